Context: an optimization exercise on an open-source flow, tuned for small area, a short achievable clock period and few clock cycles. The choices shown serve that exercise and are no tape-out recipe.
Where RTL was checked, it was by simulation tests only, not by an equivalence proof against the original.
The runs stand in the order in which they began. Some may have run side by side, so a run need not build on the results above it, and the first need not be the original design.
Some runs may be left out. An edit can pass the tests and still lose a function that they never use.
No functional check of the RTL was part of runs 2, 3, 6 and 7.
Power and IR drop assume default switching activity.

==> design.v <==
`timescale 1ns / 1ps
package stpq_pkg;
   localparam int MODE_W   = 2;
   localparam int ID_W     = 8;
   localparam int DAYS_W   = 10;
   localparam int WEIGHT_W = 10;
   localparam int HOURS_W  = 12;
   localparam int SCORE_W  = 23;
   localparam int STATUS_W = 2;
   localparam int NUM_W    = WEIGHT_W + 16;
   localparam int DEN_W    = 24;
   typedef enum logic [MODE_W-1:0] {
      MODE_INSERT = 2'd0,
      MODE_READ   = 2'd1,
      MODE_CLEAR  = 2'd2,
      MODE_NOP    = 2'd3
   } mode_type;
   typedef enum logic [STATUS_W-1:0] {
      ST_OK      = 2'd0,
      ST_FULL    = 2'd1,
      ST_EMPTY   = 2'd2,
      ST_CLEARED = 2'd3
   } status_type;
   typedef struct packed {
      logic [ID_W-1:0]     task_id;
      logic [SCORE_W-1:0]  score;
      logic [DAYS_W-1:0]   days_left;
      logic [WEIGHT_W-1:0] weight_tenths;
      logic [HOURS_W-1:0]  hours_tenths;
   } entry_type;
   localparam int ENTRY_W = ID_W + SCORE_W + DAYS_W + WEIGHT_W + HOURS_W;
endpackage
`timescale 1ns / 1ps
module stpq_divider (
   input  logic                         clock,
   input  logic                         reset,
   input  logic                         start,
   input  logic [stpq_pkg::NUM_W-1:0]   numerator,
   input  logic [stpq_pkg::DEN_W-1:0]   denominator,
   output logic                         done,
   output logic [stpq_pkg::SCORE_W-1:0] quotient
);
   localparam int CNT_W = $clog2(stpq_pkg::NUM_W + 1);
   logic [stpq_pkg::NUM_W-1:0] quo_ff, quo_in;
   logic [stpq_pkg::DEN_W:0]   rem_ff, rem_in;
   logic [stpq_pkg::DEN_W-1:0] den_ff, den_in;
   logic [CNT_W-1:0] cnt_ff, cnt_in;
   logic             busy_ff, busy_in;
   logic             done_ff, done_in;
   logic [stpq_pkg::DEN_W:0]   trial;
   logic [stpq_pkg::DEN_W:0]   diff;
   always_comb begin
      quo_in  = quo_ff;
      rem_in  = rem_ff;
      den_in  = den_ff;
      cnt_in  = cnt_ff;
      busy_in = busy_ff;
      done_in = 1'b0;
      trial   = {rem_ff[stpq_pkg::DEN_W-1:0], quo_ff[stpq_pkg::NUM_W-1]};
      diff    = trial - {1'b0, den_ff};
      if (start) begin
         quo_in  = numerator;
         rem_in  = '0;
         den_in  = denominator;
         cnt_in  = CNT_W'(stpq_pkg::NUM_W);
         busy_in = 1'b1;
      end else if (busy_ff) begin
         if (!diff[stpq_pkg::DEN_W]) begin
            rem_in = diff;
            quo_in = {quo_ff[stpq_pkg::NUM_W-2:0], 1'b1};
         end else begin
            rem_in = trial;
            quo_in = {quo_ff[stpq_pkg::NUM_W-2:0], 1'b0};
         end
         cnt_in = cnt_ff - 1'b1;
         if (cnt_ff == CNT_W'(1)) begin
            busy_in = 1'b0;
            done_in = 1'b1;
         end
      end
   end
   always_ff @(posedge clock) begin
      if (reset) begin
         busy_ff <= 1'b0;
         done_ff <= 1'b0;
         cnt_ff  <= '0;
      end else begin
         busy_ff <= busy_in;
         done_ff <= done_in;
         cnt_ff  <= cnt_in;
      end
      quo_ff <= quo_in;
      rem_ff <= rem_in;
      den_ff <= den_in;
   end
   assign done     = done_ff;
   assign quotient = quo_ff[stpq_pkg::SCORE_W-1:0];
endmodule
`timescale 1ns / 1ps
module sorted_insert_task_priority_queue #(
   parameter int TABLE_DEPTH = 16
) (
   input  logic        clock,
   input  logic        reset,
   input  logic        req_tvalid,
   output logic        req_tready,
   input  logic [47:0] req_tdata,
   output logic        rsp_tvalid,
   input  logic        rsp_tready,
   output logic [71:0] rsp_tdata,
   output logic        rsp_tlast,
   input  logic        csr_wen,
   input  logic        csr_wdata
);
   localparam int IDX_W = $clog2(TABLE_DEPTH);
   localparam int CNT_W = $clog2(TABLE_DEPTH + 1);
   typedef enum logic [8:0] {
      S_IDLE  = 9'b000000001,
      S_MUL   = 9'b000000010,
      S_DIV   = 9'b000000100,
      S_SRD   = 9'b000001000,
      S_SCMP  = 9'b000010000,
      S_MRD   = 9'b000100000,
      S_MWR   = 9'b001000000,
      S_RDRD  = 9'b010000000,
      S_RDOUT = 9'b100000000
   } state_type;
   state_type            state_ff, state_in;
   logic                 order_ff;
   logic [CNT_W-1:0]     count_ff, count_in;
   logic [CNT_W-1:0]     ptr_ff, ptr_in;
   stpq_pkg::entry_type            new_ff, new_in;
   logic [stpq_pkg::DEN_W-1:0]     den_ff, den_in;
   logic                 out_valid_ff, out_valid_in;
   logic [71:0]          out_data_ff, out_data_in;
   logic                 out_last_ff, out_last_in;
   logic [stpq_pkg::ENTRY_W-1:0]   mem [TABLE_DEPTH];
   stpq_pkg::entry_type            rd_data_ff;
   logic                 mem_we;
   logic [IDX_W-1:0]     mem_waddr, mem_raddr;
   stpq_pkg::entry_type            mem_wdata;
   logic                 mem_re;
   logic                 div_start, div_done;
   logic [stpq_pkg::SCORE_W-1:0]   div_q;
   logic                 ahead;
   stpq_divider u_div (
      .clock       (clock),
      .reset       (reset),
      .start       (div_start),
      .numerator   ({new_ff.weight_tenths, 16'h0000}),
      .denominator (den_ff),
      .done        (div_done),
      .quotient    (div_q)
   );
   function automatic logic [71:0] pack_rsp(stpq_pkg::status_type st, stpq_pkg::entry_type e);
      pack_rsp = {7'd0, e.hours_tenths, e.weight_tenths, e.days_left, e.score,
              e.task_id, st};
   endfunction
   assign ahead = order_ff ? (rd_data_ff.days_left < new_ff.days_left)
                           : (rd_data_ff.score > new_ff.score);
   always_comb begin
      state_in     = state_ff;
      count_in     = count_ff;
      ptr_in       = ptr_ff;
      new_in       = new_ff;
      den_in       = den_ff;
      out_valid_in = out_valid_ff;
      out_data_in  = out_data_ff;
      out_last_in  = out_last_ff;
      mem_we       = 1'b0;
      mem_waddr    = ptr_ff[IDX_W-1:0];
      mem_wdata    = new_ff;
      mem_re       = 1'b0;
      mem_raddr    = ptr_ff[IDX_W-1:0];
      div_start    = 1'b0;
      req_tready   = (state_ff == S_IDLE) && !out_valid_ff;
      if (out_valid_ff && rsp_tready) out_valid_in = 1'b0;
      unique case (state_ff)
         S_IDLE: begin
            if (req_tvalid && req_tready) begin
               unique case (req_tdata[1:0])
                  stpq_pkg::MODE_INSERT: begin
                     new_in.task_id       = req_tdata[9:2];
                     new_in.days_left     = req_tdata[19:10];
                     new_in.weight_tenths = req_tdata[29:20];
                     new_in.hours_tenths  = req_tdata[41:30];
                     new_in.score         = '0;
                     den_in = stpq_pkg::DEN_W'((stpq_pkg::DEN_W'(req_tdata[19:10]) + stpq_pkg::DEN_W'(1))
                              * (stpq_pkg::DEN_W'(req_tdata[41:30]) + stpq_pkg::DEN_W'(10)));
                     state_in = S_MUL;
                  end
                  stpq_pkg::MODE_READ: begin
                     if (count_ff == '0) begin
                        out_valid_in = 1'b1;
                        out_data_in  = pack_rsp(stpq_pkg::ST_EMPTY, '0);
                        out_last_in  = 1'b1;
                     end else begin
                        ptr_in   = '0;
                        state_in = S_RDRD;
                     end
                  end
                  stpq_pkg::MODE_CLEAR: begin
                     count_in     = '0;
                     out_valid_in = 1'b1;
                     out_data_in  = pack_rsp(stpq_pkg::ST_CLEARED, '0);
                     out_last_in  = 1'b1;
                  end
                  default: ;
               endcase
            end
         end
         S_MUL: begin
            div_start = 1'b1;
            state_in  = S_DIV;
         end
         S_DIV: begin
            if (div_done) begin
               new_in.score = div_q;
               if (count_ff == CNT_W'(TABLE_DEPTH)) begin
                  out_valid_in = 1'b1;
                  out_data_in  = pack_rsp(stpq_pkg::ST_FULL, new_in);
                  out_last_in  = 1'b1;
                  state_in     = S_IDLE;
               end else begin
                  ptr_in   = '0;
                  state_in = S_SRD;
               end
            end
         end
         S_SRD: begin
            if (ptr_ff == count_ff) begin
               ptr_in   = count_ff;
               state_in = S_MRD;
            end else begin
               mem_re   = 1'b1;
               state_in = S_SCMP;
            end
         end
         S_SCMP: begin
            if (ahead) begin
               ptr_in   = ptr_ff + 1'b1;
               state_in = S_SRD;
            end else begin
               den_in   = stpq_pkg::DEN_W'(ptr_ff);
               ptr_in   = count_ff;
               state_in = S_MRD;
            end
         end
         S_MRD: begin
            if (ptr_ff == CNT_W'(den_ff)) begin
               mem_we       = 1'b1;
               count_in     = count_ff + 1'b1;
               out_valid_in = 1'b1;
               out_data_in  = pack_rsp(stpq_pkg::ST_OK, new_ff);
               out_last_in  = 1'b1;
               state_in     = S_IDLE;
            end else begin
               mem_re    = 1'b1;
               mem_raddr = IDX_W'(ptr_ff - 1'b1);
               state_in  = S_MWR;
            end
         end
         S_MWR: begin
            mem_we    = 1'b1;
            mem_wdata = rd_data_ff;
            ptr_in    = ptr_ff - 1'b1;
            state_in  = S_MRD;
         end
         S_RDRD: begin
            if (!out_valid_ff || rsp_tready) begin
               mem_re   = 1'b1;
               state_in = S_RDOUT;
            end
         end
         S_RDOUT: begin
            out_valid_in = 1'b1;
            out_data_in  = pack_rsp(stpq_pkg::ST_OK, rd_data_ff);
            out_last_in  = (ptr_ff + 1'b1) == count_ff;
            ptr_in       = ptr_ff + 1'b1;
            state_in     = out_last_in ? S_IDLE : S_RDRD;
         end
         default: state_in = S_IDLE;
      endcase
   end
   logic [stpq_pkg::DEN_W-1:0] den_fix;
   always_comb begin
      den_fix = den_in;
      if (state_ff == S_SRD && ptr_ff == count_ff) den_fix = stpq_pkg::DEN_W'(count_ff);
   end
   always_ff @(posedge clock) begin
      if (mem_we) mem[mem_waddr] <= mem_wdata;
      if (mem_re) rd_data_ff <= mem[mem_raddr];
   end
   always_ff @(posedge clock) begin
      if (reset) begin
         state_ff     <= S_IDLE;
         order_ff     <= 1'b0;
         count_ff     <= '0;
         out_valid_ff <= 1'b0;
      end else begin
         state_ff     <= state_in;
         count_ff     <= count_in;
         out_valid_ff <= out_valid_in;
         if (csr_wen) order_ff <= csr_wdata;
      end
      ptr_ff      <= ptr_in;
      new_ff      <= new_in;
      den_ff      <= den_fix;
      out_data_ff <= out_data_in;
      out_last_ff <= out_last_in;
   end
   assign rsp_tvalid = out_valid_ff;
   assign rsp_tdata  = out_data_ff;
   assign rsp_tlast  = out_last_ff;
endmodule
==> run.sh <==
#!/bin/bash
# synth_recipe.tcl (not shown) runs the flow's synth.tcl, then flattens the netlist and writes it again
# the make line also repeats each setting of config.mk as NAME=value (left out here)
make -C /OpenROAD-flow-scripts/flow DESIGN_CONFIG=/design/flow/config.mk WORK_HOME=/design/flow/orfs CLKGATE_MAP_FILE= SYNTH_SCRIPT=/design/flow/synth_recipe.tcl finish
==> config.mk <==
export PLATFORM = sky130hd
export DESIGN_NAME = sorted_insert_task_priority_queue
export DESIGN_NICKNAME = sorted_insert_task_priority_queue
export VERILOG_FILES = /design/flow/design.v
export SDC_FILE = /design/flow/constraint.sdc
export NUM_CORES = 4
export LEC_CHECK = 0
export CAP_MARGIN = 20
export CORE_MARGIN = 2
export CORE_UTILIZATION = 40
export SLEW_MARGIN = 20
==> constraint.sdc <==
create_clock -name core_clock -period 9.0 [get_ports {clock}]
set_input_delay 1.8000 -clock core_clock [delete_from_list [all_inputs] [get_ports {clock}]]
set_output_delay 1.8000 -clock core_clock [all_outputs]
set_load 0.01 [all_outputs]
==> impl_metrics.ini, run 1 <==
[synthesis]
synthTopCellsByCount = edfxtp_1, mux2i_1, o22ai_1
postSynthAreaPerCell_um2 = 14.0
synth.area.top_cells = edfxtp_1, mux2i_1, mux4_2, o22ai_1, fa_1
synth_most_common_cell = edfxtp_1
ys_seq_area_frac = 0.608
syn_area_um2 = 64100
ys_types = 79
ys.warnings.count = 2
post-synth-top-area-cell = edfxtp_1
async_reset_ff_frac = 0
ys.flop_type = edfxtp_1
ys_seq_elements = 1326
synth_edf_count = 1244
syn_inst = 4570
synthDominantCellAreaShare = 0.582

[sta]
holdWs_ns = 0.425
period_minus_slack_ns = 7.58
skew_ns = 0.0551
finalMaxSlewViolations = 0
setup_tns_ns = 0
setup_slack_ns = 1.42
setup_violations = 0
hold_viol = 0
slew_headroom = 0.281
rsz0062_at_grt = false
worstMarginPinSlew_ns = 1.08
fin_crit_sh = 0.842
fmax_ghz = 0.132

[clocking]
cts.htree.levels = 4
clk_pin_slew_worst_paths_ns = 0.05
cts.repair.resized = 0
clk_path_buf_depth = 3
tritoncts = built
numCtsBuffers = 147
post_cts_buffers = 0
clock_sink_count = 1326
insertion_delay_ns = 0.80
postCtsHoldBufs = 0
clock-root-buffer = clkbuf_16

[floorplanning]
io-pin-count = 129
die_y_um = 404
core_area_um2 = 159000
initial_utilization = 0.404
num_rows = 146
die_area_um2 = 164000
die_x_um = 404

[critical_path]
max_stage_delay_ns = 0.63
cp_max_fo = 6
cp_cell_sequence = clkdlybuf4s50_1, and3_1, and3_1, nand3_1, xnor2_1, nand2_1, fa_1, inv_1, fa_1, fa_1, fa_1, fa_1, ha_1, a21oi_1, nand2b_1, nor2b_1, a211oi_1, nor3_1, or4_1, nand3_1
worstSetupPathType = input port to register
crit_arrival_ns = 8.29
cp_slowest_cell = xnor2_1
crit_required_ns = 9.72
cp-start-kind = input port
path_delay_family = adder cells
critPathBufInv = 2
end_kind = register
timing.critical_path.mode_cell = fa_1

[grt]
grt_max_degree = 127
antenna_found_initial = 9
grt_first_pass_wirelength_um = 256000
grt_overflow_total = 0
grt_use_total = 0.211
grt_pass1_vias = 39500

[layout]
register_area_um2 = 39000
syn2layout_area_growth_pct = 13.4
n_fill_cell = 13800
drive_above_1_share = 0.104
layout.nets = 4960
n_antenna_cell = 0
multi_input_comb_area_um2 = 23400

[place]
portBuffers = 115
hpwl_um = 98600
place_ws_ns = 0.701
place.gp.congestion = 0.868

[run_status]
outcome = complete, no violations

[drt]
drc = 0
ant_nets = 0
drt_iter0_markers = 4091
finalWirelength_um = 174000
dr.pass1.iters = 6
avgViaCountPerCell = 5.83
vias = 40100
wl_per_cell_um = 25.4

[power]
power.total_uw = 22200
cellLeakagePower_uw = 0.0266
powerDensity_nw_per_um2 = 306
peakVddDrop_mv = 0.304

[run]
max_cap_viol_count = 0

[min_path]
min_path_type = register to register
[flip-flops by register name (all words and copies together), names as in the netlist, 24 cells and up]
signal / count
mem: 1008
u_div.den_ff: 24
u_div.rem_ff: 24
den_ff: 24
rd_data_ff: 63
u_div.quo_ff: 26
out_data_ff: 65
new_ff: 63
[kinds of logic (layout without fill, tap and decap cells)]
logic type,count (synthesis),in the layout,share of synthesized area
fa+ha+maj,231,231,0.0567
xor+xnor,86,86,0.0117
compound gates,743,743,0.0754
simple gates,889,889,0.0677
flops,1326,1326,0.608
mux,794,794,0.149
buf+inv,500,720,0.0319
other cells,1,7,0.0000585
[routing by layer]
metal,vias up,GRT usage,part of all wire
met3,291,0.0386,0.078
met4,0,0.0690,0.028
met2,1509,0.336,0.46
met5,-,0,0
met1,20400,0.292,0.43
li1,17900,-,-
[per-stage QoR]
stage	std cells	area (um^2)	util
floorplan	4576	64200	-
global placement	6598	67900	0.428
detailed placement	6598	67900	0.428
CTS	6868	72700	0.458
global route	6868	72700	0.458
finish	6868	72700	0.458
[final timing paths]
| kind | from | end | slack, ns | depth (start not counted) |
|---|---|---|---|---|
| worst min-delay path | den_ff[17]$_SDFFE_PP0P_ | u_div.den_ff[17]$_DFFE_PP_ | 0.42 | 0 |
| worst min register to register | den_ff[17]$_SDFFE_PP0P_ | u_div.den_ff[17]$_DFFE_PP_ | 0.42 | 0 |
| worst max-delay path | req_tdata[12] | den_ff[23]$_SDFFE_PP0P_ | 1.42 | 20 |
| worst max register to register | state_ff[8]$_SDFFE_PP0P_ | mem[12][42]$_DFFE_PP_ | 3.91 | 7 |
[cell usage in the layout (no fill, tap or decap), types with 21 or more instances in the layout]
master / n
fa_1: 99
ha_1: 131
nor2b_1: 21
and2_1: 52
o21ai_0: 94
inv_1: 212
xnor2_1: 47
edfxtp_1: 1244
clkdlybuf4s50_1: 115
clkinv_1: 33
nor3_1: 147
or4_1: 66
mux2i_1: 668
o22ai_1: 381
clkbuf_16: 150
nor2_1: 137
a22o_1: 40
xor2_1: 37
buf_4: 117
nand3_1: 54
dfxtp_1: 81
a21oi_1: 82
clkbuf_1: 36
nand2_1: 287
a21o_1: 23
a221oi_1: 28
mux4_2: 126
[report_power, final]
group | leakage [uW] | internal [uW] | switching [uW]
combinational | 0.0123 | 3650 | 4890
sequential | 0.0119 | 7470 | 229
clock | 0.00233 | 3500 | 2510
[final cells by class]
cell class                      count  area share
Sequential cell                  1326       0.536
Multi-Input combinational cell   2750       0.322
Clock buffer                      187      0.0537
Tap cell                         2072      0.0357
Timing Repair Buffer              236      0.0290
Clock inverter                     83      0.0124
Inverter                          214      0.0111
Testbench counts, summed over its fixed seeds: cycles 70,023.
==> run 2, diff against run 1 <==
==> design.v (replaced) <==
`timescale 1ns / 1ps
package stpq_pkg;
   localparam int ID_W     = 8;
   localparam int DAYS_W   = 10;
   localparam int WEIGHT_W = 10;
   localparam int HOURS_W  = 12;
   localparam int SCORE_W  = 23;
   localparam int ENTRY_W  = ID_W + SCORE_W + DAYS_W + WEIGHT_W + HOURS_W;
   localparam logic [1:0] MODE_INSERT = 2'd0;
   localparam logic [1:0] MODE_READ   = 2'd1;
   localparam logic [1:0] MODE_CLEAR  = 2'd2;
   localparam logic [1:0] MODE_NOP    = 2'd3;
   localparam logic [1:0] ST_OK      = 2'd0;
   localparam logic [1:0] ST_FULL    = 2'd1;
   localparam logic [1:0] ST_EMPTY   = 2'd2;
   localparam logic [1:0] ST_CLEARED = 2'd3;
endpackage
`timescale 1ns / 1ps
module stpq_divider (
   input  logic        clock,
   input  logic        reset,
   input  logic        in_valid,
   output logic        in_ready,
   input  logic [10:0] in_a,
   input  logic [12:0] in_b,
   input  logic [9:0]  in_w,
   input  logic [39:0] in_tag,
   output logic        out_valid,    
   input  logic        out_free,     
   output logic [22:0] out_q,
   output logic [39:0] out_tag,
   output logic        busy          
);
   logic        m_valid;
   logic [23:0] m_s, m_c;
   logic [9:0]  m_w;
   logic [3:0]  m_n;
   logic [39:0] m_tag;
   logic        v_valid;
   logic [48:0] v_x;         
   logic [22:0] v_d;
   logic [23:0] v_d3;
   logic [3:0]  v_cnt;
   logic [39:0] v_tag;
   function automatic logic [3:0] blen(input logic [12:0] x);
      blen = 4'd0;
      for (int i = 0; i < 13; i++) if (x[i]) blen = 4'(i + 1);
   endfunction
   logic [23:0] pp [11];
   logic [23:0] l1 [8];
   logic [23:0] l2 [6];
   logic [23:0] l3 [4];
   logic [23:0] l4 [3];
   logic [23:0] p_s, p_c;
   always_comb begin
      for (int i = 0; i < 11; i++) pp[i] = in_a[i] ? (24'(in_b) << i) : 24'd0;
      for (int k = 0; k < 3; k++) begin
         l1[2*k]   = pp[3*k] ^ pp[3*k+1] ^ pp[3*k+2];
         l1[2*k+1] = ((pp[3*k] & pp[3*k+1]) | (pp[3*k] & pp[3*k+2]) | (pp[3*k+1] & pp[3*k+2])) << 1;
      end
      l1[6] = pp[9];
      l1[7] = pp[10];
      for (int k = 0; k < 2; k++) begin
         l2[2*k]   = l1[3*k] ^ l1[3*k+1] ^ l1[3*k+2];
         l2[2*k+1] = ((l1[3*k] & l1[3*k+1]) | (l1[3*k] & l1[3*k+2]) | (l1[3*k+1] & l1[3*k+2])) << 1;
      end
      l2[4] = l1[6];
      l2[5] = l1[7];
      for (int k = 0; k < 2; k++) begin
         l3[2*k]   = l2[3*k] ^ l2[3*k+1] ^ l2[3*k+2];
         l3[2*k+1] = ((l2[3*k] & l2[3*k+1]) | (l2[3*k] & l2[3*k+2]) | (l2[3*k+1] & l2[3*k+2])) << 1;
      end
      l4[0] = l3[0] ^ l3[1] ^ l3[2];
      l4[1] = ((l3[0] & l3[1]) | (l3[0] & l3[2]) | (l3[1] & l3[2])) << 1;
      l4[2] = l3[3];
      p_s   = l4[0] ^ l4[1] ^ l4[2];
      p_c   = ((l4[0] & l4[1]) | (l4[0] & l4[2]) | (l4[1] & l4[2])) << 1;
   end
   logic signed [6:0] sp;
   logic [3:0]        n_steps;
   always_comb begin
      sp = 7'(blen(13'(in_w))) + 7'sd17 - 7'(blen(13'(in_a))) - 7'(blen(in_b));
      if (sp < 7'sd1) n_steps = 4'd1;
      else            n_steps = 4'((sp + 7'sd2) >>> 1);
   end
   logic [23:0] s1, c1, s2, c2;
   logic [23:0] ld_d, ld_d3;
   logic [48:0] ld_x;
   always_comb begin
      ld_d  = m_s + m_c;
      s1    = m_s ^ m_c ^ (m_s << 1);
      c1    = ((m_s & m_c) | (m_s & (m_s << 1)) | (m_c & (m_s << 1))) << 1;
      s2    = s1 ^ c1 ^ (m_c << 1);
      c2    = ((s1 & c1) | (s1 & (m_c << 1)) | (c1 & (m_c << 1))) << 1;
      ld_d3 = s2 + c2;
      ld_x  = 49'(m_w) << (6'd42 - {1'b0, m_n, 1'b0});
   end
   logic [24:0] t;
   logic [25:0] d1, d2, d3;
   logic [1:0]  qd;
   logic [22:0] rn;
   always_comb begin
      t  = v_x[48:24];
      d1 = {1'b0, t} - {3'b0, v_d};
      d2 = {1'b0, t} - {2'b0, v_d, 1'b0};
      d3 = {1'b0, t} - {2'b0, v_d3};
      if (!d3[25])      begin qd = 2'd3; rn = d3[22:0]; end
      else if (!d2[25]) begin qd = 2'd2; rn = d2[22:0]; end
      else if (!d1[25]) begin qd = 2'd1; rn = d1[22:0]; end
      else              begin qd = 2'd0; rn = t[22:0];  end
   end
   logic v_last, m_go;
   assign v_last    = v_valid && (v_cnt == 4'd1);
   assign out_valid = v_last && out_free;
   assign out_q     = {v_x[20:0], qd};
   assign out_tag   = v_tag;
   assign m_go      = m_valid && (!v_valid || out_valid);
   assign in_ready  = !m_valid || m_go;
   assign busy      = m_valid || v_valid;
   always_ff @(posedge clock) begin
      if (reset) begin
         m_valid <= 1'b0;
         v_valid <= 1'b0;
      end else begin
         if (in_valid && in_ready) m_valid <= 1'b1;
         else if (m_go)            m_valid <= 1'b0;
         if (m_go)           v_valid <= 1'b1;
         else if (out_valid) v_valid <= 1'b0;
      end
      if (in_valid && in_ready) begin
         m_s   <= p_s;
         m_c   <= p_c;
         m_w   <= in_w;
         m_n   <= n_steps;
         m_tag <= in_tag;
      end
      if (m_go) begin
         v_x   <= ld_x;
         v_d   <= ld_d[22:0];
         v_d3  <= ld_d3;
         v_cnt <= m_n;
         v_tag <= m_tag;
      end else if (v_valid && !v_last) begin
         v_x   <= {rn, v_x[23:0], qd};
         v_cnt <= v_cnt - 4'd1;
      end
   end
endmodule
`timescale 1ns / 1ps
module sorted_insert_task_priority_queue #(
   parameter int TABLE_DEPTH = 16
) (
   input  logic        clock,
   input  logic        reset,
   input  logic        req_tvalid,
   output logic        req_tready,
   input  logic [47:0] req_tdata,
   output logic        rsp_tvalid,
   input  logic        rsp_tready,
   output logic [71:0] rsp_tdata,
   output logic        rsp_tlast,
   input  logic        csr_wen,
   input  logic        csr_wdata
);
   localparam int EW = stpq_pkg::ENTRY_W;    
   logic                 order_ff;
   logic [4:0]           count_ff;
   logic [15:0][3:0]     perm;
   logic [15:0][EW-1:0]  tbl;
   logic        a_valid;
   logic [1:0]  a_mode;
   logic [7:0]  a_id;
   logic [9:0]  a_d, a_w;
   logic [11:0] a_h;
   logic [10:0] a_a;
   logic [12:0] a_b;
   logic        u_valid;
   logic [22:0] u_score;
   logic [7:0]  u_id;
   logic [9:0]  u_d, u_w;
   logic [11:0] u_h;
   logic        s_active;
   logic [3:0]  s_ptr;
   logic        o_valid;
   logic [64:0] o_data;
   logic        o_last;
   logic        div_in_valid, div_in_ready, div_out_valid;
   logic [22:0] div_q;
   logic [39:0] div_tag;
   logic        div_busy;    
   stpq_divider u_div (
      .clock     (clock),
      .reset     (reset),
      .in_valid  (div_in_valid),
      .in_ready  (div_in_ready),
      .in_a      (a_a),
      .in_b      (a_b),
      .in_w      (a_w),
      .in_tag    ({a_h, a_w, a_d, a_id}),
      .out_valid (div_out_valid),
      .out_free  (!u_valid),
      .out_q     (div_q),
      .out_tag   (div_tag),
      .busy      (div_busy)
   );
   logic o_free, u_go, s_go, s_last, clr_go, a_go, a_go_safe;
   logic a_ins, a_rd, a_clr, a_nop;
   logic accept;
   assign a_ins = a_mode == stpq_pkg::MODE_INSERT;
   assign a_rd  = a_mode == stpq_pkg::MODE_READ;
   assign a_clr = a_mode == stpq_pkg::MODE_CLEAR;
   assign a_nop = a_mode == stpq_pkg::MODE_NOP;
   assign o_free  = !o_valid || rsp_tready;
   assign u_go    = u_valid && !s_active && o_free;
   assign s_go    = s_active && o_free;
   assign s_last  = (count_ff == 5'd0) || ({1'b0, s_ptr} == count_ff - 5'd1);
   assign clr_go  = a_valid && a_clr && !div_busy && !u_valid && !s_active && o_free;
   assign div_in_valid = a_valid && a_ins;
   always_comb begin
      a_go      = 1'b0;
      a_go_safe = 1'b0;
      unique case (a_mode)
         stpq_pkg::MODE_INSERT: begin
            a_go      = div_in_ready;
            a_go_safe = div_in_ready;
         end
         stpq_pkg::MODE_READ: begin
            a_go      = !div_busy && (!u_valid || u_go) && (!s_active || (s_go && s_last));
            a_go_safe = !div_busy && !u_valid && !s_active;
         end
         stpq_pkg::MODE_CLEAR: begin
            a_go      = clr_go;
            a_go_safe = !div_busy && !u_valid && !s_active && !o_valid;
         end
         default: begin
            a_go      = 1'b1;
            a_go_safe = 1'b1;
         end
      endcase
   end
   assign req_tready = !a_valid || a_go_safe;
   assign accept     = req_tvalid && req_tready;
   logic [15:0] ah_phys, ah_log, pre;
   logic        full;
   assign full = count_ff[4];
   always_comb begin
      for (int j = 0; j < 16; j++)
         ah_phys[j] = order_ff ? (tbl[j][40:31] < u_d) : (tbl[j][30:8] > u_score);
      for (int i = 0; i < 16; i++)
         ah_log[i] = (5'(i) < count_ff) && ah_phys[perm[i]];
      pre[0] = 1'b1;
      for (int i = 1; i < 16; i++) pre[i] = pre[i-1] && ah_log[i-1];
   end
   logic [EW-1:0] u_entry;
   assign u_entry = {u_h, u_w, u_d, u_score, u_id};
   logic [EW-1:0] s_entry;
   assign s_entry = tbl[perm[s_ptr]];
   always_ff @(posedge clock) begin
      if (reset) begin
         order_ff <= 1'b0;
         count_ff <= 5'd0;
         a_valid  <= 1'b0;
         u_valid  <= 1'b0;
         s_active <= 1'b0;
         o_valid  <= 1'b0;
      end else begin
         if (csr_wen) order_ff <= csr_wdata;
         if (accept)    a_valid <= 1'b1;
         else if (a_go) a_valid <= 1'b0;
         if (div_out_valid) u_valid <= 1'b1;
         else if (u_go)     u_valid <= 1'b0;
         if (a_valid && a_rd && a_go) s_active <= 1'b1;
         else if (s_go && s_last)     s_active <= 1'b0;
         if (u_go || s_go || clr_go) o_valid <= 1'b1;
         else if (rsp_tready)        o_valid <= 1'b0;
         if (clr_go)             count_ff <= 5'd0;
         else if (u_go && !full) count_ff <= count_ff + 5'd1;
      end
      if (accept) begin
         a_mode <= req_tdata[1:0];
         a_id   <= req_tdata[9:2];
         a_d    <= req_tdata[19:10];
         a_w    <= req_tdata[29:20];
         a_h    <= req_tdata[41:30];
         a_a    <= 11'(req_tdata[19:10]) + 11'd1;
         a_b    <= 13'(req_tdata[41:30]) + 13'd10;
      end
      if (div_out_valid) begin
         u_score <= div_q;
         {u_h, u_w, u_d, u_id} <= div_tag;
      end
      for (int j = 0; j < 16; j++)
         if (u_valid && !full && count_ff[3:0] == 4'(j)) tbl[j] <= u_entry;
      if (u_go && !full) begin
         for (int i = 0; i < 16; i++) begin
            if (pre[i] && !ah_log[i]) perm[i] <= count_ff[3:0];
            else if (!pre[i])         perm[i] <= (i == 0) ? perm[0] : perm[i-1];
         end
      end
      if (a_valid && a_rd && a_go) s_ptr <= 4'd0;
      else if (s_go)               s_ptr <= s_ptr + 4'd1;
      if (s_go) begin
         if (count_ff == 5'd0) o_data <= {63'd0, stpq_pkg::ST_EMPTY};
         else                  o_data <= {s_entry, stpq_pkg::ST_OK};
         o_last <= s_last;
      end else if (u_go) begin
         o_data <= {u_entry, full ? stpq_pkg::ST_FULL : stpq_pkg::ST_OK};
         o_last <= 1'b1;
      end else if (clr_go) begin
         o_data <= {63'd0, stpq_pkg::ST_CLEARED};
         o_last <= 1'b1;
      end
   end
   assign rsp_tvalid = o_valid;
   assign rsp_tdata  = {7'd0, o_data};
   assign rsp_tlast  = o_last;
endmodule
==> impl_metrics.ini, run 2 <==
[min_path]
worstHoldEndpoint = u_h[6]$_DFFE_PP_
whs_path_depth = 0
min_from = u_div.v_tag[34]$_DFFE_PP_
min_path_type = register to register

[critical_path]
regToRegEndpoint = perm[56]$_DFFE_PP_
cp_cell_sequence = inv_1, ha_1, nand4_1, nor4_1, o31ai_1, a21boi_0, nor3_2, buf_4, a22oi_2, o211ai_1, o22ai_1, o311ai_2, nor4_4, and2_0, a41oi_1
reg2reg_slack_ns = 2.03
end_kind = register
r2r_start = u_score[21]$_DFFE_PP_
path_delay_family = compound AO/OA/AOI/OAI gates
crit_required_ns = 9.46
worstSetupPathType = register to register
max_stage_delay_ns = 0.94
cp_max_fo = 18
crit_arrival_ns = 7.44
r2r_cells = 15
cp-start-kind = register
critPathBufInv = 2
cp_slowest_cell = edfxtp_1

[synthesis]
ys_seq_area_frac = 0.551
syn_area_um2 = 81800
synth_edf_count = 1490
syn_inst = 5819
ys_types = 95
async_reset_ff_frac = 0
post-synth-top-area-cell = edfxtp_1
ys_seq_elements = 1506
synth.area.top_cells = edfxtp_1, ha_1, mux4_2, fa_1, a21oi_1
ys.warnings.count = 7
ys.flop_type = edfxtp_1
synth_most_common_cell = edfxtp_1
synthTopCellsByCount = edfxtp_1, ha_1, nand2_1
postSynthAreaPerCell_um2 = 14.1
synthDominantCellAreaShare = 0.547

[sta]
worstMarginPinSlew_ns = 1.13
setup_violations = 0
rsz0062_at_grt = false
setup_tns_ns = 0
finalMaxSlewViolations = 0
skew_ns = 0.0444
hold_viol = 0
period_minus_slack_ns = 6.97
fin_crit_sh = 0.775
fmax_ghz = 0.143
slew_headroom = 0.241

[grt]
grt_pass1_vias = 52300
grt_use_total = 0.211
antenna_found_initial = 6
grt_overflow_total = 0
grt_first_pass_wirelength_um = 335000
grt_max_degree = 95

[drt]
ant_nets = 0
vias = 51400
drt_iter0_markers = 5043
drc = 0
avgViaCountPerCell = 5.82
wl_per_cell_um = 25.2
dr.pass1.iters = 6
finalWirelength_um = 222000

[power]
p_int_uw = 13600
p_clk_frac = 0.381
power_frac_seq = 0.429
peakVddDrop_mv = 0.237
switching_share = 0.265
net-switching-power_uw = 4880
combPwrFrac = 0.190
cellLeakagePower_uw = 0.0333
powerDensity_nw_per_um2 = 200

[floorplanning]
num_rows = 166
core_area_um2 = 204000
die_y_um = 456
initial_utilization = 0.401
io-pin-count = 129
die_x_um = 456
die_area_um2 = 208000

[clocking]
insertion_delay_ns = 0.83
cts.htree.levels = 4
clock-root-buffer = clkbuf_16
clk_pin_slew_worst_paths_ns = 0.06
post_cts_buffers = 0
tritoncts = built
clk_path_buf_depth = 3
cts.repair.resized = 0
postCtsHoldBufs = 0
numCtsBuffers = 168
clock_sink_count = 1506

[layout]
layout.nets = 6869
layout.cells.non_filler = 8826
syn2layout_area_growth_pct = 12.6
largest_reg_flops = 1008
layout_commonest_cell = edfxtp_1
largestRegisters = tbl (1008), o_data (65), perm (64)
final_util = 0.452
final_cell_area_um2 = 92200
drive_above_1_share = 0.133
layout_common_cells = edfxtp_1, ha_1, nand2_1
top_register = tbl

[run_status]
outcome = complete, no violations

[place]
place.gp.congestion = 0.920
hpwl_um = 151000
portBuffers = 115
dp.cells = 8515
place_area_um2 = 86600

[run]
max_cap_viol_count = 0
run 2: worst max path at each step:
stage	from	to	cells past startpoint
after floorplan	count_ff[0]$_SDFFE_PP0P_	tbl[0]$_DFFE_PP_	5
after global placement	u_score[21]$_DFFE_PP_	perm[56]$_DFFE_PP_	15
after detailed placement	u_score[21]$_DFFE_PP_	perm[59]$_DFFE_PP_	15
after CTS	u_score[21]$_DFFE_PP_	perm[56]$_DFFE_PP_	15
after global routing	u_score[21]$_DFFE_PP_	perm[56]$_DFFE_PP_	14
final	u_score[21]$_DFFE_PP_	perm[56]$_DFFE_PP_	15
run 2: worst register-to-register path: cells and delay by family, from the launching register on:
kind | cells | cell delay [ns]
AO/OA/AOI/OAI | 7 | 2.11
flip-flops | 1 | 0.94
AND/OR/NAND/NOR | 5 | 2.09
adder cells (fa/ha/maj) | 1 | 0.54
buffers and inverters | 2 | 0.95
run 2: kinds of logic after synthesis:
group	synth area share
adder cells (fa/ha/maj)	0.138
other	0.0000918
AO/OA/AOI/OAI	0.0864
multiplexers	0.111
AND/OR/NAND/NOR	0.0770
buffers and inverters	0.0241
XOR/XNOR	0.0126
flip-flops	0.551
run 2: layer usage:
layer	track usage	vias up	part of all wire
li1	-	23200	-
met1	0.288	26000	0.43
met2	0.346	1858	0.47
met3	0.0295	388	0.067
met4	0.0751	4	0.034
met5	0	-	0.00015
run 2: stage by stage:
stage                     worst slack, ns  hold slack, ns  total power [uW]
after floorplan                      3.11           0.400             10700
after global placement               2.27           0.402             11500
after detailed placement             2.21           0.405             11600
after CTS                            2.16           0.418             18600
after global routing                 1.72           0.420             19200
final                                2.03           0.414             18400
run 2: cell type report:
| class | count | area, um^2 |
|---|---|---|
| well taps | 2688 | 3360 |
| flip-flops and latches | 1506 | 45100 |
| inverters | 288 | 1080 |
| clock buffers | 207 | 4400 |
| repair buffers | 227 | 2020 |
| diodes | 1 | 2.50 |
| clock inverters | 103 | 1210 |
| fillers | 18000 | 112000 |
| multi-input cells | 3806 | 35000 |
run 2: power by group through the flow:
| stage | Clock [uW] | Combinational [uW] | Sequential (uW) |
|---|---|---|---|
| 6_report | 7020 | 3510 | 7900 |
| 5_1_grt | 7420 | 3910 | 7910 |
| 4_1_cts | 7160 | 3550 | 7900 |
| 3_5_place_dp | 0 | 3530 | 8050 |
| 3_3_place_gp | 0 | 3500 | 8050 |
| 2_1_floorplan | 0 | 2680 | 8000 |
==> run 3, diff against run 2 <==
--- a/design.v
+++ b/design.v
@@ -28,8 +28,7 @@
    output logic        out_valid,    
    input  logic        out_free,     
    output logic [22:0] out_q,
-   output logic [39:0] out_tag,
-   output logic        busy          
+   output logic [39:0] out_tag
 );
    logic        m_valid;
    logic [23:0] m_s, m_c;
@@ -116,7 +115,6 @@
    assign out_tag   = v_tag;
    assign m_go      = m_valid && (!v_valid || out_valid);
    assign in_ready  = !m_valid || m_go;
-   assign busy      = m_valid || v_valid;
    always_ff @(posedge clock) begin
       if (reset) begin
          m_valid <= 1'b0;
@@ -179,7 +177,6 @@
    logic [7:0]  u_id;
    logic [9:0]  u_d, u_w;
    logic [11:0] u_h;
-   logic        s_active;
    logic [3:0]  s_ptr;
    logic        o_valid;
    logic [64:0] o_data;
@@ -187,7 +184,6 @@
    logic        div_in_valid, div_in_ready, div_out_valid;
    logic [22:0] div_q;
    logic [39:0] div_tag;
-   logic        div_busy;    
    stpq_divider u_div (
       .clock     (clock),
       .reset     (reset),
@@ -200,44 +196,39 @@
       .out_valid (div_out_valid),
       .out_free  (!u_valid),
       .out_q     (div_q),
-      .out_tag   (div_tag),
-      .busy      (div_busy)
+      .out_tag   (div_tag)
    );
-   logic o_free, u_go, s_go, s_last, clr_go, a_go, a_go_safe;
-   logic a_ins, a_rd, a_clr, a_nop;
+   localparam int QD = 6;
+   localparam logic [1:0] Q_INS = 2'd0, Q_RD = 2'd1, Q_CLR = 2'd2;
+   logic [QD-1:0][1:0] q_kind;
+   logic [3:0]         q_cnt;
+   logic               q_push, q_pop;
+   logic [1:0]         q_push_kind;
+   logic o_free, h_ins, h_rd, h_clr, u_go, s_go, s_last, clr_go, a_go, a_go_safe;
    logic accept;
-   assign a_ins = a_mode == stpq_pkg::MODE_INSERT;
-   assign a_rd  = a_mode == stpq_pkg::MODE_READ;
-   assign a_clr = a_mode == stpq_pkg::MODE_CLEAR;
-   assign a_nop = a_mode == stpq_pkg::MODE_NOP;
-   assign o_free  = !o_valid || rsp_tready;
-   assign u_go    = u_valid && !s_active && o_free;
-   assign s_go    = s_active && o_free;
-   assign s_last  = (count_ff == 5'd0) || ({1'b0, s_ptr} == count_ff - 5'd1);
-   assign clr_go  = a_valid && a_clr && !div_busy && !u_valid && !s_active && o_free;
-   assign div_in_valid = a_valid && a_ins;
+   assign o_free = !o_valid || rsp_tready;
+   assign h_ins  = (q_cnt != 4'd0) && (q_kind[0] == Q_INS);
+   assign h_rd   = (q_cnt != 4'd0) && (q_kind[0] == Q_RD);
+   assign h_clr  = (q_cnt != 4'd0) && (q_kind[0] == Q_CLR);
+   assign u_go   = h_ins && u_valid && o_free;
+   assign s_go   = h_rd && o_free;
+   assign s_last = (count_ff == 5'd0) || ({1'b0, s_ptr} == count_ff - 5'd1);
+   assign clr_go = h_clr && o_free;
+   assign q_pop  = u_go || (s_go && s_last) || clr_go;
+   logic q_space;
+   assign q_space = q_cnt != 4'(QD);
+   assign div_in_valid = a_valid && (a_mode == stpq_pkg::MODE_INSERT) && q_space;
    always_comb begin
-      a_go      = 1'b0;
-      a_go_safe = 1'b0;
       unique case (a_mode)
-         stpq_pkg::MODE_INSERT: begin
-            a_go      = div_in_ready;
-            a_go_safe = div_in_ready;
-         end
-         stpq_pkg::MODE_READ: begin
-            a_go      = !div_busy && (!u_valid || u_go) && (!s_active || (s_go && s_last));
-            a_go_safe = !div_busy && !u_valid && !s_active;
-         end
-         stpq_pkg::MODE_CLEAR: begin
-            a_go      = clr_go;
-            a_go_safe = !div_busy && !u_valid && !s_active && !o_valid;
-         end
-         default: begin
-            a_go      = 1'b1;
-            a_go_safe = 1'b1;
-         end
+         stpq_pkg::MODE_INSERT: a_go = div_in_ready && q_space;
+         stpq_pkg::MODE_READ,
+         stpq_pkg::MODE_CLEAR:  a_go = q_space;
+         default:               a_go = 1'b1;
       endcase
    end
+   assign a_go_safe   = a_go;       
+   assign q_push      = a_valid && a_go && (a_mode != stpq_pkg::MODE_NOP);
+   assign q_push_kind = a_mode;     
    assign req_tready = !a_valid || a_go_safe;
    assign accept     = req_tvalid && req_tready;
    logic [15:0] ah_phys, ah_log, pre;
@@ -261,16 +252,17 @@
          count_ff <= 5'd0;
          a_valid  <= 1'b0;
          u_valid  <= 1'b0;
-         s_active <= 1'b0;
          o_valid  <= 1'b0;
+         q_cnt    <= 4'd0;
+         s_ptr    <= 4'd0;
       end else begin
          if (csr_wen) order_ff <= csr_wdata;
          if (accept)    a_valid <= 1'b1;
          else if (a_go) a_valid <= 1'b0;
          if (div_out_valid) u_valid <= 1'b1;
          else if (u_go)     u_valid <= 1'b0;
-         if (a_valid && a_rd && a_go) s_active <= 1'b1;
-         else if (s_go && s_last)     s_active <= 1'b0;
+         q_cnt <= q_cnt + 4'(q_push) - 4'(q_pop);
+         if (s_go) s_ptr <= s_last ? 4'd0 : s_ptr + 4'd1;
          if (u_go || s_go || clr_go) o_valid <= 1'b1;
          else if (rsp_tready)        o_valid <= 1'b0;
          if (clr_go)             count_ff <= 5'd0;
@@ -297,8 +289,14 @@
             else if (!pre[i])         perm[i] <= (i == 0) ? perm[0] : perm[i-1];
          end
       end
-      if (a_valid && a_rd && a_go) s_ptr <= 4'd0;
-      else if (s_go)               s_ptr <= s_ptr + 4'd1;
+      for (int k = 0; k < QD; k++) begin
+         if (q_pop) begin
+            if (q_push && 4'(k) == q_cnt - 4'd1) q_kind[k] <= q_push_kind;
+            else if (k < QD - 1)                q_kind[k] <= q_kind[k+1];
+         end else if (q_push && 4'(k) == q_cnt) begin
+            q_kind[k] <= q_push_kind;
+         end
+      end
       if (s_go) begin
          if (count_ff == 5'd0) o_data <= {63'd0, stpq_pkg::ST_EMPTY};
          else                  o_data <= {s_entry, stpq_pkg::ST_OK};
--- a/config.mk
+++ b/config.mk
@@ -5,7 +5,9 @@
 export SDC_FILE = /design/flow/constraint.sdc
 export NUM_CORES = 4
 export LEC_CHECK = 0
+export ABC_CLOCK_PERIOD_IN_PS = 3000
 export CAP_MARGIN = 20
 export CORE_MARGIN = 2
 export CORE_UTILIZATION = 40
+export SETUP_SLACK_MARGIN = 5
 export SLEW_MARGIN = 20
==> impl_metrics.ini, run 3 <==
[run_status]
outcome = complete, no violations

[place]
place.gp.congestion = 0.916
hpwl_um = 157000
portBuffers = 115
place_area_um2 = 87200

[grt]
grt_first_pass_wirelength_um = 354000
grt_overflow_total = 0
antenna_found_initial = 5
grt_pass1_vias = 53800
grt_max_degree = 107
grt_use_total = 0.227

[synthesis]
ys_seq_elements = 1521
ys_types = 91
ys.flop_type = edfxtp_1
ys_seq_area_frac = 0.551
synthDominantCellAreaShare = 0.547
synth_most_common_cell = edfxtp_1
syn_area_um2 = 82500
synth.area.top_cells = edfxtp_1, ha_1, mux4_2, fa_1, a21oi_1
syn_inst = 5868
ys.warnings.count = 7
async_reset_ff_frac = 0
synthTopCellsByCount = edfxtp_1, ha_1, nand2_1
postSynthAreaPerCell_um2 = 14.1
synth_edf_count = 1502
post-synth-top-area-cell = edfxtp_1

[critical_path]
worstSetupPathType = register to register
max_stage_delay_ns = 0.50
crit_arrival_ns = 5.69
cp_slowest_cell = mux4_2
end_kind = register
cp_cell_sequence = buf_12, inv_1, buf_6, ha_1, nand3_1, nor4_2, buf_4, o211ai_1, o211ai_1, nand2_2, and2_4, mux4_2, mux4_2, a21oi_4, and4bb_4, and4b_2, mux2_4
cp-start-kind = register
reg2reg_slack_ns = 3.89
path_delay_family = simple AND/OR/NAND/NOR gates
critPathBufInv = 4
crit_required_ns = 9.57
cp_max_fo = 17

[sta]
slew_headroom = 0.306
skew_ns = 0.0490
hold_viol = 0
fin_crit_sh = 0.568
finalMaxSlewViolations = 0
period_minus_slack_ns = 5.11
setup_violations = 0
fmax_ghz = 0.196
rsz0062_at_grt = true
worstMarginPinSlew_ns = 1.03
setup_tns_ns = 0

[power]
cellLeakagePower_uw = 0.0356
peakVddDrop_mv = 0.279
powerDensity_nw_per_um2 = 184

[drt]
finalWirelength_um = 242000
ant_nets = 0
wl_met3_um = 16200
top_layer = met4
met1_length_um = 100000
dr.pass1.iters = 6
avgViaCountPerCell = 5.88
vias = 54000
drt_iter0_markers = 5972
wl_per_cell_um = 26.4
wl_met2_um = 116000
drc = 0

[clocking]
clock_sink_count = 1521
cts.htree.levels = 4
numCtsBuffers = 168
clk_pin_slew_worst_paths_ns = 0.06
clock-root-buffer = clkbuf_16
clk_path_buf_depth = 3
tritoncts = built
insertion_delay_ns = 0.85

[layout]
largestRegisters = tbl (1008), o_data (65), perm (64)
layout.nets = 7236
top_register = tbl
syn2layout_area_growth_pct = 18.1
final_cell_area_um2 = 97400
layout_commonest_cell = edfxtp_1
n_fill_cell = 17600
largest_reg_flops = 1008
drive_above_1_share = 0.212
layout_common_cells = edfxtp_1, ha_1, nand2_1

[floorplanning]
die_area_um2 = 210000
initial_utilization = 0.403
die_y_um = 458
num_rows = 166
die_x_um = 458
io-pin-count = 129
core_area_um2 = 205000

[min_path]
min_path_type = register to register

[run]
max_cap_viol_count = 0
## run 3: changes by cell type in the layout (fill, tap and decap cells not counted), sizes merged, moves of 29 or more
cell      previous run  this run
buf                112       407
o211ai              31        74
o21ai              257       289
a22o                76        38
a21oi              267       310
clkinvlp             6        35
nand2              318       364
## run 3: path summary, 6_finish.rpt
path | startpoint | endpoint | cells after the start
setup / recovery | u_score[16]$_DFFE_PP_ | perm[42]$_DFFE_PP_ | 17
hold / removal | u_div.v_tag[3]$_DFFE_PP_ | u_id[3]$_DFFE_PP_ | 0
setup reg to reg | u_score[16]$_DFFE_PP_ | perm[42]$_DFFE_PP_ | 17
hold reg to reg | u_div.v_tag[3]$_DFFE_PP_ | u_id[3]$_DFFE_PP_ | 0
## run 3: logic make-up after synthesis
kind of cell / synth area share
adder cells (fa/ha/maj): 0.139
multiplexers: 0.112
AND/OR/NAND/NOR: 0.0787
XOR/XNOR: 0.0121
AO/OA/AOI/OAI: 0.0827
buffers and inverters: 0.0238
flip-flops: 0.551
other: 0.0000910
## run 3: area by class of cell
class,instances,area [um^2],share of cell area
Clock inverter,111,1240,0.0128
Antenna cell,3,7.51,0.0000771
Sequential cell,1521,45500,0.467
Inverter,289,1210,0.0124
Clock buffer,197,4400,0.0451
Multi-Input combinational cell,3849,36800,0.377
Timing Repair Buffer,524,4930,0.0506
Tap cell,2688,3360,0.0345
## run 3: report_power, final
group | switching [uW] | internal (uW) | total (uW) | leakage (uW)
combinational | 1460 | 1160 | 2610 | 0.0190
sequential | 157 | 8160 | 8320 | 0.0138
clock | 2980 | 4050 | 7030 | 0.00275
total | 4590 | 13400 | 18000 | 0.0356
## run 3: metal layers
| layer | up-vias | global-route usage |
|---|---|---|
| met5 | - | 0 |
| met2 | 2142 | 0.374 |
| met4 | 0 | 0.0881 |
| met3 | 466 | 0.0340 |
| met1 | 27400 | 0.302 |
| li1 | 23900 | - |
## run 3: through the flow
step | total power, uW | setup WS [ns] | hold WS [ns] | std cells | util
global placement | 10900 | 2.16 | 0.402 | 8560 | 0.426
finish | 18000 | 3.89 | 0.414 | 9182 | 0.476
global route | 18700 | 3.86 | 0.421 | 9180 | 0.476
detailed placement | 11000 | 2.06 | 0.405 | 8560 | 0.426
CTS | 18000 | 3.97 | 0.416 | 9089 | 0.468
floorplan | 10100 | 4.41 | 0.400 | 5874 | -
## run 3: worst reg2reg max path, stage by stage, from the launching register on
cell and delay (ns):
edfxtp_1 0.41, buf_12 0.17, inv_1 0.07, buf_6 0.18
ha_1 0.33, nand3_1 0.14, nor4_2 0.30, buf_4 0.20
o211ai_1 0.20, o211ai_1 0.30, nand2_2 0.17, and2_4 0.22
mux4_2 0.44, mux4_2 0.50, a21oi_4 0.15, and4bb_4 0.40
and4b_2 0.36, mux2_4 0.31
## run 3: repair_timing
| action | in CTS | in global routing |
|---|---|---|
| hold endpoints to repair | 0 | 0 |
| endpoints found under the setup margin | 220 | 173 |
| gates cloned | 5 | 1 |
| hold buffers | 0 | 0 |
| pin swaps | 51 | 85 |
| gates resized for setup | 277 | 165 |
| setup buffers | 216 | 89 |
==> run 4, diff against run 3 <==
--- a/design.v
+++ b/design.v
@@ -16,7 +16,9 @@
    localparam logic [1:0] ST_CLEARED = 2'd3;
 endpackage
 `timescale 1ns / 1ps
-module stpq_divider (
+module stpq_divider #(
+   parameter int NV = 2
+) (
    input  logic        clock,
    input  logic        reset,
    input  logic        in_valid,
@@ -24,27 +26,31 @@
    input  logic [10:0] in_a,
    input  logic [12:0] in_b,
    input  logic [9:0]  in_w,
+   input  logic [3:0]  in_lw,        
+   input  logic [4:0]  in_lab,       
    input  logic [39:0] in_tag,
    output logic        out_valid,    
    input  logic        out_free,     
    output logic [22:0] out_q,
-   output logic [39:0] out_tag
+   output logic [39:0] out_tag,
+   output logic [20:0] out_q_hi,
+   output logic [1:0]  out_q_lo,
+   output logic [3:1]  out_q_lt,     
+   output logic        m_valid_next
 );
+   localparam int PW = (NV > 1) ? $clog2(NV) : 1;
    logic        m_valid;
    logic [23:0] m_s, m_c;
    logic [9:0]  m_w;
    logic [3:0]  m_n;
    logic [39:0] m_tag;
-   logic        v_valid;
-   logic [48:0] v_x;         
-   logic [22:0] v_d;
-   logic [23:0] v_d3;
-   logic [3:0]  v_cnt;
-   logic [39:0] v_tag;
-   function automatic logic [3:0] blen(input logic [12:0] x);
-      blen = 4'd0;
-      for (int i = 0; i < 13; i++) if (x[i]) blen = 4'(i + 1);
-   endfunction
+   logic [NV-1:0]        v_valid;
+   logic [NV-1:0][48:0]  v_x;         
+   logic [NV-1:0][22:0]  v_d;
+   logic [NV-1:0][23:0]  v_d3;
+   logic [NV-1:0][3:0]   v_cnt;
+   logic [NV-1:0][39:0]  v_tag;
+   logic [PW-1:0]        in_ptr, out_ptr;
    logic [23:0] pp [11];
    logic [23:0] l1 [8];
    logic [23:0] l2 [6];
@@ -78,7 +84,7 @@
    logic signed [6:0] sp;
    logic [3:0]        n_steps;
    always_comb begin
-      sp = 7'(blen(13'(in_w))) + 7'sd17 - 7'(blen(13'(in_a))) - 7'(blen(in_b));
+      sp = 7'(in_lw) + 7'sd17 - 7'(in_lab);
       if (sp < 7'sd1) n_steps = 4'd1;
       else            n_steps = 4'((sp + 7'sd2) >>> 1);
    end
@@ -94,36 +100,56 @@
       ld_d3 = s2 + c2;
       ld_x  = 49'(m_w) << (6'd42 - {1'b0, m_n, 1'b0});
    end
-   logic [24:0] t;
-   logic [25:0] d1, d2, d3;
-   logic [1:0]  qd;
-   logic [22:0] rn;
+   logic [NV-1:0][1:0]  qd;
+   logic [NV-1:0][3:1]  lt;
+   logic [NV-1:0][22:0] rn;
    always_comb begin
-      t  = v_x[48:24];
-      d1 = {1'b0, t} - {3'b0, v_d};
-      d2 = {1'b0, t} - {2'b0, v_d, 1'b0};
-      d3 = {1'b0, t} - {2'b0, v_d3};
-      if (!d3[25])      begin qd = 2'd3; rn = d3[22:0]; end
-      else if (!d2[25]) begin qd = 2'd2; rn = d2[22:0]; end
-      else if (!d1[25]) begin qd = 2'd1; rn = d1[22:0]; end
-      else              begin qd = 2'd0; rn = t[22:0];  end
+      for (int u = 0; u < NV; u++) begin
+         logic [24:0] t;
+         logic [25:0] d1, d2, d3;
+         t  = v_x[u][48:24];
+         d1 = {1'b0, t} - {3'b0, v_d[u]};
+         d2 = {1'b0, t} - {2'b0, v_d[u], 1'b0};
+         d3 = {1'b0, t} - {2'b0, v_d3[u]};
+         lt[u] = {d3[25], d2[25], d1[25]};
+         if (!d3[25])      begin qd[u] = 2'd3; rn[u] = d3[22:0]; end
+         else if (!d2[25]) begin qd[u] = 2'd2; rn[u] = d2[22:0]; end
+         else if (!d1[25]) begin qd[u] = 2'd1; rn[u] = d1[22:0]; end
+         else              begin qd[u] = 2'd0; rn[u] = t[22:0];  end
+      end
    end
-   logic v_last, m_go;
-   assign v_last    = v_valid && (v_cnt == 4'd1);
-   assign out_valid = v_last && out_free;
-   assign out_q     = {v_x[20:0], qd};
-   assign out_tag   = v_tag;
-   assign m_go      = m_valid && (!v_valid || out_valid);
+   logic [NV-1:0] v_last, v_take;
+   logic          m_go;
+   always_comb begin
+      for (int u = 0; u < NV; u++) begin
+         v_last[u] = v_valid[u] && (v_cnt[u] == 4'd1);
+         v_take[u] = v_last[u] && out_free && (out_ptr == PW'(u));
+      end
+   end
+   assign out_valid = |v_take;
+   assign out_q_hi  = v_x[out_ptr][20:0];
+   assign out_q_lo  = qd[out_ptr];
+   assign out_q_lt  = lt[out_ptr];
+   assign out_q     = {out_q_hi, out_q_lo};
+   assign out_tag   = v_tag[out_ptr];
+   assign m_go      = m_valid && (!v_valid[in_ptr] || v_take[in_ptr]);
    assign in_ready  = !m_valid || m_go;
+   assign m_valid_next = !reset && ((in_valid && in_ready) || (m_valid && !m_go));
    always_ff @(posedge clock) begin
       if (reset) begin
          m_valid <= 1'b0;
-         v_valid <= 1'b0;
+         v_valid <= '0;
+         in_ptr  <= '0;
+         out_ptr <= '0;
       end else begin
          if (in_valid && in_ready) m_valid <= 1'b1;
          else if (m_go)            m_valid <= 1'b0;
-         if (m_go)           v_valid <= 1'b1;
-         else if (out_valid) v_valid <= 1'b0;
+         for (int u = 0; u < NV; u++) begin
+            if (m_go && in_ptr == PW'(u)) v_valid[u] <= 1'b1;
+            else if (v_take[u])           v_valid[u] <= 1'b0;
+         end
+         if (m_go)      in_ptr  <= (in_ptr == PW'(NV - 1)) ? '0 : in_ptr + 1'b1;
+         if (out_valid) out_ptr <= (out_ptr == PW'(NV - 1)) ? '0 : out_ptr + 1'b1;
       end
       if (in_valid && in_ready) begin
          m_s   <= p_s;
@@ -132,15 +158,17 @@
          m_n   <= n_steps;
          m_tag <= in_tag;
       end
-      if (m_go) begin
-         v_x   <= ld_x;
-         v_d   <= ld_d[22:0];
-         v_d3  <= ld_d3;
-         v_cnt <= m_n;
-         v_tag <= m_tag;
-      end else if (v_valid && !v_last) begin
-         v_x   <= {rn, v_x[23:0], qd};
-         v_cnt <= v_cnt - 4'd1;
+      for (int u = 0; u < NV; u++) begin
+         if (m_go && in_ptr == PW'(u)) begin
+            v_x[u]   <= ld_x;
+            v_d[u]   <= ld_d[22:0];
+            v_d3[u]  <= ld_d3;
+            v_cnt[u] <= m_n;
+            v_tag[u] <= m_tag;
+         end else if (v_valid[u] && !v_last[u]) begin
+            v_x[u]   <= {rn[u], v_x[u][23:0], qd[u]};
+            v_cnt[u] <= v_cnt[u] - 4'd1;
+         end
       end
    end
 endmodule
@@ -172,19 +200,31 @@
    logic [11:0] a_h;
    logic [10:0] a_a;
    logic [12:0] a_b;
+   logic [3:0]  a_lw;
+   logic [4:0]  a_lab;
    logic        u_valid;
+   logic        u_sent;    
    logic [22:0] u_score;
    logic [7:0]  u_id;
    logic [9:0]  u_d, u_w;
    logic [11:0] u_h;
+   logic [15:0] u_ah;      
    logic [3:0]  s_ptr;
    logic        o_valid;
    logic [64:0] o_data;
    logic        o_last;
+   function automatic logic [3:0] blen(input logic [12:0] x);
+      blen = 4'd0;
+      for (int i = 0; i < 13; i++) if (x[i]) blen = 4'(i + 1);
+   endfunction
    logic        div_in_valid, div_in_ready, div_out_valid;
    logic [22:0] div_q;
    logic [39:0] div_tag;
-   stpq_divider u_div (
+   logic [20:0] div_q_hi;
+   logic [1:0]  div_q_lo;
+   logic [3:1]  div_q_lt;
+   logic        div_m_next;
+   stpq_divider #(.NV(2)) u_div (
       .clock     (clock),
       .reset     (reset),
       .in_valid  (div_in_valid),
@@ -192,11 +232,17 @@
       .in_a      (a_a),
       .in_b      (a_b),
       .in_w      (a_w),
+      .in_lw     (a_lw),
+      .in_lab    (a_lab),
       .in_tag    ({a_h, a_w, a_d, a_id}),
       .out_valid (div_out_valid),
-      .out_free  (!u_valid),
+      .out_free  (!u_valid || u_sent || u_go),
       .out_q     (div_q),
-      .out_tag   (div_tag)
+      .out_tag   (div_tag),
+      .out_q_hi  (div_q_hi),
+      .out_q_lo  (div_q_lo),
+      .out_q_lt  (div_q_lt),
+      .m_valid_next (div_m_next)
    );
    localparam int QD = 6;
    localparam logic [1:0] Q_INS = 2'd0, Q_RD = 2'd1, Q_CLR = 2'd2;
@@ -204,17 +250,22 @@
    logic [3:0]         q_cnt;
    logic               q_push, q_pop;
    logic [1:0]         q_push_kind;
-   logic o_free, h_ins, h_rd, h_clr, u_go, s_go, s_last, clr_go, a_go, a_go_safe;
+   logic o_free, h_ins, h_rd, h_clr, u_go, s_go, s_last, clr_go, a_go;
+   logic u_wait, dir_go, upd, dir_full;
    logic accept;
    assign o_free = !o_valid || rsp_tready;
    assign h_ins  = (q_cnt != 4'd0) && (q_kind[0] == Q_INS);
    assign h_rd   = (q_cnt != 4'd0) && (q_kind[0] == Q_RD);
    assign h_clr  = (q_cnt != 4'd0) && (q_kind[0] == Q_CLR);
-   assign u_go   = h_ins && u_valid && o_free;
-   assign s_go   = h_rd && o_free;
+   assign u_wait = u_valid && !u_sent;
+   assign u_go   = h_ins && u_wait && o_free;
+   assign dir_go = h_ins && !u_wait && o_free && div_out_valid;
+   assign upd    = (u_go || u_sent) && !full;
+   assign s_go   = h_rd && o_free && !u_sent;
    assign s_last = (count_ff == 5'd0) || ({1'b0, s_ptr} == count_ff - 5'd1);
    assign clr_go = h_clr && o_free;
-   assign q_pop  = u_go || (s_go && s_last) || clr_go;
+   assign q_pop  = u_go || dir_go || (s_go && s_last) || clr_go;
+   assign dir_full = full || (u_sent && count_ff == 5'd15);
    logic q_space;
    assign q_space = q_cnt != 4'(QD);
    assign div_in_valid = a_valid && (a_mode == stpq_pkg::MODE_INSERT) && q_space;
@@ -226,19 +277,45 @@
          default:               a_go = 1'b1;
       endcase
    end
-   assign a_go_safe   = a_go;       
    assign q_push      = a_valid && a_go && (a_mode != stpq_pkg::MODE_NOP);
    assign q_push_kind = a_mode;     
-   assign req_tready = !a_valid || a_go_safe;
+   logic       ready_ff, a_valid_n;
+   logic [1:0] a_mode_n;
+   logic [3:0] q_cnt_n;
+   assign req_tready = ready_ff;
    assign accept     = req_tvalid && req_tready;
+   assign a_valid_n  = accept || (a_valid && !a_go);
+   assign a_mode_n   = accept ? req_tdata[1:0] : a_mode;
+   assign q_cnt_n    = q_cnt + 4'(q_push) - 4'(q_pop);
    logic [15:0] ah_phys, ah_log, pre;
    logic        full;
    assign full = count_ff[4];
+   function automatic logic lo_gt(input logic [1:0] e, input logic [3:1] q_lt);
+      unique case (e)
+         2'd0:    lo_gt = 1'b0;
+         2'd1:    lo_gt = q_lt[1];
+         2'd2:    lo_gt = q_lt[2];
+         default: lo_gt = q_lt[3];
+      endcase
+   endfunction
+   logic ah_u;
    always_comb begin
-      for (int j = 0; j < 16; j++)
-         ah_phys[j] = order_ff ? (tbl[j][40:31] < u_d) : (tbl[j][30:8] > u_score);
+      ah_u = order_ff ? (u_d < div_tag[17:8])
+                      : ((u_score[22:2] > div_q_hi) ||
+                         ((u_score[22:2] == div_q_hi) && lo_gt(u_score[1:0], div_q_lt)));
+   end
+   always_comb begin
+      for (int j = 0; j < 16; j++) begin
+         logic gt_hi, eq_hi, gt_lo;
+         gt_hi = tbl[j][30:10] > div_q_hi;
+         eq_hi = tbl[j][30:10] == div_q_hi;
+         gt_lo = lo_gt(tbl[j][9:8], div_q_lt);
+         ah_phys[j] = order_ff ? (tbl[j][40:31] < div_tag[17:8])
+                               : (gt_hi || (eq_hi && gt_lo));
+         if (u_valid && !full && count_ff[3:0] == 4'(j)) ah_phys[j] = ah_u;
+      end
       for (int i = 0; i < 16; i++)
-         ah_log[i] = (5'(i) < count_ff) && ah_phys[perm[i]];
+         ah_log[i] = (5'(i) < count_ff) && u_ah[perm[i]];
       pre[0] = 1'b1;
       for (int i = 1; i < 16; i++) pre[i] = pre[i-1] && ah_log[i-1];
    end
@@ -252,21 +329,27 @@
          count_ff <= 5'd0;
          a_valid  <= 1'b0;
          u_valid  <= 1'b0;
+         u_sent   <= 1'b0;
          o_valid  <= 1'b0;
          q_cnt    <= 4'd0;
+         ready_ff <= 1'b1;
          s_ptr    <= 4'd0;
       end else begin
          if (csr_wen) order_ff <= csr_wdata;
          if (accept)    a_valid <= 1'b1;
          else if (a_go) a_valid <= 1'b0;
-         if (div_out_valid) u_valid <= 1'b1;
-         else if (u_go)     u_valid <= 1'b0;
-         q_cnt <= q_cnt + 4'(q_push) - 4'(q_pop);
+         if (div_out_valid)       u_valid <= 1'b1;
+         else if (u_go || u_sent) u_valid <= 1'b0;
+         u_sent <= dir_go;
+         q_cnt <= q_cnt_n;
+         ready_ff <= !a_valid_n || (a_mode_n == stpq_pkg::MODE_NOP) ||
+                     (q_cnt_n != 4'(QD) &&
+                      (a_mode_n != stpq_pkg::MODE_INSERT || !div_m_next));
          if (s_go) s_ptr <= s_last ? 4'd0 : s_ptr + 4'd1;
-         if (u_go || s_go || clr_go) o_valid <= 1'b1;
+         if (u_go || dir_go || s_go || clr_go) o_valid <= 1'b1;
          else if (rsp_tready)        o_valid <= 1'b0;
          if (clr_go)             count_ff <= 5'd0;
-         else if (u_go && !full) count_ff <= count_ff + 5'd1;
+         else if (upd)           count_ff <= count_ff + 5'd1;
       end
       if (accept) begin
          a_mode <= req_tdata[1:0];
@@ -276,14 +359,18 @@
          a_h    <= req_tdata[41:30];
          a_a    <= 11'(req_tdata[19:10]) + 11'd1;
          a_b    <= 13'(req_tdata[41:30]) + 13'd10;
+         a_lw   <= blen(13'(req_tdata[29:20]));
+         a_lab  <= 5'(blen(13'(req_tdata[19:10]) + 13'd1)) +
+                   5'(blen(13'(req_tdata[41:30]) + 13'd10));
       end
       if (div_out_valid) begin
          u_score <= div_q;
+         u_ah    <= ah_phys;
          {u_h, u_w, u_d, u_id} <= div_tag;
       end
       for (int j = 0; j < 16; j++)
          if (u_valid && !full && count_ff[3:0] == 4'(j)) tbl[j] <= u_entry;
-      if (u_go && !full) begin
+      if (upd) begin
          for (int i = 0; i < 16; i++) begin
             if (pre[i] && !ah_log[i]) perm[i] <= count_ff[3:0];
             else if (!pre[i])         perm[i] <= (i == 0) ? perm[0] : perm[i-1];
@@ -304,6 +391,10 @@
       end else if (u_go) begin
          o_data <= {u_entry, full ? stpq_pkg::ST_FULL : stpq_pkg::ST_OK};
          o_last <= 1'b1;
+      end else if (dir_go) begin
+         o_data <= {div_tag[39:8], div_q, div_tag[7:0],
+                    dir_full ? stpq_pkg::ST_FULL : stpq_pkg::ST_OK};
+         o_last <= 1'b1;
       end else if (clr_go) begin
          o_data <= {63'd0, stpq_pkg::ST_CLEARED};
          o_last <= 1'b1;
==> impl_metrics.ini, run 4 <==
[sta]
worstMarginPinSlew_ns = 1.16
hold_viol = 0
rsz0062_at_grt = true
period_minus_slack_ns = 4.02
setup_violations = 0
fin_crit_sh = 0.446
finalMaxSlewViolations = 0
skew_ns = 0.0319
fmax_ghz = 0.249
setup_tns_ns = 0
slew_headroom = 0.228

[layout]
layout.cells.non_filler = 10200
syn2layout_area_growth_pct = 13.9
drive_above_1_share = 0.165
layout_common_cells = edfxtp_1, ha_1, nand2_1
layout_commonest_cell = edfxtp_1
top_register = tbl
layout.nets = 8016
largest_reg_flops = 1008
final_util = 0.458
final_cell_area_um2 = 106000
n_fill_cell = 20300
largestRegisters = tbl (1008), u_div.v_x (98), u_div.v_tag (80)

[floorplanning]
die_x_um = 487
io-pin-count = 129
core_area_um2 = 233000
initial_utilization = 0.402
die_area_um2 = 237000
num_rows = 177
die_y_um = 487

[clocking]
clock_sink_count = 1690
clk_pin_slew_worst_paths_ns = 0.06
tritoncts = built
cts.htree.levels = 4
clk_path_buf_depth = 3
insertion_delay_ns = 0.84
clock-root-buffer = clkbuf_16
numCtsBuffers = 181
postCtsHoldBufs = 0

[drt]
finalWirelength_um = 266000
dr.pass1.iters = 5
wl_per_cell_um = 25.9
avgViaCountPerCell = 5.87
drt_iter0_markers = 6070
drc = 0
ant_nets = 0
vias = 60100

[critical_path]
worstSetupPathType = register to register
crit_required_ns = 9.58
timing.critical_path.mode_cell = a211oi_1
crit_arrival_ns = 4.60
cp_max_fo = 114
end_kind = register
cp_slowest_cell = mux4_4
max_stage_delay_ns = 0.72
cp_cell_sequence = clkbuf_16, mux4_2, mux4_4, buf_4, buf_12, a211oi_1, a211oi_1, a221o_1
cp-start-kind = register

[synthesis]
synth_most_common_cell = edfxtp_1
ys_seq_area_frac = 0.540
synth_edf_count = 1664
post-synth-top-area-cell = edfxtp_1
async_reset_ff_frac = 0
synthDominantCellAreaShare = 0.535
synthTopCellsByCount = edfxtp_1, ha_1, nand2_1
ys_seq_elements = 1690
syn_inst = 6806
postSynthAreaPerCell_um2 = 13.7
ys.warnings.count = 7
syn_area_um2 = 93400
ys.flop_type = edfxtp_1
synth.area.top_cells = edfxtp_1, ha_1, mux4_2, fa_1, a21oi_1
ys_types = 82

[min_path]
min_path_type = register to register

[place]
place_area_um2 = 98700
portBuffers = 115
hpwl_um = 175000
place.gp.congestion = 0.879
dp.cells = 9825

[power]
powerDensity_nw_per_um2 = 213
cellLeakagePower_uw = 0.0384
peakVddDrop_mv = 0.196

[grt]
grt_max_degree = 115
antenna_found_initial = 15
grt_pass1_vias = 60500
grt_overflow_total = 0
grt_use_total = 0.219
grt_first_pass_wirelength_um = 391000

[run]
max_cap_viol_count = 0

[run_status]
outcome = complete, no violations
run 4: cell count changes after synthesis, sizes merged, moves of 68 or more:
cell	before	now
a21o	52	130
a21oi	310	387
edfxtp	1502	1664
nor2b	38	106
nor2	256	359
ha	684	763
inv	288	357
run 4: power breakdown:
group	total, uW	internal [uW]	switching (uW)
logic	5420	2320	3100
clock network	7440	4190	3250
registers	9780	9410	365
run 4: layout make-up:
cell class	instances	area (um^2)	share of cell area
antenna	2	5.00	0.0000470
timing repair buffer	321	3350	0.0315
tap	3043	3810	0.0358
inverter	357	1390	0.0130
clock inverter	106	1060	0.00998
clock buffer	224	4760	0.0448
sequential	1690	50500	0.474
multi-input combinational	4502	41600	0.390
run 4: cell families after synthesis:
| logic type | after synthesis | synth area share |
|---|---|---|
| xor+xnor | 174 | 0.0163 |
| simple gates | 1418 | 0.0726 |
| buf+inv | 623 | 0.0269 |
| compound gates | 1392 | 0.0974 |
| flops | 1690 | 0.540 |
| other cells | 1 | 0.0000401 |
| mux | 599 | 0.113 |
| fa+ha+maj | 909 | 0.133 |
run 4: stage by stage:
stage                     hold WS, ns  power [uW]  setup slack (ns)
after floorplan                 0.400       13400              3.63
after global placement          0.403       14900              3.09
after detailed placement        0.405       15100              3.04
after CTS                       0.419       22700              4.91
after global routing            0.423       23800              4.91
final                           0.415       22600              4.98
run 4: routing by layer:
metal	vias to the layer above	GRT usage	wire length [um]
met3	371	0.0359	19600
li1	26900	-	-
met5	-	0	13
met1	30500	0.303	114000
met2	2276	0.357	125000
met4	2	0.0623	7170
run 4: repair_timing:
action | CTS | global route
setup buffers | 46 | 27
resized for setup | 103 | 116
cloned | 9 | 6
setup endpoints to repair | 417 | 180
pin swaps | 21 | 37
run 4: path summary, 6_finish.rpt:
check / slack [ns] / start / endpoint / depth (start not counted)
setup / recovery: 4.98 / s_ptr[0]$_SDFFE_PP0P_ / o_data[46]$_DFFE_PP_ / 8
hold / removal: 0.42 / a_id[6]$_DFFE_PP_ / u_div.m_tag[6]$_DFFE_PP_ / 0
setup reg to reg: 4.98 / s_ptr[0]$_SDFFE_PP0P_ / o_data[46]$_DFFE_PP_ / 8
hold reg to reg: 0.42 / a_id[6]$_DFFE_PP_ / u_div.m_tag[6]$_DFFE_PP_ / 0
run 4: worst max-delay path, delay by kind of cell, from the launching register on:
kind	cells	cell delay, ns
compound gates	3	0.91
flops	1	0.40
buf+inv	3	0.76
mux	2	1.26
Testbench counts for the RTL of run 4, summed over its fixed seeds: cycles 7,467.
==> run 5, diff against run 4 <==
==> flow/run.sh (new file) <==
#!/bin/bash
set -euo pipefail
cd "$(dirname "$0")/.."
bash standard.sh SETUP_SLACK_MARGIN=5.6 finish > flow_standard.log 2>&1
==> standard.sh (new file) <==
#!/bin/bash
# synth_recipe.tcl (not shown) runs the flow's synth.tcl, then flattens the netlist and writes it again
# the make line also repeats each setting of config.mk as NAME=value (left out here)
make -C /OpenROAD-flow-scripts/flow DESIGN_CONFIG=/design/flow/config.mk WORK_HOME=/design/flow/orfs CLKGATE_MAP_FILE= SYNTH_SCRIPT=/design/flow/synth_recipe.tcl "${@:-finish}"
--- a/config.mk
+++ b/config.mk
@@ -9,5 +9,4 @@
 export CAP_MARGIN = 20
 export CORE_MARGIN = 2
 export CORE_UTILIZATION = 40
-export SETUP_SLACK_MARGIN = 5
 export SLEW_MARGIN = 20
removed: run.sh
==> impl_metrics.ini, run 5 <==
[run_status]
outcome = complete, no violations

[sta]
setup_slack_ns = 5.11
rsz0062_at_grt = true
hold_viol = 0
skew_ns = 0.107
setup_tns_ns = 0
period_minus_slack_ns = 3.89
finalMaxSlewViolations = 0
setup_violations = 0
worstMarginPinSlew_ns = 1.03
fmax_ghz = 0.257
slew_headroom = 0.291
fin_crit_sh = 0.432

[synthesis]
post-synth-top-area-cell = edfxtp_1
synth_edf_count = 1664
synth_most_common_cell = edfxtp_1
postSynthAreaPerCell_um2 = 13.7
synthTopCellsByCount = edfxtp_1, ha_1, nand2_1
async_reset_ff_frac = 0
syn_inst = 6806
ys.warnings.count = 7
ys_types = 82
ys_seq_area_frac = 0.540
ys_seq_elements = 1690
ys.flop_type = edfxtp_1
synth.area.top_cells = edfxtp_1, ha_1, mux4_2, fa_1, a21oi_1
syn_area_um2 = 93400
synthDominantCellAreaShare = 0.535

[critical_path]
cp_max_fo = 4
worstSetupPathType = input port to register
crit_required_ns = 9.70
end_kind = register
cp-start-kind = input port
crit_arrival_ns = 4.59

[power]
cellLeakagePower_uw = 0.0425
peakVddDrop_mv = 0.246
powerDensity_nw_per_um2 = 205

[layout]
layout.nets = 8502
drive_above_1_share = 0.288
largest_reg_flops = 1008
largestRegisters = tbl (1008), u_div.v_x (98), u_div.v_tag (80)
layout_commonest_cell = edfxtp_1
top_register = tbl
layout_common_cells = edfxtp_1, ha_1, nand2_1
syn2layout_area_growth_pct = 24.5

[floorplanning]
die_area_um2 = 237000
initial_utilization = 0.402
core_area_um2 = 233000
die_x_um = 487
num_rows = 177
die_y_um = 487
io-pin-count = 129

[grt]
grt_max_degree = 88
antenna_found_initial = 10
grt_use_met1 = 0.320
grt_pass1_vias = 63600
met3_usage = 0.0368
grt_overflow_total = 0
grt_use_total = 0.241
globalRoute.busiestLayer = met2
met2_usage = 0.397
grt_first_pass_wirelength_um = 423000

[drt]
finalWirelength_um = 294000
dr.pass1.iters = 8
vias = 64200
ant_nets = 0
avgViaCountPerCell = 5.98
drc = 0
wl_per_cell_um = 27.4
drt_iter0_markers = 7070

[clocking]
cts.htree.levels = 4
clock_sink_count = 1690
clk_path_buf_depth = 3
clk_pin_slew_worst_paths_ns = 0.06
tritoncts = built
numCtsBuffers = 185
clock-root-buffer = clkbuf_16
insertion_delay_ns = 0.90

[place]
place_ws_ns = 2.82
portBuffers = 115
hpwl_um = 175000
place.gp.congestion = 0.890

[min_path]
min_path_type = register to register

[run]
max_cap_viol_count = 0
-- run 5: cell counts after synthesis --
Identical to the previous run, type by type.
-- run 5: metal layers --
layer / vias to the layer above / part of all wire
li1: 28000 / -
met1: 32700 / 0.40
met2: 2943 / 0.48
met3: 631 / 0.075
met4: 0 / 0.045
met5: - / 0
-- run 5: cell families after synthesis --
family | count (synthesis) | synth area share
fa+ha+maj | 909 | 0.133
mux | 599 | 0.113
buf+inv | 623 | 0.0269
compound gates | 1392 | 0.0974
flops | 1690 | 0.540
simple gates | 1418 | 0.0726
xor+xnor | 174 | 0.0163
other cells | 1 | 0.0000401
-- run 5: path summary, 6_finish.rpt --
path / from / depth (start not counted) / slack [ns] / endpoint
setup reg to reg: s_ptr[0]$_SDFFE_PP0P_ / 12 / 5.16 / o_data[49]$_DFFE_PP_
hold / removal: a_w[9]$_DFFE_PP_ / 0 / 0.42 / u_div.m_tag[27]$_DFFE_PP_
hold reg to reg: a_w[9]$_DFFE_PP_ / 0 / 0.42 / u_div.m_tag[27]$_DFFE_PP_
setup / recovery: rsp_tready / 17 / 5.11 / ready_ff$_SDFF_PP1_
-- run 5: what timing repair did --
item / 4_1_cts / 5_1_grt
hold buffers: 0 / 0
setup buffers: 366 / 137
resized for setup: 972 / 453
setup endpoints to repair: 925 / 534
pin swaps: 305 / 262
gates cloned: 66 / 9
-- run 5: layout make-up --
type	count	area, um^2
repair buffers	794	9270
well taps	3043	3810
flip-flops and latches	1690	50500
fillers	19300	116000
repair inverters	1	8.76
diodes	5	12.5
clock buffers	215	4780
clock inverters	130	1570
multi-input cells	4510	44900
inverters	357	1440
-- run 5: report_power, final --
part	leakage, uW	switching (uW)	internal [uW]
clock network	0.00306	3390	4500
logic	0.0241	3370	2800
registers	0.0153	330	9410
total	0.0425	7090	16700
-- run 5: metrics by stage --
| stage | hold slack (ns) | power [uW] | cells | cell area [um^2] | util |
|---|---|---|---|---|---|
| finish | 0.418 | 23800 | 10700 | 116000 | 0.500 |
| global route | 0.428 | 24900 | 10700 | 116000 | 0.500 |
| CTS | 0.420 | 23400 | 10600 | 113000 | 0.487 |
| detailed placement | 0.405 | 14900 | 9817 | 98600 | 0.424 |
| global placement | 0.405 | 14800 | 9817 | 98600 | 0.424 |
| floorplan | 0.400 | 13400 | 6812 | 93800 | - |
-- run 5: critical path, cell delays in order --
cell	delay (ns)
buf_6	0.10
nor2b_4	0.16
buf_6	0.12
nor4_4	0.04
nor2_2	0.17
nor2_4	0.07
or3_4	0.41
a21oi_4	0.17
inv_2	0.09
ha_4	0.26
inv_2	0.04
ha_4	0.15
fa_2	0.53
and4b_1	0.27
a21oi_2	0.04
o2bb2ai_1	0.12
nand2_1	0.06
==> run 6, diff against run 5 <==
--- a/design.v
+++ b/design.v
@@ -322,7 +322,12 @@
    logic [EW-1:0] u_entry;
    assign u_entry = {u_h, u_w, u_d, u_score, u_id};
    logic [EW-1:0] s_entry;
-   assign s_entry = tbl[perm[s_ptr]];
+   logic [15:0]   s_sel;
+   always_comb begin
+      s_sel   = 16'd1 << perm[s_ptr];
+      s_entry = '0;
+      for (int j = 0; j < 16; j++) s_entry = s_entry | (tbl[j] & {EW{s_sel[j]}});
+   end
    always_ff @(posedge clock) begin
       if (reset) begin
          order_ff <= 1'b0;
==> run.sh (new file) <==
#!/bin/bash
# synth_recipe.tcl (not shown) runs the flow's synth.tcl, then flattens the netlist and writes it again
# the make line also repeats each setting of config.mk as NAME=value (left out here)
make -C /OpenROAD-flow-scripts/flow DESIGN_CONFIG=/design/flow/config.mk WORK_HOME=/design/flow/orfs CLKGATE_MAP_FILE= SYNTH_SCRIPT=/design/flow/synth_recipe.tcl finish
--- a/config.mk
+++ b/config.mk
@@ -8,5 +8,6 @@
 export ABC_CLOCK_PERIOD_IN_PS = 3000
 export CAP_MARGIN = 20
 export CORE_MARGIN = 2
-export CORE_UTILIZATION = 40
+export CORE_UTILIZATION = 60
+export SETUP_SLACK_MARGIN = 5
 export SLEW_MARGIN = 20
removed: flow/run.sh
removed: standard.sh
==> impl_metrics.ini, run 6 <==
[drt]
ant_nets = 0
avgViaCountPerCell = 6.91
drc = 0
finalWirelength_um = 297000
dr.pass1.iters = 9
vias = 64900
drt_iter0_markers = 9017
wl_per_cell_um = 31.6

[min_path]
min_path_type = register to register
min_from = u_div.m_tag[11]$_DFFE_PP_
worstHoldEndpoint = u_div.v_tag[11]$_DFFE_PP_
whs_path_depth = 0

[synthesis]
postSynthAreaPerCell_um2 = 13.2
ys.warnings.count = 7
ys_seq_elements = 1690
synthDominantCellAreaShare = 0.547
ys_types = 101
synth.area.top_cells = edfxtp_1, ha_1, fa_1, mux4_2, a221oi_1
syn_area_um2 = 91400
synthTopCellsByCount = edfxtp_1, ha_1, nand2_1
syn_inst = 6900
synth_edf_count = 1664
ys_seq_area_frac = 0.552
synth_most_common_cell = edfxtp_1
post-synth-top-area-cell = edfxtp_1
async_reset_ff_frac = 0
ys.flop_type = edfxtp_1

[grt]
grt_overflow_total = 0
antenna_found_initial = 9
grt_first_pass_wirelength_um = 425000
grt_use_total = 0.375
grt_max_degree = 81
grt_pass1_vias = 62200

[floorplanning]
num_rows = 143
core_area_um2 = 152000
die_area_um2 = 155000
die_y_um = 394
die_x_um = 394
initial_utilization = 0.603
io-pin-count = 129

[critical_path]
cp_max_fo = 3
max_stage_delay_ns = 0.54
path_delay_family = simple AND/OR/NAND/NOR gates
regToRegEndpoint = u_ah[6]$_DFFE_PN_
cp_cell_sequence = buf_6, nand2b_4, nor4bb_4, nor2_4, o31ai_4, mux2i_4, a21boi_1, o21a_1, and3b_2, inv_4, ha_4, inv_2, ha_4, fa_2, and4b_1, a21oi_2, o2bb2ai_2, nand2_1
cp-start-kind = input port
critPathBufInv = 3
reg2reg_slack_ns = 4.90
end_kind = register
crit_arrival_ns = 4.81
cp_slowest_cell = fa_2
r2r_start = u_div.out_ptr$_SDFFE_PP0N_
timing.critical_path.mode_cell = ha_4
worstSetupPathType = input port to register
crit_required_ns = 9.68
r2r_cells = 15

[clocking]
clock_sink_count = 1690
tritoncts = built
clk_pin_slew_worst_paths_ns = 0.06
clock-root-buffer = clkbuf_16
postCtsHoldBufs = 0
clk_path_buf_depth = 3
numCtsBuffers = 174
insertion_delay_ns = 0.88
cts.htree.levels = 4

[power]
cellLeakagePower_uw = 0.0383
peakVddDrop_mv = 0.232
p_clk_frac = 0.325
combPwrFrac = 0.247
power.total_uw = 22700
net-switching-power_uw = 6740
p_int_uw = 15900
switching_share = 0.297
power_frac_seq = 0.428
powerDensity_nw_per_um2 = 217

[sta]
setup_violations = 0
setup_tns_ns = 0
slew_headroom = 0.0869
setup_slack_ns = 4.87
period_minus_slack_ns = 4.13
holdWs_ns = 0.398
skew_ns = 0.0963
hold_viol = 0
fin_crit_sh = 0.459
fmax_ghz = 0.242
worstMarginPinSlew_ns = 1.37
finalMaxSlewViolations = 0
rsz0062_at_grt = true

[place]
place.gp.congestion = 0.974
hpwl_um = 187000
portBuffers = 115
place_ws_ns = 2.64
dp.cells = 8874

[layout]
drive_above_1_share = 0.142
top_register = tbl
layout_commonest_cell = edfxtp_1
syn2layout_area_growth_pct = 14.3
largestRegisters = tbl (1008), u_div.v_x (98), u_div.v_tag (80)
layout.nets = 8176
n_fill_cell = 10800
layout_common_cells = edfxtp_1, ha_1, nand2_1
layout.cells.non_filler = 9394
largest_reg_flops = 1008

[run_status]
outcome = complete, no violations

[run]
max_cap_viol_count = 0
## run 6: cell count changes after synthesis, moves of 66 or more
cell	change
mux4_2	-256
a221oi_1	+194
a22o_1	+188
a22oi_1	+131
a211oi_1	-84
mux2i_1	-70
a21oi_1	-66
## run 6: metrics by stage
step | utilization | area (um^2)
finish | 0.689 | 104000
global route | 0.689 | 104000
CTS | 0.679 | 103000
detailed placement | 0.629 | 95300
global placement | 0.629 | 95300
floorplan | - | 91700
## run 6: cell type report
class                   count  area [um^2]  share of cell area
multi-input cells        4608        40100               0.384
diodes                      2         5.00           0.0000479
clock buffers             205         4480              0.0429
inverters                 324         1320              0.0126
well taps                2030         2540              0.0243
flip-flops and latches   1690        50500               0.483
repair buffers            415         4200              0.0402
clock inverters           120         1350              0.0129
## run 6: routing by layer
layer,up-vias,track usage,share of wire
met5,-,0,0.00042
met4,14,0.146,0.044
met3,711,0.0877,0.12
met2,4244,0.563,0.44
met1,32200,0.532,0.39
li1,27700,-,-
## run 6: power groups by stage
stage	Clock [uW]	Sequential (uW)	Combinational (uW)
after CTS	7400	9700	5350
after floorplan	0	9810	3540
after global routing	7710	9740	6240
after global placement	0	9860	5010
final	7360	9700	5600
after detailed placement	0	9860	5140
## run 6: how the worst max path moves through the flow
stage	start	end	slack, ns	depth (start not counted)
floorplan	rsp_tready	ready_ff$_SDFF_PP1_	4.33	19
global placement	rsp_tready	u_div.v_tag[78]$_DFFE_PP_	2.69	8
detailed placement	rsp_tready	u_div.v_tag[78]$_DFFE_PP_	2.64	8
CTS	u_div.out_ptr$_SDFFE_PP0N_	u_ah[3]$_DFFE_PN_	4.84	15
global route	rsp_tready	ready_ff$_SDFF_PP1_	4.76	18
finish	rsp_tready	ready_ff$_SDFF_PP1_	4.87	18
## run 6: what timing repair did
| action | 4_1_cts | 5_1_grt |
|---|---|---|
| gates cloned | 5 | 3 |
| setup buffers | 106 | 79 |
| resized for setup | 181 | 173 |
| setup endpoints to repair | 574 | 211 |
| pin swaps | 19 | 68 |
## run 6: logic make-up (layout without fill, tap and decap cells)
group / count (synthesis) / in the layout / synth area share
xor+xnor: 185 / 185 / 0.0177
compound gates: 1870 / 1871 / 0.148
fa+ha+maj: 909 / 909 / 0.136
mux: 263 / 263 / 0.0437
simple gates: 1372 / 1373 / 0.0748
buf+inv: 610 / 1064 / 0.0263
other cells: 1 / 9 / 0.0000410
flops: 1690 / 1690 / 0.552
## run 6: worst reg2reg max path, delay by kind of cell (launching register included)
family | cells | cell delay (ns)
flops | 1 | 0.36
fa+ha+maj | 1 | 0.21
compound gates | 8 | 1.93
buf+inv | 5 | 0.93
mux | 1 | 0.47
==> run 7, diff against run 6 <==
--- a/config.mk
+++ b/config.mk
@@ -8,6 +8,6 @@
 export ABC_CLOCK_PERIOD_IN_PS = 3000
 export CAP_MARGIN = 20
 export CORE_MARGIN = 2
-export CORE_UTILIZATION = 60
+export CORE_UTILIZATION = 40
 export SETUP_SLACK_MARGIN = 5
 export SLEW_MARGIN = 20
==> impl_metrics.ini, run 7 <==
[sta]
fmax_ghz = 0.239
worstMarginPinSlew_ns = 1.25
slew_headroom = 0.166
finalMaxSlewViolations = 0
rsz0062_at_grt = true
skew_ns = 0.0601
hold_viol = 0
period_minus_slack_ns = 4.19
setup_violations = 0
setup_tns_ns = 0
setup_slack_ns = 4.81
fin_crit_sh = 0.466

[grt]
grt_overflow_total = 0
grt_max_degree = 66
grt_use_total = 0.252
grt_pass1_vias = 63100
grt_first_pass_wirelength_um = 431000
antenna_found_initial = 4

[critical_path]
end_kind = register
r2r_cells = 16
cp_slowest_cell = nor4bb_4
crit_arrival_ns = 4.95
critPathBufInv = 3
path_delay_family = simple AND/OR/NAND/NOR gates
cp-start-kind = input port
max_stage_delay_ns = 0.42
cp_cell_sequence = buf_6, nand2b_4, nor4bb_4, nor2_4, o31ai_4, mux2i_4, a21boi_1, o21a_1, and3b_2, inv_4, ha_4, inv_2, ha_4, fa_2, xnor2_2, and4b_2, a21oi_2, o2bb2ai_2, nand2_1
worstSetupPathType = input port to register
crit_required_ns = 9.76
timing.critical_path.mode_cell = ha_4
cp_max_fo = 3
critical_path_depth = 19

[layout]
layout.cells.non_filler = 10400
layout.nets = 8217
drive_above_1_share = 0.151
n_fill_cell = 20100
largestRegisters = tbl (1008), u_div.v_x (98), u_div.v_tag (80)
largest_reg_flops = 1008
layout_common_cells = edfxtp_1, ha_1, nand2_1
syn2layout_area_growth_pct = 16.3
top_register = tbl
layout_commonest_cell = edfxtp_1

[drt]
vias = 64000
drc = 0
dr.pass1.iters = 6
avgViaCountPerCell = 6.14
wl_per_cell_um = 28.9
ant_nets = 0
finalWirelength_um = 301000
drt_iter0_markers = 7877

[clocking]
clock_sink_count = 1690
numCtsBuffers = 187
insertion_delay_ns = 0.87
cts.htree.levels = 4
clk_path_buf_depth = 3
clock-root-buffer = clkbuf_16
tritoncts = built
clk_pin_slew_worst_paths_ns = 0.06

[synthesis]
async_reset_ff_frac = 0
syn_area_um2 = 91400
synth_most_common_cell = edfxtp_1
postSynthAreaPerCell_um2 = 13.2
ys_types = 101
synthDominantCellAreaShare = 0.547
synth_edf_count = 1664
ys.warnings.count = 7
ys.flop_type = edfxtp_1
synthTopCellsByCount = edfxtp_1, ha_1, nand2_1
ys_seq_elements = 1690
syn_inst = 6900
synth.area.top_cells = edfxtp_1, ha_1, fa_1, mux4_2, a221oi_1
post-synth-top-area-cell = edfxtp_1
ys_seq_area_frac = 0.552

[power]
cellLeakagePower_uw = 0.0386
peakVddDrop_mv = 0.242
powerDensity_nw_per_um2 = 218

[min_path]
whs_path_depth = 0
min_path_type = register to register

[floorplanning]
num_rows = 175
die_y_um = 482
initial_utilization = 0.402
die_x_um = 482
io-pin-count = 129
core_area_um2 = 227000
die_area_um2 = 232000

[place]
portBuffers = 115
hpwl_um = 195000
dp.cells = 9868
place.gp.congestion = 0.941
place_ws_ns = 3.31

[run]
max_cap_viol_count = 0

[run_status]
outcome = complete, no violations
-- run 7: changes by cell type in the layout (fill, tap and decap cells not counted), sizes merged, moves of 2 or more --
cell,delta
dlygate4sd2,-5
buf,+28
dlymetal6s2s,+2
clkinv,-3
clkbuf,+17
clkdlybuf4s50,+5
clkinvlp,+8
-- run 7: power by group --
| group | switching, uW | internal, uW | total [uW] |
|---|---|---|---|
| sequential | 295 | 9420 | 9720 |
| clock | 3380 | 4400 | 7780 |
| combinational | 3320 | 2320 | 5630 |
| total | 6990 | 16100 | 23100 |
-- run 7: timing repair --
| item | CTS | global route |
|---|---|---|
| setup endpoints to repair | 610 | 199 |
| endpoints found under the hold margin | 0 | 0 |
| pin swaps | 42 | 67 |
| setup buffers | 121 | 76 |
| gates cloned | 3 | 6 |
| gates resized for setup | 186 | 181 |
| hold buffers | 0 | 0 |
-- run 7: cells by family after synthesis --
| family | Yosys count | share of synthesized area |
|---|---|---|
| buffers and inverters | 610 | 0.0263 |
| other | 1 | 0.0000410 |
| DFF | 1690 | 0.552 |
| muxes | 263 | 0.0437 |
| xor gates and xnor gates | 185 | 0.0177 |
| and+or+nand+nor | 1372 | 0.0748 |
| adders and majority gates | 909 | 0.136 |
| AOI/OAI and AO/OA | 1870 | 0.148 |
-- run 7: worst paths after layout --
| check | startpoint | end | slack [ns] |
|---|---|---|---|
| setup / recovery | rsp_tready | ready_ff$_SDFF_PP1_ | 4.81 |
| hold / removal | a_id[6]$_DFFE_PP_ | u_div.m_tag[6]$_DFFE_PP_ | 0.39 |
| setup reg to reg | u_div.out_ptr$_SDFFE_PP0N_ | u_ah[2]$_DFFE_PN_ | 4.90 |
| hold reg to reg | a_id[6]$_DFFE_PP_ | u_div.m_tag[6]$_DFFE_PP_ | 0.39 |
-- run 7: layout make-up --
| type | instances | area (um^2) | share of cell area |
|---|---|---|---|
| Sequential cell | 1690 | 50500 | 0.475 |
| Multi-Input combinational cell | 4606 | 40100 | 0.377 |
| Clock buffer | 222 | 4830 | 0.0455 |
| Timing Repair Buffer | 445 | 4360 | 0.0410 |
| Tap cell | 3009 | 3760 | 0.0354 |
| Clock inverter | 127 | 1420 | 0.0134 |
| Inverter | 324 | 1320 | 0.0124 |
| Antenna cell | 1 | 2.50 | 0.0000235 |
-- run 7: metrics by stage --
| step | hold WS, ns | total power (uW) | area, um^2 | utilization |
|---|---|---|---|---|
| after global placement | 0.404 | 15100 | 96500 | 0.425 |
| after floorplan | 0.400 | 13400 | 91700 | - |
| after CTS | 0.395 | 23100 | 105000 | 0.460 |
| after global routing | 0.403 | 24200 | 106000 | 0.468 |
| after detailed placement | 0.405 | 15200 | 96600 | 0.425 |
| final | 0.388 | 23100 | 106000 | 0.468 |
-- run 7: layer usage --
layer	wire, um	GRT usage	vias up
met1	122000	0.346	32500
met3	30200	0.0496	464
met5	13	0	-
li1	-	-	27800
met4	8730	0.0712	2
met2	140000	0.406	3236
==> run 8, diff against run 7 <==
--- a/design.v
+++ b/design.v
@@ -43,6 +43,8 @@
    logic [23:0] m_s, m_c;
    logic [9:0]  m_w;
    logic [3:0]  m_n;
+   logic        m_red;       
+   logic [4:0]  m_k;         
    logic [39:0] m_tag;
    logic [NV-1:0]        v_valid;
    logic [NV-1:0][48:0]  v_x;         
@@ -91,6 +93,7 @@
    logic [23:0] s1, c1, s2, c2;
    logic [23:0] ld_d, ld_d3;
    logic [48:0] ld_x;
+   logic        ld_dec;
    always_comb begin
       ld_d  = m_s + m_c;
       s1    = m_s ^ m_c ^ (m_s << 1);
@@ -98,7 +101,9 @@
       s2    = s1 ^ c1 ^ (m_c << 1);
       c2    = ((s1 & c1) | (s1 & (m_c << 1)) | (c1 & (m_c << 1))) << 1;
       ld_d3 = s2 + c2;
+      ld_dec = m_red && ld_d[m_k];
       ld_x  = 49'(m_w) << (6'd42 - {1'b0, m_n, 1'b0});
+      if (ld_dec) ld_x = ld_x << 2;
    end
    logic [NV-1:0][1:0]  qd;
    logic [NV-1:0][3:1]  lt;
@@ -156,6 +161,8 @@
          m_c   <= p_c;
          m_w   <= in_w;
          m_n   <= n_steps;
+         m_red <= !sp[0] && sp >= 7'sd2;
+         m_k   <= in_lab - 5'd1;
          m_tag <= in_tag;
       end
       for (int u = 0; u < NV; u++) begin
@@ -163,7 +170,7 @@
             v_x[u]   <= ld_x;
             v_d[u]   <= ld_d[22:0];
             v_d3[u]  <= ld_d3;
-            v_cnt[u] <= m_n;
+            v_cnt[u] <= m_n - 4'(ld_dec);
             v_tag[u] <= m_tag;
          end else if (v_valid[u] && !v_last[u]) begin
             v_x[u]   <= {rn[u], v_x[u][23:0], qd[u]};
@@ -196,8 +203,7 @@
    logic        a_valid;
    logic [1:0]  a_mode;
    logic [7:0]  a_id;
-   logic [9:0]  a_d, a_w;
-   logic [11:0] a_h;
+   logic [9:0]  a_w;
    logic [10:0] a_a;
    logic [12:0] a_b;
    logic [3:0]  a_lw;
@@ -234,7 +240,7 @@
       .in_w      (a_w),
       .in_lw     (a_lw),
       .in_lab    (a_lab),
-      .in_tag    ({a_h, a_w, a_d, a_id}),
+      .in_tag    ({12'(a_b - 13'd10), a_w, 10'(a_a - 11'd1), a_id}),
       .out_valid (div_out_valid),
       .out_free  (!u_valid || u_sent || u_go),
       .out_q     (div_q),
@@ -287,6 +293,9 @@
    assign a_valid_n  = accept || (a_valid && !a_go);
    assign a_mode_n   = accept ? req_tdata[1:0] : a_mode;
    assign q_cnt_n    = q_cnt + 4'(q_push) - 4'(q_pop);
+   logic q_full_n;
+   assign q_full_n   = (q_cnt == 4'(QD) && !(q_pop && !q_push)) ||
+                       (q_cnt == 4'(QD - 1) && q_push && !q_pop);
    logic [15:0] ah_phys, ah_log, pre;
    logic        full;
    assign full = count_ff[4];
@@ -348,7 +357,7 @@
          u_sent <= dir_go;
          q_cnt <= q_cnt_n;
          ready_ff <= !a_valid_n || (a_mode_n == stpq_pkg::MODE_NOP) ||
-                     (q_cnt_n != 4'(QD) &&
+                     (!q_full_n &&
                       (a_mode_n != stpq_pkg::MODE_INSERT || !div_m_next));
          if (s_go) s_ptr <= s_last ? 4'd0 : s_ptr + 4'd1;
          if (u_go || dir_go || s_go || clr_go) o_valid <= 1'b1;
@@ -359,9 +368,7 @@
       if (accept) begin
          a_mode <= req_tdata[1:0];
          a_id   <= req_tdata[9:2];
-         a_d    <= req_tdata[19:10];
          a_w    <= req_tdata[29:20];
-         a_h    <= req_tdata[41:30];
          a_a    <= 11'(req_tdata[19:10]) + 11'd1;
          a_b    <= 13'(req_tdata[41:30]) + 13'd10;
          a_lw   <= blen(13'(req_tdata[29:20]));
--- a/config.mk
+++ b/config.mk
@@ -8,6 +8,6 @@
 export ABC_CLOCK_PERIOD_IN_PS = 3000
 export CAP_MARGIN = 20
 export CORE_MARGIN = 2
-export CORE_UTILIZATION = 40
+export CORE_UTILIZATION = 60
 export SETUP_SLACK_MARGIN = 5
 export SLEW_MARGIN = 20
==> impl_metrics.ini, run 8 <==
[run_status]
outcome = complete, no violations

[drt]
wl_met2_um = 140000
ant_nets = 0
met1_length_um = 113000
wl_per_cell_um = 31.6
dr.pass1.iters = 6
finalWirelength_um = 306000
avgViaCountPerCell = 6.87
vias = 66600
top_layer = met5
drc = 0
drt_iter0_markers = 8950
wl_met3_um = 34300

[synthesis]
syn_area_um2 = 91800
synth.area.top_cells = edfxtp_1, ha_1, fa_1, mux4_2, a21oi_1
synth-adder-area-share = 0.137
synthDominantCellAreaShare = 0.539
ys_seq_area_frac = 0.545
yosys.area_share.xor_xnor = 0.0187
synth_mux_area_frac = 0.0464
async_reset_ff_frac = 0
synth_compound_area_frac = 0.145
synth_edf_count = 1649
synth_most_common_cell = edfxtp_1
postSynthAreaPerCell_um2 = 12.9
ys_types = 90
synthTopCellsByCount = edfxtp_1, ha_1, nand2_1
synth_comb_area_leader = compound AO/OA/AOI/OAI gates
ys_seq_elements = 1675
ys.flop_type = edfxtp_1
ys.warnings.count = 8
syn_inst = 7110
post-synth-top-area-cell = edfxtp_1
synth_simple_gate_area_share = 0.0793

[clocking]
tritoncts = built
numCtsBuffers = 175
clock-root-buffer = clkbuf_16
clk_path_buf_depth = 3
postCtsHoldBufs = 0
insertion_delay_ns = 0.82
cts.htree.levels = 4
clk_pin_slew_worst_paths_ns = 0.06
clock_sink_count = 1675

[power]
p_int_uw = 15100
switching_share = 0.290
peakVddDrop_mv = 0.440
power_frac_seq = 0.439
powerDensity_nw_per_um2 = 199
combPwrFrac = 0.218
cellLeakagePower_uw = 0.0395
p_clk_frac = 0.343
net-switching-power_uw = 6140

[sta]
hold_viol = 0
setup_tns_ns = 0
worstMarginPinSlew_ns = 1.17
setup_violations = 0
fin_crit_sh = 0.477
period_minus_slack_ns = 4.29
setup_slack_ns = 4.71
holdWs_ns = 0.420
slew_headroom = 0.223
rsz0062_at_grt = true
finalMaxSlewViolations = 0
skew_ns = 0.0277
fmax_ghz = 0.233

[min_path]
whs_path_depth = 0
min_from = a_id[3]$_DFFE_PP_
worstHoldEndpoint = u_div.m_tag[3]$_DFFE_PP_
min_path_type = register to register

[grt]
grt_use_total = 0.385
grt_pass1_vias = 64200
antenna_found_initial = 7
grt_max_degree = 89
grt_overflow_total = 0
grt_first_pass_wirelength_um = 437000

[floorplanning]
initial_utilization = 0.605
num_rows = 143
core_area_um2 = 152000
die_area_um2 = 156000
io-pin-count = 129
die_x_um = 395
die_y_um = 395

[layout]
layout_common_cells = edfxtp_1, ha_1, nand2_1
largest_reg_flops = 1008
multi_input_comb_area_um2 = 41500
syn2layout_area_growth_pct = 16.0
register_area_um2 = 50000
final_cell_area_um2 = 107000
top_register = tbl
final_util = 0.702
largestRegisters = tbl (1008), u_div.v_x (98), u_div.v_tag (80)
drive_above_1_share = 0.170
n_fill_cell = 10600
layout_commonest_cell = edfxtp_1
layout.nets = 8485

[place]
place_ws_ns = 3.44
portBuffers = 115
place_area_um2 = 95700
place.gp.congestion = 0.954
hpwl_um = 192000

[critical_path]
reg2reg_slack_ns = 4.71
cp_max_fo = 3
worstSetupPathType = register to register
critPathBufInv = 1
cp_slowest_cell = fa_1
regToRegEndpoint = u_div.v_d3[47]$_DFFE_PP_
cp_cell_sequence = buf_6, fa_1, fa_2, ha_4, nand2_1, o21ai_4, o41ai_4, o21ai_2, o41ai_2, o21ai_1, o41a_1, a21o_1, a21oi_2, xnor2_2
crit_arrival_ns = 4.84
crit_required_ns = 9.55
end_kind = register
r2r_start = u_div.m_s[7]$_DFFE_PP_
r2r_cells = 14
cp-start-kind = register
path_delay_family = compound AO/OA/AOI/OAI gates
max_stage_delay_ns = 0.55

[run]
max_cap_viol_count = 0
[run 8: cell count changes after synthesis, sizes merged, moves of 20 or more]
cell | before | now
o22ai | 10 | 31
buf | 77 | 103
nand4 | 88 | 113
nor2 | 315 | 369
a221oi | 197 | 167
a22oi | 144 | 199
a2111oi | 32 | 10
o21ai | 251 | 288
or3 | 19 | 50
inv | 322 | 370
and3 | 95 | 66
nand2 | 381 | 401
xor2 | 62 | 86
[run 8: final cells by class]
type,instances,area share
Sequential cell,1675,0.470
Multi-Input combinational cell,4778,0.390
Timing Repair Buffer,511,0.0493
Clock buffer,199,0.0421
Tap cell,2030,0.0238
Inverter,372,0.0144
Clock inverter,119,0.0108
Timing Repair inverter,1,0.0000822
Antenna cell,3,0.0000704
[run 8: worst max-delay path by stage]
stage	from	end	slack, ns	cells past startpoint
after floorplan	rsp_tready	u_div.m_c[10]$_DFFE_PP_	4.51	6
after global placement	rsp_tready	u_div.v_x[22]$_DFFE_PP_	3.47	9
after detailed placement	rsp_tready	u_div.v_x[22]$_DFFE_PP_	3.44	9
after CTS	u_div.m_s[6]$_DFFE_PP_	u_div.v_d3[47]$_DFFE_PP_	4.67	14
after global routing	u_div.m_s[7]$_DFFE_PP_	u_div.v_d3[47]$_DFFE_PP_	4.67	14
final	u_div.m_s[7]$_DFFE_PP_	u_div.v_d3[47]$_DFFE_PP_	4.71	14
[run 8: through the flow]
| step | std cells | power (uW) |
|---|---|---|
| floorplan | 7116 | 11600 |
| global placement | 9076 | 13200 |
| detailed placement | 9076 | 13200 |
| CTS | 9570 | 20900 |
| global route | 9685 | 21900 |
| finish | 9688 | 21200 |
[run 8: power groups by stage]
| stage | clock network, uW | logic [uW] | registers (uW) |
|---|---|---|---|
| after floorplan | 0 | 2190 | 9390 |
| after global placement | 0 | 3660 | 9500 |
| after detailed placement | 0 | 3730 | 9500 |
| after CTS | 7290 | 4280 | 9320 |
| after global routing | 7590 | 4950 | 9330 |
| final | 7270 | 4630 | 9320 |
[run 8: cells by family after synthesis]
group | after synthesis
AOI/OAI and AO/OA | 1891
xor gates and xnor gates | 196
adders and majority gates | 917
buffers and inverters | 668
DFF | 1675
muxes | 285
other | 1
and+or+nand+nor | 1477
[run 8: layer usage]
metal / up-vias / global-route usage
met2: 4234 / 0.602
met1: 33000 / 0.510
met3: 817 / 0.0812
met4: 6 / 0.201
li1: 28600 / -
met5: - / 0
[run 8: what timing repair did]
item / in CTS / in global routing
pin swaps: 76 / 111
setup buffers: 159 / 112
setup endpoints to repair: 494 / 262
gates resized for setup: 356 / 214
cloned: 17 / 3
Testbench counts for the RTL of run 8, summed over its fixed seeds: cycles 7,386.
==> run 9, diff against run 8 <==
--- a/config.mk
+++ b/config.mk
@@ -8,6 +8,6 @@
 export ABC_CLOCK_PERIOD_IN_PS = 3000
 export CAP_MARGIN = 20
 export CORE_MARGIN = 2
-export CORE_UTILIZATION = 60
+export CORE_UTILIZATION = 40
 export SETUP_SLACK_MARGIN = 5
 export SLEW_MARGIN = 20
==> impl_metrics.ini, run 9 <==
[run]
max_cap_viol_count = 0

[sta]
finalMaxSlewViolations = 0
fin_crit_sh = 0.467
skew_ns = 0.0788
setup_tns_ns = 0
worstMarginPinSlew_ns = 1.22
rsz0062_at_grt = true
fmax_ghz = 0.238
slew_headroom = 0.185
hold_viol = 0
period_minus_slack_ns = 4.20
setup_violations = 0

[grt]
grt_overflow_total = 0
grt_pass1_vias = 65100
globalRoute.busiestLayer = met2
antenna_found_initial = 14
grt_first_pass_wirelength_um = 456000
grt_use_total = 0.266
met2_usage = 0.423
grt_use_met1 = 0.354
grt_max_degree = 82
met3_usage = 0.0477

[critical_path]
cp_slowest_cell = fa_2
worstSetupPathType = register to register
end_kind = register
cp-start-kind = register
cp_cell_sequence = ha_2, inv_2, fa_2, inv_2, mux4_2, mux2i_1, o32ai_2, a32oi_2, nand4_1, a311oi_4, buf_12, buf_12, buf_4, mux2_4, a21oi_4, a21oi_1
crit_required_ns = 9.57
max_stage_delay_ns = 0.52
path_delay_family = multiplexers
crit_arrival_ns = 4.77
critPathBufInv = 5
cp_max_fo = 6

[layout]
largestRegisters = tbl (1008), u_div.v_x (98), u_div.v_tag (80)
largest_reg_flops = 1008
drive_above_1_share = 0.171
layout_common_cells = edfxtp_1, ha_1, nand2_1
syn2layout_area_growth_pct = 18.2
layout.nets = 8512
layout_commonest_cell = edfxtp_1
final_util = 0.476
top_register = tbl

[synthesis]
ys_seq_elements = 1675
synth_edf_count = 1649
post-synth-top-area-cell = edfxtp_1
synthTopCellsByCount = edfxtp_1, ha_1, nand2_1
syn_inst = 7110
ys.flop_type = edfxtp_1
synthDominantCellAreaShare = 0.539
async_reset_ff_frac = 0
postSynthAreaPerCell_um2 = 12.9
synth_most_common_cell = edfxtp_1
ys_seq_area_frac = 0.545
synth.area.top_cells = edfxtp_1, ha_1, fa_1, mux4_2, a21oi_1
ys.warnings.count = 8
ys_types = 90
syn_area_um2 = 91800

[clocking]
clock-root-buffer = clkbuf_16
cts.htree.levels = 4
numCtsBuffers = 185
insertion_delay_ns = 0.87
tritoncts = built
postCtsHoldBufs = 0
clk_pin_slew_worst_paths_ns = 0.06
clk_path_buf_depth = 3
clock_sink_count = 1675

[drt]
finalWirelength_um = 322000
avgViaCountPerCell = 6.20
vias = 66400
drc = 0
ant_nets = 0
dr.pass1.iters = 12
drt_iter0_markers = 8496
wl_per_cell_um = 30.1

[power]
switching_share = 0.279
powerDensity_nw_per_um2 = 195
p_clk_frac = 0.365
p_int_uw = 15300
power_frac_seq = 0.440
net-switching-power_uw = 5900
cellLeakagePower_uw = 0.0397
combPwrFrac = 0.195
peakVddDrop_mv = 0.170

[floorplanning]
core_area_um2 = 228000
num_rows = 175
die_x_um = 483
io-pin-count = 129
die_y_um = 483
initial_utilization = 0.403
die_area_um2 = 233000

[place]
portBuffers = 115
place.gp.congestion = 0.954
hpwl_um = 204000

[run_status]
outcome = complete, no violations

[min_path]
min_path_type = register to register
==> run 9: routing by layer <==
metal / part of all wire / vias to the layer above
li1: - / 28600
met4: 0.055 / 4
met3: 0.093 / 764
met2: 0.45 / 3756
met5: 0.00012 / -
met1: 0.40 / 33300
==> run 9: repair_timing <==
action,CTS,global route
pin swaps,75,107
endpoints found under the hold margin,0,0
resized for setup,384,236
endpoints found under the setup margin,562,389
setup buffers,165,122
cloned,13,1
==> run 9: final timing paths <==
| check | from | to | slack, ns | depth (start not counted) |
|---|---|---|---|---|
| worst max-delay path | u_div.m_c[6]$_DFFE_PP_ | u_div.v_x[47]$_DFFE_PP_ | 4.80 | 16 |
| worst min-delay path | a_w[5]$_DFFE_PP_ | u_div.m_w[5]$_DFFE_PP_ | 0.40 | 0 |
| worst max register to register | u_div.m_c[6]$_DFFE_PP_ | u_div.v_x[47]$_DFFE_PP_ | 4.80 | 16 |
| worst min register to register | a_w[5]$_DFFE_PP_ | u_div.m_w[5]$_DFFE_PP_ | 0.40 | 0 |
==> run 9: cell type report <==
type / count / area (um^2)
fillers: 19700 / 119000
flip-flops and latches: 1675 / 50000
multi-input cells: 4779 / 41600
repair buffers: 528 / 5440
clock buffers: 225 / 4850
well taps: 3009 / 3760
inverters: 372 / 1540
clock inverters: 114 / 1270
diodes: 4 / 10.0
==> run 9: worst reg2reg max path, cell delays in order (launching register included) <==
cell and delay, ns:
edfxtp_1 0.42, ha_2 0.22, inv_2 0.04, fa_2 0.52, inv_2 0.04, mux4_2 0.49, mux2i_1 0.18, o32ai_2 0.11
a32oi_2 0.27, nand4_1 0.19, a311oi_4 0.34, buf_12 0.18, buf_12 0.14, buf_4 0.11, mux2_4 0.40, a21oi_4 0.21
a21oi_1 0.07
==> run 9: cells by family after synthesis <==
kind of cell | after synthesis | share of synthesized area
compound gates | 1891 | 0.145
xor+xnor | 196 | 0.0187
fa+ha+maj | 917 | 0.137
buf+inv | 668 | 0.0292
flops | 1675 | 0.545
mux | 285 | 0.0464
other cells | 1 | 0.0000408
simple gates | 1477 | 0.0793
==> run 9: per-stage QoR <==
step | cell area, um^2 | total power, uW | cells | setup slack, ns | hold slack, ns
finish | 109000 | 21200 | 10700 | 4.80 | 0.396
global route | 109000 | 22000 | 10700 | 4.70 | 0.411
CTS | 106000 | 20900 | 10600 | 4.79 | 0.401
detailed placement | 96900 | 12900 | 10100 | 3.41 | 0.405
global placement | 96900 | 12800 | 10100 | 3.47 | 0.408
floorplan | 92200 | 11600 | 7116 | 4.51 | 0.400
==> run 9: power by group through the flow <==
stage / clock, uW / sequential, uW / combinational (uW)
floorplan: 0 / 9390 / 2190
global placement: 0 / 9500 / 3290
detailed placement: 0 / 9510 / 3350
CTS: 7820 / 9320 / 3810
global route: 8120 / 9330 / 4550
finish: 7730 / 9310 / 4130
==> run 10, diff against run 9 <==
--- a/design.v
+++ b/design.v
@@ -43,8 +43,6 @@
    logic [23:0] m_s, m_c;
    logic [9:0]  m_w;
    logic [3:0]  m_n;
-   logic        m_red;       
-   logic [4:0]  m_k;         
    logic [39:0] m_tag;
    logic [NV-1:0]        v_valid;
    logic [NV-1:0][48:0]  v_x;         
@@ -93,7 +91,6 @@
    logic [23:0] s1, c1, s2, c2;
    logic [23:0] ld_d, ld_d3;
    logic [48:0] ld_x;
-   logic        ld_dec;
    always_comb begin
       ld_d  = m_s + m_c;
       s1    = m_s ^ m_c ^ (m_s << 1);
@@ -101,9 +98,7 @@
       s2    = s1 ^ c1 ^ (m_c << 1);
       c2    = ((s1 & c1) | (s1 & (m_c << 1)) | (c1 & (m_c << 1))) << 1;
       ld_d3 = s2 + c2;
-      ld_dec = m_red && ld_d[m_k];
       ld_x  = 49'(m_w) << (6'd42 - {1'b0, m_n, 1'b0});
-      if (ld_dec) ld_x = ld_x << 2;
    end
    logic [NV-1:0][1:0]  qd;
    logic [NV-1:0][3:1]  lt;
@@ -161,8 +156,6 @@
          m_c   <= p_c;
          m_w   <= in_w;
          m_n   <= n_steps;
-         m_red <= !sp[0] && sp >= 7'sd2;
-         m_k   <= in_lab - 5'd1;
          m_tag <= in_tag;
       end
       for (int u = 0; u < NV; u++) begin
@@ -170,7 +163,7 @@
             v_x[u]   <= ld_x;
             v_d[u]   <= ld_d[22:0];
             v_d3[u]  <= ld_d3;
-            v_cnt[u] <= m_n - 4'(ld_dec);
+            v_cnt[u] <= m_n;
             v_tag[u] <= m_tag;
          end else if (v_valid[u] && !v_last[u]) begin
             v_x[u]   <= {rn[u], v_x[u][23:0], qd[u]};
==> impl_metrics.ini, run 10 <==
[run_status]
outcome = complete, no violations

[sta]
slew_headroom = 0.158
finalMaxSlewViolations = 0
fmax_ghz = 0.240
setup_violations = 0
worstMarginPinSlew_ns = 1.26
fin_crit_sh = 0.463
setup_tns_ns = 0
skew_ns = 0.0769
period_minus_slack_ns = 4.17
rsz0062_at_grt = true
hold_viol = 0

[synthesis]
ys_seq_area_frac = 0.549
synthTopCellsByCount = edfxtp_1, ha_1, nand2_1
async_reset_ff_frac = 0
ys.warnings.count = 8
ys_types = 102
syn_area_um2 = 90800
synthDominantCellAreaShare = 0.543
syn_inst = 7056
ys_seq_elements = 1669
postSynthAreaPerCell_um2 = 12.9
post-synth-top-area-cell = edfxtp_1
ys.flop_type = edfxtp_1
synth.area.top_cells = edfxtp_1, ha_1, fa_1, a22oi_1, mux4_2
synth_edf_count = 1643
synth_most_common_cell = edfxtp_1

[floorplanning]
num_rows = 174
die_x_um = 481
initial_utilization = 0.403
die_y_um = 481
io-pin-count = 129
core_area_um2 = 225000
die_area_um2 = 231000

[drt]
drt_iter0_markers = 8531
drc = 0
vias = 65500
ant_nets = 0
wl_per_cell_um = 29.5
avgViaCountPerCell = 6.20
finalWirelength_um = 311000
dr.pass1.iters = 6

[place]
portBuffers = 115
dp.cells = 10000
place.gp.congestion = 0.947
hpwl_um = 201000

[clocking]
postCtsHoldBufs = 0
insertion_delay_ns = 0.88
clk_pin_slew_worst_paths_ns = 0.06
clock-root-buffer = clkbuf_16
tritoncts = built
clock_sink_count = 1669
clk_path_buf_depth = 3
cts.htree.levels = 4
numCtsBuffers = 183

[critical_path]
cp-start-kind = register
regToRegEndpoint = u_div.v_d3[22]$_DFFE_PP_
end_kind = register
r2r_cells = 15
cp_max_fo = 4
crit_required_ns = 9.55
crit_end = u_div.v_d3[22]$_DFFE_PP_
worstSetupPathType = register to register
critPathLaunch = u_div.m_s[6]$_DFFE_PP_
crit_arrival_ns = 4.72
reg2reg_slack_ns = 4.83
r2r_start = u_div.m_s[6]$_DFFE_PP_

[grt]
grt_overflow_total = 0
grt_max_degree = 86
grt_use_total = 0.262
grt_pass1_vias = 63600
grt_first_pass_wirelength_um = 441000
antenna_found_initial = 7

[power]
powerDensity_nw_per_um2 = 198
cellLeakagePower_uw = 0.0383
peakVddDrop_mv = 0.191
power.total_uw = 20900

[min_path]
min_from = u_div.m_tag[11]$_DFFE_PP_
min_path_type = register to register

[layout]
largest_reg_flops = 1008
drive_above_1_share = 0.143
largestRegisters = tbl (1008), u_div.v_x (98), u_div.v_tag (80)
top_register = tbl
layout.nets = 8386
layout_common_cells = edfxtp_1, ha_1, nand2_1
final_util = 0.468
layout.cells.non_filler = 10600
layout_commonest_cell = edfxtp_1
syn2layout_area_growth_pct = 16.0
n_fill_cell = 20000

[run]
max_cap_viol_count = 0
run 10: kinds of logic after synthesis:
| kind of cell | synth area share |
|---|---|
| buf+inv | 0.0280 |
| flops | 0.549 |
| simple gates | 0.0826 |
| compound gates | 0.144 |
| fa+ha+maj | 0.138 |
| other cells | 0.0000413 |
| xor+xnor | 0.0183 |
| mux | 0.0405 |
run 10: final cells by class:
type	instances	area, um^2	share of cell area
Sequential cell	1669	49900	0.473
Multi-Input combinational cell	4773	39800	0.377
Clock buffer	218	4770	0.0453
Timing Repair Buffer	451	4550	0.0431
Tap cell	2992	3740	0.0355
Inverter	342	1360	0.0129
Clock inverter	109	1330	0.0126
Antenna cell	10	25.0	0.000237
run 10: worst min path at each step:
stage	to	depth (start not counted)
after floorplan	u_div.m_tag[0]$_DFFE_PP_	0
after global placement	u_div.m_tag[4]$_DFFE_PP_	0
after detailed placement	u_div.m_tag[0]$_DFFE_PP_	0
after CTS	u_div.v_tag[11]$_DFFE_PP_	0
after global routing	u_div.m_tag[0]$_DFFE_PP_	0
final	u_div.v_tag[11]$_DFFE_PP_	0
run 10: routing by layer:
layer  global-route usage  share of wire  vias up
met1                0.350           0.40    33000
li1                     -              -    28200
met3               0.0465          0.091      723
met5                    0       0.000042        -
met2                0.412           0.45     3541
met4                0.125          0.054        2
run 10: repair_timing:
| item | in CTS | in global routing |
|---|---|---|
| pin swaps | 50 | 52 |
| cloned | 5 | 7 |
| resized for setup | 148 | 120 |
| hold endpoints to repair | 0 | 0 |
| setup buffers | 98 | 113 |
| endpoints found under the setup margin | 255 | 310 |
run 10: where the power goes:
group | internal [uW] | total [uW] | switching [uW] | leakage (uW)
sequential | 9040 | 9320 | 286 | 0.0151
clock | 4390 | 7710 | 3320 | 0.00292
combinational | 1650 | 3840 | 2200 | 0.0203
total | 15100 | 20900 | 5800 | 0.0383
run 10: through the flow:
| stage | worst slack (ns) | hold WS, ns | instance area (um^2) |
|---|---|---|---|
| final | 4.83 | 0.403 | 105000 |
| after global routing | 4.76 | 0.424 | 105000 |
| after CTS | 4.72 | 0.403 | 104000 |
| after detailed placement | 3.31 | 0.406 | 95800 |
| after global placement | 3.25 | 0.402 | 95800 |
| after floorplan | 4.66 | 0.400 | 91200 |
run 10: worst max-delay path: stages (launching register included):
cell	delay, ns
edfxtp_1	0.52
buf_6	0.18
fa_2	0.33
fa_1	0.58
ha_4	0.24
nand2_2	0.06
o21ai_2	0.07
o41ai_2	0.20
buf_4	0.19
o21ai_4	0.06
o41a_1	0.35
a41o_1	0.22
o41a_1	0.36
a21o_1	0.22
a21oi_2	0.19
xnor2_2	0.11
Testbench counts for the RTL of run 10, summed over its fixed seeds: cycles 7,467.
==> run 11, diff against run 10 <==
--- a/design.v
+++ b/design.v
@@ -223,7 +223,7 @@
    logic [1:0]  div_q_lo;
    logic [3:1]  div_q_lt;
    logic        div_m_next;
-   stpq_divider #(.NV(2)) u_div (
+   stpq_divider #(.NV(3)) u_div (
       .clock     (clock),
       .reset     (reset),
       .in_valid  (div_in_valid),
==> impl_metrics.ini, run 11 <==
[drt]
vias = 73400
drc = 0
finalWirelength_um = 352000
drt_iter0_markers = 9056
wl_per_cell_um = 29.3
ant_nets = 0
dr.pass1.iters = 6
avgViaCountPerCell = 6.12

[layout]
top_register = tbl
syn2layout_area_growth_pct = 18.0
largestRegisters = tbl (1008), u_div.v_x (147), u_div.v_tag (120)
layout_commonest_cell = edfxtp_1
layout_common_cells = edfxtp_1, ha_1, nand2_1
final_util = 0.475
n_fill_cell = 22000
layout.nets = 9549
largest_reg_flops = 1008
drive_above_1_share = 0.159

[synthesis]
synthTopCellsByCount = edfxtp_1, ha_1, nand2_1
postSynthAreaPerCell_um2 = 12.5
synth.area.top_cells = edfxtp_1, ha_1, fa_1, nand2_1, o21ai_0
async_reset_ff_frac = 0
ys_types = 100
synth_edf_count = 1782
post-synth-top-area-cell = edfxtp_1
synthDominantCellAreaShare = 0.535
ys.flop_type = edfxtp_1
syn_inst = 7997
ys_seq_elements = 1811
synth_most_common_cell = edfxtp_1
syn_area_um2 = 100000
ys_seq_area_frac = 0.540
ys.warnings.count = 8

[run_status]
outcome = complete, no violations

[grt]
grt_overflow_total = 0
grt_use_total = 0.267
grt_pass1_vias = 72600
antenna_found_initial = 12
grt_max_degree = 80
grt_first_pass_wirelength_um = 500000

[sta]
rsz0062_at_grt = true
worstMarginPinSlew_ns = 1.18
skew_ns = 0.0744
holdWs_ns = 0.417
fmax_ghz = 0.234
hold_viol = 0
finalMaxSlewViolations = 0
fin_crit_sh = 0.474
slew_headroom = 0.203
setup_tns_ns = 0
setup_violations = 0
period_minus_slack_ns = 4.27
setup_slack_ns = 4.73

[critical_path]
worstSetupPathType = register to register
r2r_start = u_div.m_s[5]$_DFFE_PP_
cp-start-kind = register
crit_required_ns = 9.69
critPathLaunch = u_div.m_s[5]$_DFFE_PP_
reg2reg_slack_ns = 4.73
r2r_cells = 14
cp_max_fo = 3
crit_arrival_ns = 4.96
end_kind = register
regToRegEndpoint = u_div.v_d3[22]$_DFFE_PP_

[floorplanning]
die_x_um = 504
num_rows = 183
core_area_um2 = 249000
io-pin-count = 129
initial_utilization = 0.403
die_y_um = 504
die_area_um2 = 254000

[power]
net-switching-power_uw = 6370
p_int_uw = 16000
peakVddDrop_mv = 0.200
cellLeakagePower_uw = 0.0433
switching_share = 0.284
combPwrFrac = 0.189
power_frac_seq = 0.445
p_clk_frac = 0.366
powerDensity_nw_per_um2 = 190

[clocking]
numCtsBuffers = 195
clk_path_buf_depth = 3
clock-root-buffer = clkbuf_16
insertion_delay_ns = 0.87
postCtsHoldBufs = 0
cts.htree.levels = 4
tritoncts = built
clock_sink_count = 1811
clk_pin_slew_worst_paths_ns = 0.07

[min_path]
min_path_type = register to register
worstHoldEndpoint = u_div.m_tag[0]$_DFFE_PP_
whs_path_depth = 0
min_from = a_id[0]$_DFFE_PP_

[place]
place_ws_ns = 3.15
place.gp.congestion = 0.954
portBuffers = 115
hpwl_um = 223000

[run]
max_cap_viol_count = 0
[run 11: what timing repair did]
action / in CTS / in global routing
gates cloned: 18 / 3
setup buffers: 258 / 100
resized for setup: 406 / 173
hold endpoints to repair: 0 / 0
endpoints found under the setup margin: 511 / 241
pin swaps: 112 / 120
[run 11: layout make-up]
type                       instances  area [um^2]  area share
tap                             3330         4170      0.0353
timing repair buffer             624         6030      0.0511
inverter                         418         1680      0.0143
clock buffer                     231         5050      0.0428
antenna                            4         10.0   0.0000847
sequential                      1811        54100       0.458
clock inverter                   128         1400      0.0119
multi-input combinational       5459        45700       0.387
[run 11: per-layer routing]
metal,routed length (um),vias up,track usage
met5,62,-,0
met4,17700,8,0.115
met3,33100,743,0.0516
met2,164000,3759,0.436
met1,137000,37000,0.346
li1,-,32000,-
[run 11: power by group through the flow]
stage          sequential [uW]  combinational, uW  clock [uW]
5_1_grt                  10000               4540        8590
2_1_floorplan            10100               1950           0
3_5_place_dp             10200               3580           0
4_1_cts                  10000               4010        8270
3_3_place_gp             10200               3530           0
6_report                  9980               4240        8190
[run 11: critical path, stage by stage (launching register included)]
cell and delay [ns]:
edfxtp_1 0.45, buf_6 0.15, fa_2 0.57, ha_4 0.21, ha_4 0.22, nor2b_4 0.12
o21a_1 0.22, o41ai_4 0.24, o211ai_1 0.21, o41a_1 0.37, a41o_1 0.27, o41ai_4 0.26
or4b_1 0.46, o211ai_1 0.15, clkbuf_16 0.22
[run 11: worst max path at each step]
stage	end	slack, ns	cells past startpoint
3_5_place_dp	u_ah[10]$_DFFE_PN_	3.15	16
4_1_cts	u_div.v_d3[22]$_DFFE_PP_	4.48	12
6_report	u_div.v_d3[22]$_DFFE_PP_	4.73	14
5_1_grt	u_div.v_d3[22]$_DFFE_PP_	4.56	16
2_1_floorplan	q_cnt[1]$_SDFF_PP0_	3.61	13
3_3_place_gp	u_ah[10]$_DFFE_PN_	3.23	16
[run 11: kinds of logic after synthesis]
logic type | count (synthesis) | synth area share
simple gates | 1821 | 0.0883
buf+inv | 739 | 0.0289
compound gates | 2115 | 0.146
fa+ha+maj | 986 | 0.134
xor+xnor | 244 | 0.0213
other cells | 1 | 0.0000375
flops | 1811 | 0.540
mux | 280 | 0.0408
[run 11: through the flow]
| step | total power, uW | cell area, um^2 | instances |
|---|---|---|---|
| floorplan | 12100 | 100000 | 8003 |
| global placement | 13700 | 106000 | 11300 |
| detailed placement | 13800 | 106000 | 11300 |
| CTS | 22300 | 116000 | 11900 |
| global route | 23100 | 118000 | 12000 |
| finish | 22400 | 118000 | 12000 |
Testbench counts for the RTL of run 11, summed over its fixed seeds: cycles 6,960.
==> run 12, diff against run 11 <==
--- a/design.v
+++ b/design.v
@@ -223,7 +223,7 @@
    logic [1:0]  div_q_lo;
    logic [3:1]  div_q_lt;
    logic        div_m_next;
-   stpq_divider #(.NV(3)) u_div (
+   stpq_divider #(.NV(2)) u_div (
       .clock     (clock),
       .reset     (reset),
       .in_valid  (div_in_valid),
--- a/config.mk
+++ b/config.mk
@@ -5,7 +5,7 @@
 export SDC_FILE = /design/flow/constraint.sdc
 export NUM_CORES = 4
 export LEC_CHECK = 0
-export ABC_CLOCK_PERIOD_IN_PS = 3000
+export ABC_AREA = 1
 export CAP_MARGIN = 20
 export CORE_MARGIN = 2
 export CORE_UTILIZATION = 40
==> impl_metrics.ini, run 12 <==
[run_status]
outcome = complete, no violations

[synthesis]
ys_seq_elements = 1669
syn_inst = 9207
ys_types = 73
async_reset_ff_frac = 0
synthTopCellsByCount = nand2_1, edfxtp_1, inv_1
synth_edf_count = 1643
synthDominantCellAreaShare = 0.525
synth_most_common_cell = nand2_1
ys.flop_type = edfxtp_1
post-synth-top-area-cell = edfxtp_1
synth.area.top_cells = edfxtp_1, ha_1, nand2_1, inv_1, a21oi_1
syn_area_um2 = 94000
postSynthAreaPerCell_um2 = 10.2
ys.warnings.count = 8
ys_seq_area_frac = 0.531

[grt]
grt_overflow_total = 0
grt_use_total = 0.266
grt_pass1_vias = 69800
grt_max_degree = 117
grt_first_pass_wirelength_um = 467000
antenna_found_initial = 9

[drt]
drt_iter0_markers = 8991
wl_per_cell_um = 25.4
drc = 0
ant_nets = 0
avgViaCountPerCell = 5.71
finalWirelength_um = 324000
vias = 72800
dr.pass1.iters = 8

[sta]
setup_slack_ns = 5.03
slew_headroom = 0.245
period_minus_slack_ns = 3.97
rsz0062_at_grt = true
worstMarginPinSlew_ns = 1.12
setup_tns_ns = 0
setup_violations = 0
fin_crit_sh = 0.441
hold_viol = 0
finalMaxSlewViolations = 0
fmax_ghz = 0.252
skew_ns = 0.0490

[critical_path]
end_kind = register
worstSetupPathType = register to register
cp-start-kind = register
cp_max_fo = 23
crit_arrival_ns = 4.55
crit_required_ns = 9.58

[floorplanning]
initial_utilization = 0.403
core_area_um2 = 233000
die_area_um2 = 239000
io-pin-count = 129
die_x_um = 489
die_y_um = 489
num_rows = 177

[layout]
syn2layout_area_growth_pct = 14.0
largest_reg_flops = 1008
layout_commonest_cell = nand2_1
layout.nets = 10400
drive_above_1_share = 0.0798
multi_input_comb_area_um2 = 39800
n_fill_cell = 21500
register_area_um2 = 49900
top_register = tbl
largestRegisters = tbl (1008), u_div.v_x (98), u_div.v_tag (80)
layout_common_cells = nand2_1, edfxtp_1, inv_1

[power]
power_frac_seq = 0.468
switching_share = 0.264
p_clk_frac = 0.405
powerDensity_nw_per_um2 = 182
net-switching-power_uw = 5150
cellLeakagePower_uw = 0.0430
power.total_uw = 19500
peakVddDrop_mv = 0.184
p_int_uw = 14300
combPwrFrac = 0.126

[place]
place.gp.congestion = 0.998
place_ws_ns = 2.82
hpwl_um = 219000
portBuffers = 115

[clocking]
numCtsBuffers = 182
postCtsHoldBufs = 0
clock_sink_count = 1669
cts.htree.levels = 4
clk_pin_slew_worst_paths_ns = 0.06
clock-root-buffer = clkbuf_16
clk_path_buf_depth = 3
insertion_delay_ns = 0.87
tritoncts = built

[run]
max_cap_viol_count = 0

[min_path]
min_path_type = register to register
run 12: changes by cell type after synthesis, moves of 94 or more:
cell,delta
nand2_1,+1595
mux2i_1,-118
nand3_1,+275
nor2b_1,-109
clkbuf_1,-94
a22o_1,-107
a221oi_1,-105
and2_1,-118
edfxtp_1,-139
a22oi_1,-161
inv_1,+553
a21oi_1,+215
o21ai_0,+167
o21a_1,-133
run 12: metrics by stage:
| step | std cells | cell area, um^2 | hold WS (ns) | utilization |
|---|---|---|---|---|
| floorplan | 9213 | 94200 | 0.400 | - |
| global route | 12800 | 107000 | 0.416 | 0.460 |
| detailed placement | 12300 | 99300 | 0.405 | 0.426 |
| global placement | 12300 | 99200 | 0.406 | 0.425 |
| finish | 12800 | 107000 | 0.415 | 0.460 |
| CTS | 12700 | 106000 | 0.416 | 0.456 |
run 12: kinds of logic after synthesis:
logic type | synth area share
flops | 0.531
buf+inv | 0.0555
simple gates | 0.150
mux | 0.000852
other cells | 0.0000399
fa+ha+maj | 0.133
xor+xnor | 0.0170
compound gates | 0.113
run 12: cell type report:
type                    instances  area share
diodes                          3   0.0000701
clock buffers                 213      0.0437
clock inverters               124      0.0146
inverters                    1002      0.0363
multi-input cells            6255       0.371
flip-flops and latches       1669       0.465
well taps                    3132      0.0366
repair buffers                357      0.0323
repair inverters                1   0.0000467
run 12: what timing repair did:
action	CTS	global route
setup buffers	23	71
resized for setup	130	63
endpoints found under the setup margin	795	248
pin swaps	10	16
cloned	5	4
run 12: power groups by stage:
stage	sequential, uW	clock, uW	combinational [uW]
after floorplan	9200	0	1350
after global placement	9320	0	2350
after detailed placement	9320	0	2380
after CTS	9150	7970	2440
after global routing	9150	8250	2760
final	9130	7890	2460
run 12: worst paths after layout:
check | slack, ns | to | depth (start not counted) | from
worst max-delay path | 5.03 | o_data[10]$_DFFE_PP_ | 18 | u_div.v_x[25]$_DFFE_PP_
worst min-delay path | 0.41 | u_div.v_tag[8]$_DFFE_PP_ | 0 | u_div.m_tag[8]$_DFFE_PP_
worst max register to register | 5.03 | o_data[10]$_DFFE_PP_ | 18 | u_div.v_x[25]$_DFFE_PP_
worst min register to register | 0.41 | u_div.v_tag[8]$_DFFE_PP_ | 0 | u_div.m_tag[8]$_DFFE_PP_
run 12: worst max-delay path, stage by stage (launching register included):
cell	delay, ns
edfxtp_1	0.42
inv_1	0.14
ha_1	0.24
fa_1	0.43
o21ai_0	0.19
buf_4	0.17
nand3_1	0.11
nand3_1	0.13
a21o_1	0.12
buf_4	0.28
clkinvlp_4	0.17
nand2_1	0.24
nand2_1	0.24
nand2_1	0.11
o21ai_1	0.28
nand2_1	0.14
o21ai_0	0.12
inv_1	0.09
nand2_1	0.05
run 12: layer usage:
layer	global-route usage	up-vias	share of wire
li1	-	33000	-
met1	0.360	35500	0.41
met2	0.423	3575	0.46
met3	0.0428	657	0.089
met4	0.111	4	0.046
met5	0	-	0.000089
Testbench counts for the RTL of run 12, summed over its fixed seeds: cycles 7,467.

what the ideal ports hide:
Ports are ideal in the flow. The routed layouts listed here were re-timed in OpenROAD.
Step 1, drivers: a clkbuf_16 drives clock and a buf_2 each remaining input, both assumed.
Step 2 moves the port delays by t, midway between the first and last clock arrival at a register: inputs arrive t later, outputs are due t later. That takes back most of the time a late clock gives input paths.
Slacks: no drivers / after step 1 / after step 2; pairs: no drivers / after step 1.
run | t, ns | setup WS [ns] | hold slack, ns | worst register clock-pin slew, ns | worst data-port slew with drivers (ns)
run 1 | 0.843 | 1.422 / 1.472 / 0.630 | 0.425 / 0.425 / 0.425 | 0.06 / 0.06 | 0.04
run 2 | 0.895 | 2.027 / 2.027 / 2.027 | 0.414 / 0.414 / 0.414 | 0.07 / 0.07 | 0.08
run 3 | 0.902 | 3.888 / 3.888 / 3.888 | 0.414 / 0.414 / 0.414 | 0.07 / 0.07 | 0.06
run 4 | 0.915 | 4.982 / 4.982 / 4.239 | 0.415 / 0.415 / 0.415 | 0.07 / 0.07 | 0.06
run 5 | 0.936 | 5.109 / 5.128 / 4.191 | 0.418 / 0.418 / 0.418 | 0.07 / 0.07 | 0.09
run 6 | 0.930 | 4.871 / 4.905 / 4.001 | 0.398 / 0.398 / 0.398 | 0.07 / 0.07 | 0.06
run 7 | 0.934 | 4.810 / 4.859 / 3.925 | 0.388 / 0.388 / 0.388 | 0.07 / 0.07 | 0.06
run 8 | 0.895 | 4.711 / 4.711 / 4.207 | 0.420 / 0.420 / 0.420 | 0.07 / 0.07 | 0.10
run 9 | 0.926 | 4.801 / 4.801 / 4.116 | 0.396 / 0.396 / 0.396 | 0.07 / 0.07 | 0.19
run 10 | 0.940 | 4.832 / 4.832 / 4.215 | 0.403 / 0.403 / 0.403 | 0.07 / 0.07 | 0.04
run 11 | 0.929 | 4.730 / 4.730 / 4.181 | 0.417 / 0.417 / 0.417 | 0.07 / 0.07 | 0.06
run 12 | 0.930 | 5.033 / 5.032 / 4.254 | 0.415 / 0.415 / 0.415 | 0.07 / 0.07 | 0.11
After both steps every run listed still meets setup and hold. For run 5, which loses most, drivers alone change the setup slack by +0.019 ns; drivers and shift together by -0.918 ns.
